What follows belongs to an exercise in optimizing a design on an open flow for small area, a short achievable clock period and few clock cycles per item; a production flow would make more cautious choices. Where RTL was checked, it was by simulation tests only, not by an equivalence proof against the original. Order is by start time. A run may have started before the one above it ended, and the first run may already hold edits. Not every run is shown, and edits may drop behaviour that the tests do not exercise. Only the layout flow was run in runs 2 and 3; the RTL was not checked for function there. Power figures rest on the tool's default switching activity, not on a simulated workload.

<file path="design/flow/design.v">
`default_nettype none
module priority_sjf_aging_scheduler (
   input  wire        clock,
   input  wire        reset,
   input  wire        req_valid,
   output wire        req_ready,
   input  wire        req_opcode,
   input  wire [3:0]  req_slot,
   input  wire [7:0]  req_task_id,
   input  wire [15:0] req_arrive_at,
   input  wire [15:0] req_burst_length,
   input  wire [3:0]  req_initial_priority,
   output wire        rsp_valid,
   input  wire        rsp_ready,
   output wire [15:0] rsp_tick_time,
   output wire        rsp_idle,
   output wire [3:0]  rsp_running_slot,
   output wire [7:0]  rsp_running_id,
   output wire        rsp_context_switch,
   output wire        rsp_first_run,
   output wire        rsp_finished,
   output wire [15:0] rsp_finish_tick,
   output wire        rsp_all_done,
   output wire [15:0] rsp_switch_count,
   input  wire        csr_valid,
   output wire        csr_ready,
   input  wire [1:0]  csr_index,
   input  wire [15:0] csr_data
);
   localparam integer NS = 16;
   logic [7:0]  id_q   [NS];
   logic [15:0] mk_q   [NS];    
   logic [15:0] rem_q  [NS];
   logic [3:0]  pr_q   [NS];
   logic [NS-1:0] pend_q, queued_q, started_q, arr_ok_q, age_ok_q;
   logic [15:0] now_q;
   logic [15:0] sw_total_q;
   logic [7:0]  prev_id_q;       
   logic        busy_q;
   logic [15:0] thr_q;
   logic [3:0]  boost_q;
   logic        rsp_valid_q;
   logic [3:0]  r_slot_q;
   logic        r_sw_q, r_first_q, r_fin_q, r_done_q, r_tsat_q;
   logic out_free, tick_go, load_go;
   assign out_free  = !rsp_valid_q || rsp_ready;
   assign req_ready = out_free;
   assign csr_ready = 1'b1;
   assign tick_go   = req_valid && out_free && req_opcode;
   assign load_go   = req_valid && out_free && !req_opcode;
   logic        now_max;
   logic [15:0] now_next;
   logic        thr0, thr_le_d;
   logic [15:0] thr_eff;
   logic [16:0] x_tick, x_idle;
   logic [15:0] xg;
   logic        xg_ok;
   logic [4:0]  boost1;
   assign now_max  = (now_q == 16'hFFFF);
   assign now_next = now_max ? now_q : now_q + 16'd1;
   assign thr0     = (thr_q == 16'd0);
   assign thr_le_d = thr0 || ((thr_q == 16'd1) && !now_max);
   assign thr_eff  = (csr_valid && csr_index == 2'd0) ? csr_data : thr_q;
   assign x_tick   = {1'b0, now_next} - {1'b0, thr_q};
   assign x_idle   = {1'b0, now_q} - {1'b0, thr_eff};
   assign xg       = tick_go ? x_tick[15:0] : x_idle[15:0];
   assign xg_ok    = tick_go ? !x_tick[16] : !x_idle[16];
   assign boost1   = {1'b0, boost_q} + 5'd1;
   logic [NS-1:0] adm, q1, age;
   logic [3:0]    pr2 [NS];
   always_comb begin
      for (int i = 0; i < NS; i++) begin
         adm[i] = pend_q[i] && !queued_q[i] && arr_ok_q[i];
         q1[i]  = queued_q[i] || adm[i];
         age[i] = (pr_q[i] > 4'd1) &&
                  ((queued_q[i] && age_ok_q[i]) || (adm[i] && thr0));
         if (!age[i])
            pr2[i] = pr_q[i];
         else if ({1'b0, pr_q[i]} > boost1)
            pr2[i] = pr_q[i] - boost_q;
         else
            pr2[i] = 4'd1;
      end
   end
   logic        t_v   [2*NS-1];
   logic [3:0]  t_pr  [2*NS-1];
   logic [15:0] t_rem [2*NS-1];
   logic [7:0]  t_id  [2*NS-1];
   logic [3:0]  t_ix  [2*NS-1];
   always_comb begin
      for (int i = 0; i < NS; i++) begin
         t_v  [NS-1+i] = q1[i];
         t_pr [NS-1+i] = pr2[i];
         t_rem[NS-1+i] = rem_q[i];
         t_id [NS-1+i] = id_q[i];
         t_ix [NS-1+i] = 4'(i);
      end
      for (int n = NS-2; n >= 0; n--) begin
         logic b_wins;
         b_wins = t_v[2*n+2] && (!t_v[2*n+1] ||
                  (t_pr[2*n+2] < t_pr[2*n+1]) ||
                  ((t_pr[2*n+2] == t_pr[2*n+1]) && (t_rem[2*n+2] < t_rem[2*n+1])));
         t_v  [n] = t_v[2*n+1] || t_v[2*n+2];
         t_pr [n] = b_wins ? t_pr [2*n+2] : t_pr [2*n+1];
         t_rem[n] = b_wins ? t_rem[2*n+2] : t_rem[2*n+1];
         t_id [n] = b_wins ? t_id [2*n+2] : t_id [2*n+1];
         t_ix [n] = b_wins ? t_ix [2*n+2] : t_ix [2*n+1];
      end
   end
   logic        found, fin, sw, all_done;
   logic [3:0]  sel;
   logic [15:0] sel_rem, rem_dec;
   logic [7:0]  sel_id;
   logic [NS-1:0] run, pend_after;
   assign found   = t_v[0];
   assign sel     = t_ix[0];
   assign sel_rem = t_rem[0];
   assign sel_id  = t_id[0];
   assign rem_dec = sel_rem - 16'd1;
   assign fin     = (sel_rem == 16'd1);
   assign sw      = busy_q && found && (prev_id_q != sel_id);
   always_comb begin
      for (int i = 0; i < NS; i++)
         run[i] = found && (sel == 4'(i));
   end
   assign pend_after = pend_q & ~(run & {NS{fin}});
   assign all_done   = (pend_after == '0);
   always_ff @(posedge clock) begin
      for (int i = 0; i < NS; i++) begin
         if (load_go && req_slot == 4'(i)) begin
            id_q[i]  <= req_task_id;
            mk_q[i]  <= req_arrive_at;
            rem_q[i] <= req_burst_length;
            pr_q[i]  <= req_initial_priority;
         end else if (tick_go) begin
            pr_q[i] <= pr2[i];
            if (run[i]) begin
               rem_q[i] <= rem_dec;
               mk_q[i]  <= now_next;
            end else if (adm[i] || age[i]) begin
               mk_q[i]  <= now_q;
            end
         end
      end
   end
   always_ff @(posedge clock) begin
      for (int i = 0; i < NS; i++) begin
         if (load_go && req_slot == 4'(i)) begin
            started_q[i] <= 1'b0;
            arr_ok_q[i]  <= (req_arrive_at <= now_q);
         end else if (tick_go) begin
            started_q[i] <= started_q[i] || run[i];
            arr_ok_q[i]  <= arr_ok_q[i] || (mk_q[i] == now_next);
         end
         if (tick_go && run[i])
            age_ok_q[i] <= thr0;
         else if (tick_go && (adm[i] || age[i]))
            age_ok_q[i] <= thr_le_d;
         else
            age_ok_q[i] <= xg_ok && (mk_q[i] <= xg);
      end
   end
   always_ff @(posedge clock) begin
      if (reset) begin
         pend_q   <= '0;
         queued_q <= '0;
      end else begin
         for (int i = 0; i < NS; i++) begin
            if (load_go && req_slot == 4'(i)) begin
               pend_q[i]   <= (req_burst_length != 16'd0);
               queued_q[i] <= 1'b0;
            end else if (tick_go) begin
               pend_q[i]   <= pend_after[i];
               queued_q[i] <= q1[i] && !(run[i] && fin);
            end
         end
      end
   end
   always_ff @(posedge clock) begin
      if (reset) begin
         now_q       <= '0;
         sw_total_q  <= '0;
         prev_id_q   <= '0;
         busy_q      <= 1'b0;
         rsp_valid_q <= 1'b0;
      end else begin
         if (tick_go) begin
            now_q     <= now_next;
            busy_q    <= found;
            prev_id_q <= found ? sel_id : 8'd0;
            if (sw && sw_total_q != 16'hFFFF)
               sw_total_q <= sw_total_q + 16'd1;
            rsp_valid_q <= 1'b1;
         end else if (rsp_ready) begin
            rsp_valid_q <= 1'b0;
         end
      end
   end
   always_ff @(posedge clock) begin
      if (tick_go) begin
         r_slot_q  <= sel;
         r_sw_q    <= sw;
         r_first_q <= found && ((started_q & run) == '0);
         r_fin_q   <= found && fin;
         r_done_q  <= all_done;
         r_tsat_q  <= now_max;
      end
   end
   always_ff @(posedge clock) begin
      if (reset) begin
         thr_q   <= 16'd15;
         boost_q <= 4'd1;
      end else if (csr_valid) begin
         if (csr_index == 2'd0) thr_q   <= csr_data;
         if (csr_index == 2'd1) boost_q <= csr_data[3:0];
      end
   end
   assign rsp_valid          = rsp_valid_q;
   assign rsp_tick_time      = r_tsat_q ? now_q : now_q - 16'd1;
   assign rsp_idle           = !busy_q;
   assign rsp_running_slot   = r_slot_q;
   assign rsp_running_id     = prev_id_q;
   assign rsp_context_switch = r_sw_q;
   assign rsp_first_run      = r_first_q;
   assign rsp_finished       = r_fin_q;
   assign rsp_finish_tick    = r_fin_q ? now_q : 16'd0;
   assign rsp_all_done       = r_done_q;
   assign rsp_switch_count   = sw_total_q;
endmodule
`default_nettype wire
</file>
<file path="design/flow/run.sh">
#!/bin/bash
# synth_recipe.tcl (not shown) runs the flow's synth.tcl, then flattens the netlist and writes it again
# the make line also repeats each setting of config.mk as NAME=value (left out here)
make -C /OpenROAD-flow-scripts/flow DESIGN_CONFIG=/design/flow/config.mk WORK_HOME=/design/flow/orfs CLKGATE_MAP_FILE= SYNTH_SCRIPT=/design/flow/synth_recipe.tcl finish
</file>
<file path="design/flow/config.mk">
export PLATFORM = sky130hd
export DESIGN_NAME = priority_sjf_aging_scheduler
export DESIGN_NICKNAME = priority_sjf_aging_scheduler
export VERILOG_FILES = /design/flow/design.v
export SDC_FILE = /design/flow/constraint.sdc
export NUM_CORES = 4
export LEC_CHECK = 0
export CAP_MARGIN = 20
export CORE_MARGIN = 2
export CORE_UTILIZATION = 40
export PLACE_DENSITY = 0.6
export SLEW_MARGIN = 20
</file>
<file path="design/flow/constraint.sdc">
create_clock -name core_clock -period 10.0 [get_ports {clock}]
set_input_delay 2.0000 -clock core_clock [delete_from_list [all_inputs] [get_ports {clock}]]
set_output_delay 2.0000 -clock core_clock [all_outputs]
set_load 0.01 [all_outputs]
</file>
==> results of run 1 <==
[logic make-up (layout without fill, tap and decap cells)]
group | count (synthesis) | count (layout) | share of synthesized area (%)
AOI/OAI and AO/OA | 1855 | 1856 | 16.7
adders and majority gates | 696 | 696 | 13.2
xor gates and xnor gates | 445 | 445 | 5.85
muxes | 380 | 380 | 5.93
and+or+nand+nor | 2413 | 2413 | 16.6
DFF | 855 | 855 | 36.6
other | 1 | 3 | 0.00563
buffers and inverters | 870 | 2213 | 5.01
[cell type report]
cell class,instances,area (um^2),area share (%)
Inverter,417,1590,1.82
Clock buffer,136,2880,3.30
Timing Repair Buffer,1604,13600,15.5
Tap cell,2189,2740,3.14
Multi-Input combinational cell,5791,41400,47.5
Antenna cell,2,5.00,0.00573
Sequential cell,855,24400,28.0
Clock inverter,56,662,0.758
[cells in the mapped netlist (13+ instances only)]
| cell | number |
|---|---|
| mux2_2 | 118 |
| a22oi_1 | 26 |
| inv_1 | 396 |
| clkbuf_1 | 347 |
| nand2b_1 | 109 |
| nand3b_1 | 15 |
| a211oi_1 | 66 |
| o21ai_1 | 13 |
| edfxtp_1 | 729 |
| a22o_1 | 15 |
| and3_1 | 19 |
| and2_1 | 49 |
| ha_1 | 659 |
| or3_1 | 28 |
| a2bb2oi_1 | 18 |
| fa_1 | 18 |
| buf_2 | 29 |
| dfxtp_1 | 126 |
| a21oi_1 | 587 |
| o31a_1 | 26 |
| nor2_1 | 794 |
| a21o_1 | 136 |
| nor3_1 | 85 |
| o21a_1 | 61 |
| nor2b_1 | 113 |
| o21ai_0 | 654 |
| nand2_1 | 790 |
| or2_2 | 31 |
| a2111oi_0 | 19 |
| xnor2_1 | 351 |
| nand3_1 | 109 |
| mux2i_1 | 260 |
| nor4_1 | 84 |
| o31ai_1 | 33 |
| xor2_1 | 94 |
| and4_1 | 19 |
| maj3_1 | 16 |
| buf_1 | 70 |
| a31oi_1 | 30 |
| o22ai_1 | 24 |
| nand4_1 | 124 |
[worst max path at each step]
stage                             from                     endpoint  slack (ns)
2_1_floorplan  boost_q[0]$_SDFFE_PP1P_  sw_total_q[11]$_SDFFE_PP0P_       -2.88
3_3_place_gp   boost_q[0]$_SDFFE_PP1P_           r_done_q$_DFFE_PP_       -3.14
3_5_place_dp   boost_q[1]$_SDFFE_PP0P_           r_done_q$_DFFE_PP_       -3.31
4_1_cts        boost_q[0]$_SDFFE_PP1P_   sw_total_q[5]$_SDFFE_PP0P_       -2.59
5_1_grt        boost_q[0]$_SDFFE_PP1P_  sw_total_q[15]$_SDFFE_PP0P_       -3.23
6_report       boost_q[0]$_SDFFE_PP1P_  sw_total_q[15]$_SDFFE_PP0P_       -2.87
[power groups by stage]
stage	clock network, W	logic, W	registers [W]
6_report	0.00403	0.00237	0.00403
3_3_place_gp	0	0.00214	0.00410
5_1_grt	0.00418	0.00253	0.00403
3_5_place_dp	0	0.00219	0.00410
2_1_floorplan	0	0.00120	0.00409
4_1_cts	0.00406	0.00225	0.00403
[worst max-delay path: cells and delay by family, from the launching register on]
| family | cells | cell delay, ns |
|---|---|---|
| AO/OA/AOI/OAI | 35 | 6.48 |
| AND/OR/NAND/NOR | 15 | 2.30 |
| adder cells (fa/ha/maj) | 7 | 1.76 |
| buffers and inverters | 11 | 1.61 |
| flip-flops | 1 | 0.35 |
| multiplexers | 1 | 0.28 |
[routing by layer]
layer | part of all wire, % | track usage (%) | wire length, um
met2 | 43 | 49.4 | 121000
met3 | 11 | 6.96 | 31800
met1 | 42 | 44.3 | 118000
met5 | 0.016 | 0 | 46
met4 | 4.5 | 13.0 | 12700
[per-stage QoR]
step / area, um^2 / setup TNS, ns / hold WS (ns)
floorplan: 67800 / -2794.73 / 0.427
global route: 87300 / -3126.23 / 0.493
detailed placement: 81100 / -2928.38 / 0.457
finish: 87300 / -2707.52 / 0.471
global placement: 81100 / -2768.87 / 0.443
CTS: 86000 / -2392.63 / 0.468
[what timing repair did]
| item | CTS | global route |
|---|---|---|
| pin swaps | 50 | 91 |
| setup buffers | 50 | 32 |
| endpoints found under the setup margin | 1120 | 1120 |
| gates resized for setup | 210 | 227 |
| cloned | 5 | 3 |
[state kept, by name (all words and copies together), names as in the netlist, 4 cells and up]
register / count
id_q: 128
pend_q: 16
thr_q: 16
sw_total_q: 16
arr_ok_q: 16
r_slot_q: 4
started_q: 16
now_q: 16
queued_q: 16
pr_q: 64
mk_q: 256
age_ok_q: 16
rem_q: 256
prev_id_q: 8
boost_q: 4
==> flow_metrics.tcl, run 1 <==
set metrics [dict create \
    wl_per_cell_um 25.6 \
    synth_cell_types 111 \
    num_rows 149 \
    cp_common_cell "a21o_1" \
    synth_edf_count 729 \
    io_buffers 138 \
    ios 140 \
    fp.dieW_um 412 \
    first_global_vias 62400 \
    rrSetupSlack_ns -2.87 \
    slew-limit-headroom_pct 15.7 \
    hold_viol_final 0 \
    grt-ovfl-total 0 \
    crit_path_max_fanout 8 \
    ir_worst_vdd_mv 0.165 \
    avgSynthCellArea_um2 8.87 \
    synth_top_area_share_pct 32.8 \
    finalSetupViolCount 1120 \
    routabilityCongestion 0.995 \
    clock.fmax_ghz 0.0777 \
    sw_frac_of_total_pct 29.9 \
    synth_top_area_cell "edfxtp_1" \
    critical_path_class "register to register" \
    critPathRequiredTime_ns 10.66 \
    synthArstFlopShare_pct 0 \
    routed_wirelength_mm 283 \
    status "failed layout checks" \
    critPathLaunchType "register" \
    slew_violations 0 \
    die_h_um 412 \
    r2r_start "boost_q[0]$_SDFFE_PP1P_" \
    mostFrequentLayoutCells "buf_4 (1,336), nor2_1 (773), nand2_1 (772)" \
    clk_pin_slew_ns 0.06 \
    finalCritPeriodShare_pct 129 \
    placeableCoreArea_mm2 0.165 \
    cp-end-kind "register" \
    clkPwrFrac_pct 38.6 \
    via_per_inst 5.83 \
    drv_cap 0 \
    utilization_pct 52.8 \
    dieArea_mm2 0.170 \
    grt_max_degree 64 \
    internal_power_w 0.00732 \
    clock_latency_ns 0.74 \
    synth_area_leaders "edfxtp_1 (33%), ha_1 (12%), o21ai_0 (4.9%)" \
    fin_crit_ns 12.87 \
    clock_path_buffers 3 \
    layout.nets 9522 \
    clock_skew_ns 0.0289 \
    first_pass_iters 7 \
    hold_start "started_q[11]$_SDFFE_PP0P_" \
    layout-drive-gt1-share_pct 24.9 \
    cts_buffers 104 \
    cts_sinks 855 \
    ys_ff_latch 855 \
    start_util_pct 40.4 \
    grt_setup_unrepaired "yes" \
    p_leak_nw 36.2 \
    p_total_w 0.0104 \
    synth_warnings 11 \
    first_iter_violations 7165 \
    crit_path_max_incr_delay_ns 0.44 \
    synthCells 7515 \
    seq_area_frac_synth_pct 36.6 \
    seqPwrFrac_pct 38.6 \
    cpMaxStageDelayCell "a2111o_1" \
    area_growth_pct 30.9 \
    grt_pass1_wl_mm 406 \
    dp_slack_ns -3.31 \
    hold_path_class "register to register" \
    syn_nets 8264 \
    cts-htree-levels 3 \
    drc 0 \
    post-dp-hpwl_mm 201 \
    worstReg2RegEnd "sw_total_q[15]$_SDFFE_PP0P_" \
    placed_cells 10800 \
    final_common_cell "buf_4" \
    via_count 64400 \
    cts_tree "built" \
    cp.arrival_ns 13.52 \
    fin_cells 11100 \
    antenna_found_initial 12 \
    syn_area_mm2 0.0667 \
    ys.flop_type "edfxtp_1" \
    hold_buffers 0 \
    p_comb_share_pct 22.7 \
    power_density_mw_per_mm2 120 \
    worstHoldPathCells 2 \
    cts-root-buf "clkbuf_16" \
    fillers 15200 \
    setup_ws_ns -2.87 \
    p_switching_w 0.00312 \
    grt_use_total_pct 32.3 \
    holdPathEnd "started_q[11]$_SDFFE_PP0P_" \
    worstMarginPinSlew_ns 1.26 \
    failed_checks "negative setup slack" \
    reg2reg_depth 69 \
    drtAntennaViolNets 0 \
]
Testbench counts, summed over its fixed seeds: cycles 24,051, ticks 19,485.
==> run 2: changes to the inputs <==
--- a/design/flow/design.v
+++ b/design/flow/design.v
@@ -28,11 +28,24 @@
    input  wire [15:0] csr_data
 );
    localparam integer NS = 16;
+   function automatic logic [1:0] cmp16(logic [15:0] a, logic [15:0] b);
+      logic [15:0] l, e;
+      l = ~a & b;
+      e = ~(a ^ b);
+      for (int w = 1; w < 16; w = w * 2) begin
+         for (int k = 0; k < 16; k = k + 2 * w) begin
+            l[k] = l[k+w] | (e[k+w] & l[k]);
+            e[k] = e[k+w] & e[k];
+         end
+      end
+      cmp16 = {l[0], e[0]};
+   endfunction
    logic [7:0]  id_q   [NS];
    logic [15:0] mk_q   [NS];    
    logic [15:0] rem_q  [NS];
    logic [3:0]  pr_q   [NS];
-   logic [NS-1:0] pend_q, queued_q, started_q, arr_ok_q, age_ok_q;
+   logic [NS-1:0] pend_q, queued_q, started_q, ok_q;
+   logic [NS-1:0] le_q [NS];    
    logic [15:0] now_q;
    logic [15:0] sw_total_q;
    logic [7:0]  prev_id_q;       
@@ -56,24 +69,26 @@
    logic [15:0] xg;
    logic        xg_ok;
    logic [4:0]  boost1;
-   assign now_max  = (now_q == 16'hFFFF);
-   assign now_next = now_max ? now_q : now_q + 16'd1;
-   assign thr0     = (thr_q == 16'd0);
-   assign thr_le_d = thr0 || ((thr_q == 16'd1) && !now_max);
-   assign thr_eff  = (csr_valid && csr_index == 2'd0) ? csr_data : thr_q;
-   assign x_tick   = {1'b0, now_next} - {1'b0, thr_q};
-   assign x_idle   = {1'b0, now_q} - {1'b0, thr_eff};
-   assign xg       = tick_go ? x_tick[15:0] : x_idle[15:0];
-   assign xg_ok    = tick_go ? !x_tick[16] : !x_idle[16];
-   assign boost1   = {1'b0, boost_q} + 5'd1;
+   logic        ld_arr_ok;
+   assign now_max   = (now_q == 16'hFFFF);
+   assign now_next  = now_max ? now_q : now_q + 16'd1;
+   assign thr0      = (thr_q == 16'd0);
+   assign thr_le_d  = thr0 || ((thr_q == 16'd1) && !now_max);
+   assign thr_eff   = (csr_valid && csr_index == 2'd0) ? csr_data : thr_q;
+   assign x_tick    = {1'b0, now_next} - {1'b0, thr_q};
+   assign x_idle    = {1'b0, now_q} - {1'b0, thr_eff};
+   assign xg        = tick_go ? x_tick[15:0] : x_idle[15:0];
+   assign xg_ok     = tick_go ? !x_tick[16] : !x_idle[16];
+   assign boost1    = {1'b0, boost_q} + 5'd1;
+   assign ld_arr_ok = (req_arrive_at <= now_q);
    logic [NS-1:0] adm, q1, age;
    logic [3:0]    pr2 [NS];
    always_comb begin
       for (int i = 0; i < NS; i++) begin
-         adm[i] = pend_q[i] && !queued_q[i] && arr_ok_q[i];
+         adm[i] = pend_q[i] && !queued_q[i] && ok_q[i];
          q1[i]  = queued_q[i] || adm[i];
          age[i] = (pr_q[i] > 4'd1) &&
-                  ((queued_q[i] && age_ok_q[i]) || (adm[i] && thr0));
+                  ((queued_q[i] && ok_q[i]) || (adm[i] && thr0));
          if (!age[i])
             pr2[i] = pr_q[i];
          else if ({1'b0, pr_q[i]} > boost1)
@@ -82,49 +97,71 @@
             pr2[i] = 4'd1;
       end
    end
-   logic        t_v   [2*NS-1];
-   logic [3:0]  t_pr  [2*NS-1];
-   logic [15:0] t_rem [2*NS-1];
-   logic [7:0]  t_id  [2*NS-1];
-   logic [3:0]  t_ix  [2*NS-1];
-   always_comb begin
-      for (int i = 0; i < NS; i++) begin
-         t_v  [NS-1+i] = q1[i];
-         t_pr [NS-1+i] = pr2[i];
-         t_rem[NS-1+i] = rem_q[i];
-         t_id [NS-1+i] = id_q[i];
-         t_ix [NS-1+i] = 4'(i);
-      end
-      for (int n = NS-2; n >= 0; n--) begin
-         logic b_wins;
-         b_wins = t_v[2*n+2] && (!t_v[2*n+1] ||
-                  (t_pr[2*n+2] < t_pr[2*n+1]) ||
-                  ((t_pr[2*n+2] == t_pr[2*n+1]) && (t_rem[2*n+2] < t_rem[2*n+1])));
-         t_v  [n] = t_v[2*n+1] || t_v[2*n+2];
-         t_pr [n] = b_wins ? t_pr [2*n+2] : t_pr [2*n+1];
-         t_rem[n] = b_wins ? t_rem[2*n+2] : t_rem[2*n+1];
-         t_id [n] = b_wins ? t_id [2*n+2] : t_id [2*n+1];
-         t_ix [n] = b_wins ? t_ix [2*n+2] : t_ix [2*n+1];
-      end
-   end
-   logic        found, fin, sw, all_done;
+   logic [NS-1:0] best_pr, win;
+   always_comb begin
+      logic [NS-1:0] z;
+      best_pr = q1;
+      for (int b = 3; b >= 0; b--) begin
+         for (int i = 0; i < NS; i++)
+            z[i] = best_pr[i] && !pr2[i][b];
+         if (z != '0)
+            best_pr = z;
+      end
+      for (int i = 0; i < NS; i++) begin
+         win[i] = best_pr[i];
+         for (int j = 0; j < NS; j++) begin
+            if (j < i)
+               win[i] = win[i] && (!best_pr[j] || !le_q[j][i]);
+            else if (j > i)
+               win[i] = win[i] && (!best_pr[j] || le_q[i][j]);
+         end
+      end
+   end
+   logic        found, fin, sw, all_done, first;
    logic [3:0]  sel;
    logic [15:0] sel_rem, rem_dec;
    logic [7:0]  sel_id;
-   logic [NS-1:0] run, pend_after;
-   assign found   = t_v[0];
-   assign sel     = t_ix[0];
-   assign sel_rem = t_rem[0];
-   assign sel_id  = t_id[0];
+   logic [NS-1:0] pend_after;
+   always_comb begin
+      sel     = '0;
+      sel_rem = '0;
+      sel_id  = '0;
+      for (int i = 0; i < NS; i++) begin
+         if (win[i]) begin
+            sel     = sel | 4'(i);
+            sel_rem = sel_rem | rem_q[i];
+            sel_id  = sel_id | id_q[i];
+         end
+      end
+   end
+   assign found   = (q1 != '0);
    assign rem_dec = sel_rem - 16'd1;
    assign fin     = (sel_rem == 16'd1);
    assign sw      = busy_q && found && (prev_id_q != sel_id);
-   always_comb begin
-      for (int i = 0; i < NS; i++)
-         run[i] = found && (sel == 4'(i));
-   end
-   assign pend_after = pend_q & ~(run & {NS{fin}});
+   assign first   = (win & ~started_q) != '0;
+   assign pend_after = pend_q & ~(win & {NS{fin}});
    assign all_done   = (pend_after == '0);
+   logic [15:0]   cv;
+   logic [NS-1:0] chg, c_lt, c_eq;
+   logic          c_en;
+   assign cv   = tick_go ? rem_dec : req_burst_length;
+   assign c_en = tick_go || load_go;
+   always_comb begin
+      for (int i = 0; i < NS; i++) begin
+         chg[i] = tick_go ? win[i] : (req_slot == 4'(i));
+         {c_lt[i], c_eq[i]} = cmp16(rem_q[i], cv);
+      end
+   end
+   always_ff @(posedge clock) begin
+      for (int i = 0; i < NS; i++) begin
+         for (int j = i + 1; j < NS; j++) begin
+            if (c_en && chg[i])
+               le_q[i][j] <= !c_lt[j];               
+            else if (c_en && chg[j])
+               le_q[i][j] <= c_lt[i] || c_eq[i];     
+         end
+      end
+   end
    always_ff @(posedge clock) begin
       for (int i = 0; i < NS; i++) begin
          if (load_go && req_slot == 4'(i)) begin
@@ -134,7 +171,7 @@
             pr_q[i]  <= req_initial_priority;
          end else if (tick_go) begin
             pr_q[i] <= pr2[i];
-            if (run[i]) begin
+            if (win[i]) begin
                rem_q[i] <= rem_dec;
                mk_q[i]  <= now_next;
             end else if (adm[i] || age[i]) begin
@@ -147,17 +184,20 @@
       for (int i = 0; i < NS; i++) begin
          if (load_go && req_slot == 4'(i)) begin
             started_q[i] <= 1'b0;
-            arr_ok_q[i]  <= (req_arrive_at <= now_q);
+            ok_q[i]      <= ld_arr_ok;
          end else if (tick_go) begin
-            started_q[i] <= started_q[i] || run[i];
-            arr_ok_q[i]  <= arr_ok_q[i] || (mk_q[i] == now_next);
-         end
-         if (tick_go && run[i])
-            age_ok_q[i] <= thr0;
-         else if (tick_go && (adm[i] || age[i]))
-            age_ok_q[i] <= thr_le_d;
-         else
-            age_ok_q[i] <= xg_ok && (mk_q[i] <= xg);
+            started_q[i] <= started_q[i] || win[i];
+            if (!q1[i])
+               ok_q[i] <= ok_q[i] || (mk_q[i] == now_next);
+            else if (win[i])
+               ok_q[i] <= thr0;
+            else if (adm[i] || age[i])
+               ok_q[i] <= thr_le_d;
+            else
+               ok_q[i] <= xg_ok && (mk_q[i] <= xg);
+         end else if (queued_q[i]) begin
+            ok_q[i] <= xg_ok && (mk_q[i] <= xg);
+         end
       end
    end
    always_ff @(posedge clock) begin
@@ -171,7 +211,7 @@
                queued_q[i] <= 1'b0;
             end else if (tick_go) begin
                pend_q[i]   <= pend_after[i];
-               queued_q[i] <= q1[i] && !(run[i] && fin);
+               queued_q[i] <= q1[i] && !(win[i] && fin);
             end
          end
       end
@@ -187,7 +227,7 @@
          if (tick_go) begin
             now_q     <= now_next;
             busy_q    <= found;
-            prev_id_q <= found ? sel_id : 8'd0;
+            prev_id_q <= sel_id;
             if (sw && sw_total_q != 16'hFFFF)
                sw_total_q <= sw_total_q + 16'd1;
             rsp_valid_q <= 1'b1;
@@ -200,7 +240,7 @@
       if (tick_go) begin
          r_slot_q  <= sel;
          r_sw_q    <= sw;
-         r_first_q <= found && ((started_q & run) == '0);
+         r_first_q <= first;
          r_fin_q   <= found && fin;
          r_done_q  <= all_done;
          r_tsat_q  <= now_max;
==> flow_metrics.tcl, run 2 <==
set metrics [dict create \
    status "failed layout checks" \
    failed_checks "negative setup slack" \
    critPathLaunchType "register" \
    finalSetupViolCount 123 \
    synth_comb_area_leader "compound AO/OA/AOI/OAI gates" \
    io_buffers 138 \
    via_count 75700 \
    dieArea_mm2 0.186 \
    cts-root-buf "clkbuf_16" \
    synth_simple_gate_area_share_pct 17.2 \
    fp.dieW_um 431 \
    grt-ovfl-total 0 \
    synthAdderAreaFrac_pct 11.7 \
    reg_top3 "mk_q (256), rem_q (256), id_q (128)" \
    hold_start "started_q[4]$_SDFFE_PP0P_" \
    hold_viol_final 0 \
    synthMuxAreaShare_pct 1.71 \
    ys.flop_type "edfxtp_1" \
    synth_common_cells "nand2_1 (1,150), edfxtp_1 (849), o21ai_0 (744)" \
    critical_path_class "register to register" \
    grt_pass1_wl_mm 557 \
    drtAntennaViolNets 0 \
    cp-end-kind "register" \
    slew_violations 0 \
    critPathRequiredTime_ns 10.50 \
    crit_path_max_fanout 8 \
    clock.fmax_ghz 0.0908 \
    cp.arrival_ns 11.52 \
    clock_latency_ns 0.82 \
    power_density_mw_per_mm2 136 \
    grt_use_total_pct 42.7 \
    synth_warnings 7 \
    setup_tns_ns -104.71 \
    synthCells 8274 \
    clock_path_buffers 3 \
    synth_edf_count 849 \
    syn_area_mm2 0.0729 \
    fillers 16600 \
    synth_top_area_cell "edfxtp_1" \
    mostFrequentLayoutCells "buf_4 (1,236), nand2_1 (1,135), edfxtp_1 (849)" \
    cpMaxStageDelayCell "or4_4" \
    synthArstFlopShare_pct 0 \
    ir_worst_vdd_mv 0.193 \
    cp_common_cell "buf_12" \
    drc 0 \
    ys_ff_latch 959 \
    routabilityCongestion 1.06 \
    final_common_cell "buf_4" \
    finalCritPeriodShare_pct 110 \
    drv_cap 0 \
    die_h_um 431 \
    via_per_inst 6.38 \
    synth_area_leaders "edfxtp_1 (35%), ha_1 (11%), nand2_1 (5.9%)" \
    post-dp-hpwl_mm 297 \
    first_global_vias 71700 \
    layout-drive-gt1-share_pct 23.3 \
    antenna_found_initial 26 \
    grt_setup_unrepaired "yes" \
    area_growth_pct 29.1 \
    first_pass_iters 9 \
    r2r_start "thr_q[13]$_SDFFE_PP0P_" \
    cts_sinks 959 \
    routed_wirelength_mm 411 \
    synth_most_common_cell "nand2_1" \
    setup_ws_ns -1.02 \
    cts-htree-levels 3 \
    fin_crit_ns 11.02 \
    start_util_pct 40.3 \
    first_iter_violations 10700 \
    wl_per_cell_um 34.6 \
    clock_skew_ns 0.0576 \
    synth_top_area_share_pct 34.9 \
    placeableCoreArea_mm2 0.181 \
    synth_xor_area_share_pct 5.55 \
    cts_buffers 119 \
    crit_start "thr_q[13]$_SDFFE_PP0P_" \
    syn_nets 9009 \
    avgSynthCellArea_um2 8.82 \
    ios 140 \
    grt_max_degree 71 \
    slew-limit-headroom_pct 16.0 \
    utilization_pct 52.1 \
    layout.nets 10100 \
    seq_area_frac_synth_pct 38.0 \
    clk_pin_slew_ns 0.07 \
    p_leak_nw 38.9 \
    hold_path_class "register to register" \
    cts_tree "built" \
    synth_cell_types 115 \
    num_rows 156 \
    synth_compound_area_share_pct 20.2 \
    worstMarginPinSlew_ns 1.26 \
    crit_path_max_incr_delay_ns 0.56 \
]
==> run 2: worst max-delay path, delay by kind of cell, from the launching register on <==
family	cells	cell delay [ns]
xor+xnor	1	0.18
simple gates	12	3.08
buf+inv	15	2.29
fa+ha+maj	1	0.20
mux	1	0.32
flops	1	0.32
compound gates	21	4.25
==> run 2: logic make-up after synthesis <==
logic type	after synthesis
XOR/XNOR	462
adder cells (fa/ha/maj)	673
buffers and inverters	1052
multiplexers	113
flip-flops	959
AND/OR/NAND/NOR	2689
other	1
AO/OA/AOI/OAI	2325
==> run 2: area by class of cell <==
cell class | instances | area [um^2] | area share, %
diodes | 9 | 22.5 | 0.0239
clock buffers | 153 | 3220 | 3.42
clock inverters | 67 | 688 | 0.731
inverters | 506 | 1910 | 2.03
multi-input cells | 6263 | 44200 | 46.9
flip-flops and latches | 959 | 27700 | 29.4
well taps | 2370 | 2970 | 3.15
repair buffers | 1545 | 13500 | 14.4
==> run 2: report_power, final <==
group | internal (W) | switching, W
Combinational | 0.00151 | 0.00217
Sequential | 0.00459 | 0.0000784
Clock | 0.00255 | 0.00195
==> run 2: final timing paths <==
check / to / slack, ns / cells after the start
worst min register to register: started_q[4]$_SDFFE_PP0P_ / 0.46 / 2
worst max-delay path: le_q[1][11]$_DFFE_PP_ / -1.02 / 51
worst max register to register: le_q[1][11]$_DFFE_PP_ / -1.02 / 51
worst min-delay path: started_q[4]$_SDFFE_PP0P_ / 0.46 / 2
==> run 2: stage by stage <==
step / cell area (um^2) / std cells / power [W] / hold slack (ns) / setup WS, ns
3_5_place_dp: 86600 / 11500 / 0.00803 / 0.455 / -1.56
2_1_floorplan: 73500 / 8274 / 0.00644 / 0.437 / -0.0222
6_report: 94200 / 11900 / 0.0128 / 0.465 / -1.02
5_1_grt: 94200 / 11900 / 0.0132 / 0.489 / -1.09
4_1_cts: 92400 / 11800 / 0.0126 / 0.470 / -0.674
3_3_place_gp: 86600 / 11500 / 0.00796 / 0.448 / -1.58
==> run 2: layer usage <==
layer	track usage (%)	part of all wire (%)	vias up
li1	-	-	32300
met1	52.8	37	36800
met2	64.5	43	5258
met3	10.8	12	1409
met4	31.1	8.7	26
met5	0	0.059	-
==> run 2: timing repair <==
item | in CTS | in global routing
endpoints found under the setup margin | 121 | 137
gates resized for setup | 288 | 266
cloned | 9 | 8
hold buffers | 0 | 0
setup buffers | 57 | 51
hold endpoints to repair | 0 | 0
pin swaps | 82 | 74
==> run 3: changes to the inputs <==
--- a/design/flow/config.mk
+++ b/design/flow/config.mk
@@ -5,6 +5,7 @@
 export SDC_FILE = /design/flow/constraint.sdc
 export NUM_CORES = 4
 export LEC_CHECK = 0
+export ABC_AREA = 1
 export CAP_MARGIN = 20
 export CORE_MARGIN = 2
 export CORE_UTILIZATION = 40
==> flow_metrics.tcl, run 3 <==
set metrics [dict create \
    crit_path_max_incr_delay_ns 0.46 \
    r2r_start "boost_q[1]$_SDFFE_PP0P_" \
    ys.flop_type "edfxtp_1" \
    holdPathEnd "started_q[11]$_SDFFE_PP0P_" \
    synth_compound_area_share_pct 16.2 \
    synth_top_area_cell "edfxtp_1" \
    cts-root-buf "clkbuf_16" \
    post-dp-hpwl_mm 245 \
    drc 0 \
    cts_buffers 117 \
    p_leak_nw 37.7 \
    first_global_vias 66000 \
    synth_comb_area_leader "simple AND/OR/NAND/NOR gates" \
    critPathLaunchType "register" \
    synthCells 9145 \
    mostFrequentLayoutCells "nand2_1 (2,378), o21ai_0 (1,033), inv_1 (885)" \
    grt_max_degree 70 \
    via_count 71900 \
    hold_start "started_q[11]$_SDFFE_PP0P_" \
    dieArea_mm2 0.181 \
    reg_top3 "mk_q (256), rem_q (256), id_q (128)" \
    critPathRequiredTime_ns 10.49 \
    slew-limit-headroom_pct 10.7 \
    ir_worst_vdd_mv 0.176 \
    hold_path_class "register to register" \
    rrSetupSlack_ns 0.37 \
    antenna_found_initial 18 \
    clk_pin_slew_ns 0.06 \
    drv_cap 0 \
    layout.nets 10400 \
    first_pass_iters 8 \
    worstHoldPathCells 2 \
    via_per_inst 5.96 \
    hold_viol_final 0 \
    critical_path_class "register to register" \
    worstReg2RegEnd "le_q[1][5]$_DFFE_PP_" \
    fp.dieW_um 425 \
    syn_area_mm2 0.0709 \
    synth_xor_area_share_pct 2.97 \
    routabilityCongestion 1.02 \
    cts-htree-levels 3 \
    synth_edf_count 849 \
    status "no timing/DRC/antenna violations" \
    clock.fmax_ghz 0.104 \
    finalCritPeriodShare_pct 96.3 \
    slew_violations 0 \
    cp.arrival_ns 10.12 \
    synth_cell_types 65 \
    drtAntennaViolNets 0 \
    clock_skew_ns 0.0515 \
    synth_top_area_share_pct 35.9 \
    grt_pass1_wl_mm 481 \
    seq_area_frac_synth_pct 39.1 \
    synthMuxAreaShare_pct 0.0459 \
    first_iter_violations 9257 \
    cp-end-kind "register" \
    ys_ff_latch 959 \
    cts_tree "built" \
    io_buffers 138 \
    grt-ovfl-total 0 \
    synthAdderAreaFrac_pct 11.9 \
    fillers 17300 \
    clock_path_buffers 3 \
    placeableCoreArea_mm2 0.176 \
    synth_simple_gate_area_share_pct 21.7 \
    setup_tns_ns 0 \
    avgSynthCellArea_um2 7.75 \
    synth_area_leaders "edfxtp_1 (36%), nand2_1 (13%), ha_1 (11%)" \
    clock_latency_ns 0.81 \
    grt_use_total_pct 37.3 \
    syn_nets 9880 \
    reg2reg_depth 72 \
    layout-drive-gt1-share_pct 13.1 \
    synth_common_cells "nand2_1 (2,408), o21ai_0 (1,077), inv_1 (910)" \
    synth_most_common_cell "nand2_1" \
    crit_path_max_fanout 16 \
    fin_crit_ns 9.63 \
    setup_ws_ns 0.367 \
    utilization_pct 47.9 \
    cpMaxStageDelayCell "nor4_4" \
    die_h_um 425 \
    worstMarginPinSlew_ns 1.34 \
    power_density_mw_per_mm2 208 \
    ios 140 \
    cts_sinks 959 \
    num_rows 154 \
    synth_warnings 7 \
    area_growth_pct 18.9 \
    synthArstFlopShare_pct 0 \
    multi_input_area_mm2 0.0387 \
    cp_common_cell "nand2_1" \
    grt_setup_unrepaired "yes" \
    wl_per_cell_um 29.0 \
    finalSetupViolCount 0 \
    routed_wirelength_mm 350 \
    ff_latch_area_mm2 0.0277 \
    final_common_cell "nand2_1" \
    dp_slack_ns -0.315 \
    start_util_pct 40.3 \
]
## run 3: changes by cell type in the layout (fill, tap and decap cells not counted), sizes merged, moves of 121 or more
cell / before / now
o21ai: 782 / 1179
nand2b: 121 / 0
inv: 505 / 920
buf: 1410 / 716
nand3: 116 / 308
nand2: 1151 / 2459
xnor2: 369 / 97
a22oi: 134 / 6
## run 3: area by class of cell
class,instances,area share [%]
Multi-Input combinational cell,6738,45.9
Clock inverter,70,0.853
Clock buffer,152,3.67
Tap cell,2340,3.47
Antenna cell,6,0.0178
Inverter,942,4.20
Sequential cell,959,32.8
Timing Repair Buffer,859,9.01
## run 3: worst max-delay path: cells and delay by family (launching register included)
| family | cells | cell delay [ns] |
|---|---|---|
| adders and majority gates | 3 | 0.86 |
| and+or+nand+nor | 49 | 5.51 |
| AOI/OAI and AO/OA | 4 | 0.31 |
| buffers and inverters | 16 | 2.19 |
| DFF | 1 | 0.36 |
## run 3: where the power goes
group,internal [W],switching [W]
Combinational,0.00274,0.00506
Sequential,0.00515,0.000158
Clock,0.00247,0.00197
Total,0.0104,0.00719
## run 3: layer usage
| metal | up-vias | part of all wire [%] | track usage [%] | routed length (um) |
|---|---|---|---|---|
| li1 | 32000 | - | - | - |
| met1 | 34200 | 39 | 48.4 | 136000 |
| met2 | 4690 | 43 | 57.7 | 151000 |
| met3 | 1044 | 11 | 6.76 | 37400 |
| met4 | 0 | 7.3 | 22.5 | 25700 |
| met5 | - | 0 | 0 | 0 |
## run 3: per-stage QoR
stage | total power (W) | hold slack, ns | std cells | cell area (um^2)
4_1_cts | 0.0169 | 0.455 | 12000 | 82400
2_1_floorplan | 0.00921 | 0.430 | 9145 | 70900
3_3_place_gp | 0.0124 | 0.437 | 11800 | 78500
5_1_grt | 0.0183 | 0.477 | 12100 | 84300
6_report | 0.0176 | 0.462 | 12100 | 84300
3_5_place_dp | 0.0125 | 0.445 | 11800 | 78500
## run 3: what timing repair did
| item | CTS | global route |
|---|---|---|
| setup endpoints to repair | 101 | 120 |
| gates cloned | 0 | 8 |
| hold buffers | 0 | 0 |
| setup buffers | 7 | 63 |
| pin swaps | 2 | 45 |
| gates resized for setup | 6 | 298 |
## run 3: logic make-up after synthesis
group,count (synthesis)
AOI/OAI and AO/OA,2136
xor gates and xnor gates,236
buffers and inverters,1448
muxes,3
DFF,959
and+or+nand+nor,3699
adders and majority gates,663
other,1
## run 3: how the worst max path moves through the flow
| stage | end | cells after the start | slack [ns] | startpoint |
|---|---|---|---|---|
| 2_1_floorplan | le_q[8][15]$_DFFE_PP_ | 67 | 0.15 | boost_q[1]$_SDFFE_PP0P_ |
| 3_3_place_gp | le_q[4][12]$_DFFE_PP_ | 66 | -0.38 | boost_q[0]$_SDFFE_PP1P_ |
| 3_5_place_dp | le_q[4][11]$_DFFE_PP_ | 66 | -0.31 | boost_q[0]$_SDFFE_PP1P_ |
| 4_1_cts | le_q[6][13]$_DFFE_PP_ | 69 | 0.01 | boost_q[0]$_SDFFE_PP1P_ |
| 5_1_grt | le_q[5][8]$_DFFE_PP_ | 75 | -0.09 | boost_q[1]$_SDFFE_PP0P_ |
| 6_report | le_q[1][5]$_DFFE_PP_ | 72 | 0.37 | boost_q[1]$_SDFFE_PP0P_ |
==> run 4: changes to the inputs <==
--- a/design/flow/design.v
+++ b/design/flow/design.v
@@ -51,6 +51,7 @@
    logic [7:0]  prev_id_q;       
    logic        busy_q;
    logic [15:0] thr_q;
+   logic        thr0_q, thr1_q;   
    logic [3:0]  boost_q;
    logic        rsp_valid_q;
    logic [3:0]  r_slot_q;
@@ -72,8 +73,8 @@
    logic        ld_arr_ok;
    assign now_max   = (now_q == 16'hFFFF);
    assign now_next  = now_max ? now_q : now_q + 16'd1;
-   assign thr0      = (thr_q == 16'd0);
-   assign thr_le_d  = thr0 || ((thr_q == 16'd1) && !now_max);
+   assign thr0      = thr0_q;
+   assign thr_le_d  = thr0_q || (thr1_q && !now_max);
    assign thr_eff   = (csr_valid && csr_index == 2'd0) ? csr_data : thr_q;
    assign x_tick    = {1'b0, now_next} - {1'b0, thr_q};
    assign x_idle    = {1'b0, now_q} - {1'b0, thr_eff};
@@ -162,22 +163,22 @@
          end
       end
    end
-   always_ff @(posedge clock) begin
-      for (int i = 0; i < NS; i++) begin
-         if (load_go && req_slot == 4'(i)) begin
-            id_q[i]  <= req_task_id;
-            mk_q[i]  <= req_arrive_at;
-            rem_q[i] <= req_burst_length;
-            pr_q[i]  <= req_initial_priority;
-         end else if (tick_go) begin
+   logic [15:0] mkv;
+   assign mkv = tick_go ? now_q : req_arrive_at;
+   always_ff @(posedge clock) begin
+      for (int i = 0; i < NS; i++) begin
+         if (load_go && req_slot == 4'(i))
+            id_q[i] <= req_task_id;
+         if (c_en && chg[i])
+            rem_q[i] <= cv;
+         if (tick_go && win[i])
+            mk_q[i] <= now_next;
+         else if ((load_go && req_slot == 4'(i)) || (tick_go && (adm[i] || age[i])))
+            mk_q[i] <= mkv;
+         if (load_go && req_slot == 4'(i))
+            pr_q[i] <= req_initial_priority;
+         else if (tick_go)
             pr_q[i] <= pr2[i];
-            if (win[i]) begin
-               rem_q[i] <= rem_dec;
-               mk_q[i]  <= now_next;
-            end else if (adm[i] || age[i]) begin
-               mk_q[i]  <= now_q;
-            end
-         end
       end
    end
    always_ff @(posedge clock) begin
@@ -249,9 +250,15 @@
    always_ff @(posedge clock) begin
       if (reset) begin
          thr_q   <= 16'd15;
+         thr0_q  <= 1'b0;
+         thr1_q  <= 1'b0;
          boost_q <= 4'd1;
       end else if (csr_valid) begin
-         if (csr_index == 2'd0) thr_q   <= csr_data;
+         if (csr_index == 2'd0) begin
+            thr_q  <= csr_data;
+            thr0_q <= (csr_data == 16'd0);
+            thr1_q <= (csr_data == 16'd1);
+         end
          if (csr_index == 2'd1) boost_q <= csr_data[3:0];
       end
    end
==> flow_metrics.tcl, run 4 <==
set metrics [dict create \
    ir_worst_vdd_mv 0.158 \
    die_h_um 413 \
    wl_per_cell_um 24.5 \
    clock.fmax_ghz 0.105 \
    cpMaxStageDelayCell "nor4_4" \
    via_count 61300 \
    p_comb_share_pct 32.6 \
    io_buffers 138 \
    layout.nets 9301 \
    antenna_found_initial 6 \
    seqPwrFrac_pct 34.8 \
    ys_ff_latch 961 \
    cp.arrival_ns 10.13 \
    p_switching_w 0.00499 \
    sw_frac_of_total_pct 36.2 \
    via_per_inst 5.65 \
    synth_cell_types 69 \
    syn_nets 8968 \
    grt_pass1_wl_mm 382 \
    grt_use_total_pct 30.3 \
    worstHoldPathCells 2 \
    syn_area_mm2 0.0668 \
    finalCritPeriodShare_pct 95.1 \
    critPathTopFamily "simple AND/OR/NAND/NOR gates" \
    ys.flop_type "edfxtp_1" \
    grt_max_degree 62 \
    placeableCoreArea_mm2 0.165 \
    mostFrequentLayoutCells "nand2_1 (2,473), inv_1 (971), edfxtp_1 (849)" \
    utilization_pct 46.9 \
    synth_most_common_cell "nand2_1" \
    fin_crit_ns 9.51 \
    clk_pin_slew_ns 0.06 \
    dp_slack_ns -0.324 \
    ios 140 \
    num_rows 149 \
    crit_path_max_incr_delay_ns 0.34 \
    layout-drive-gt1-share_pct 9.98 \
    final_common_cell "nand2_1" \
    drtAntennaViolNets 0 \
    routed_wirelength_mm 266 \
    hold_viol_final 0 \
    synth_common_cells "nand2_1 (2,482), inv_1 (975), edfxtp_1 (849)" \
    cts-root-buf "clkbuf_16" \
    dieArea_mm2 0.170 \
    first_iter_violations 7225 \
    hold_path_class "register to register" \
    rrSetupSlack_ns 0.49 \
    avgSynthCellArea_um2 8.11 \
    slew-limit-headroom_pct 20.6 \
    post-dp-hpwl_mm 192 \
    clock_path_buffers 3 \
    grt-ovfl-total 0 \
    crit_path_max_fanout 16 \
    cts_buffers 113 \
    synth_warnings 7 \
    fillers 16000 \
    synth_top_area_cell "edfxtp_1" \
    area_growth_pct 16.1 \
    finalSetupViolCount 0 \
    holdPathEnd "started_q[11]$_SDFFE_PP0P_" \
    cts_sinks 961 \
    reg2reg_depth 70 \
    cts_tree "built" \
    first_pass_iters 7 \
    synth_area_leaders "edfxtp_1 (38%), nand2_1 (14%), ha_1 (12%)" \
    clock_latency_ns 0.78 \
    multi_input_area_mm2 0.0348 \
    critical_path_class "register to register" \
    cp_common_cell "nand2_1" \
    slew_violations 0 \
    critPathLaunchType "register" \
    cp-end-kind "register" \
    fp.dieW_um 413 \
    worstMarginPinSlew_ns 1.19 \
    setup_ws_ns 0.490 \
    power_density_mw_per_mm2 178 \
    synthCells 8233 \
    antenna_cells 0 \
    start_util_pct 40.4 \
    p_leak_nw 35.4 \
    cts-htree-levels 3 \
    critPathRequiredTime_ns 10.62 \
    r2r_start "boost_q[0]$_SDFFE_PP1P_" \
    clkPwrFrac_pct 32.7 \
    routabilityCongestion 0.979 \
    synthArstFlopShare_pct 0 \
    seq_area_frac_synth_pct 41.5 \
    ff_latch_area_mm2 0.0277 \
    crit_buf_inv 15 \
    reg_top3 "mk_q (256), rem_q (256), id_q (128)" \
    internal_power_w 0.00880 \
    worstReg2RegEnd "le_q[11][12]$_DFFE_PP_" \
    drc 0 \
    hold_buffers 0 \
    clock_skew_ns 0.0473 \
    first_global_vias 57400 \
    synth_edf_count 849 \
    drv_cap 0 \
    synth_top_area_share_pct 38.2 \
    status "no timing/DRC/antenna violations" \
    hold_start "started_q[11]$_SDFFE_PP0P_" \
]
==> run 4: cell count changes after synthesis, sizes merged, moves of 52 or more <==
| cell | delta |
|---|---|
| a21oi | -279 |
| buf | -52 |
| clkbuf | -163 |
| inv | +61 |
| nand2 | +85 |
| o21ai | -517 |
==> run 4: how the worst max path moves through the flow <==
stage                                  from                     end  cells after the start
finish              boost_q[0]$_SDFFE_PP1P_  le_q[11][12]$_DFFE_PP_                     70
global route        boost_q[2]$_SDFFE_PP0P_   le_q[5][12]$_DFFE_PP_                     71
CTS                 boost_q[2]$_SDFFE_PP0P_  le_q[11][14]$_DFFE_PP_                     71
detailed placement  boost_q[2]$_SDFFE_PP0P_    le_q[6][9]$_DFFE_PP_                     64
global placement    boost_q[2]$_SDFFE_PP0P_   le_q[6][14]$_DFFE_PP_                     69
floorplan           boost_q[1]$_SDFFE_PP0P_   le_q[6][15]$_DFFE_PP_                     64
==> run 4: layout make-up <==
| class | count | area share (%) |
|---|---|---|
| multi-input combinational | 5995 | 44.9 |
| inverter | 990 | 4.80 |
| tap | 2189 | 3.53 |
| clock buffer | 143 | 3.94 |
| sequential | 961 | 35.8 |
| clock inverter | 70 | 1.18 |
| timing repair buffer | 505 | 5.92 |
==> run 4: cell families (layout without fill, tap and decap cells) <==
family,count (synthesis),in the layout,synth area share (%)
and+or+nand+nor,3701,3705,23.1
AOI/OAI and AO/OA,1381,1381,11.8
buffers and inverters,1281,1708,7.80
DFF,961,961,41.5
adders and majority gates,663,663,12.6
xor gates and xnor gates,239,239,3.13
muxes,6,6,0.0918
other,1,1,0.00561
==> run 4: tightest hold or removal path: stages (launching register included) <==
cell and delay, ns:
dfxtp_1 0.30, inv_1 0.06, a21oi_1 0.06
==> run 4: per-layer routing <==
metal / track usage (%) / share of wire (%) / up-vias
met5: 0 / 0.013 / -
met4: 12.5 / 4.5 / 6
met1: 41.7 / 42 / 29300
met3: 5.24 / 9.9 / 561
li1: - / - / 28400
met2: 47.0 / 44 / 3125
==> run 4: power by group through the flow <==
stage                     sequential, W  combinational (W)  clock, W
after floorplan                 0.00482            0.00246         0
after global placement          0.00487            0.00412         0
after detailed placement        0.00487            0.00419         0
after CTS                       0.00479            0.00422   0.00452
after global routing            0.00480            0.00487   0.00467
final                           0.00479            0.00449   0.00450
==> run 4: per-stage QoR <==
step / cell area [um^2] / cells / setup TNS (ns) / total power (W) / hold WS (ns)
floorplan: 66800 / 8233 / 0 / 0.00728 / 0.436
global placement: 72500 / 10600 / -3.21 / 0.00898 / 0.449
detailed placement: 72500 / 10600 / -3.21 / 0.00906 / 0.450
CTS: 76500 / 10800 / 0 / 0.0135 / 0.458
global route: 77500 / 10900 / -0.635 / 0.0143 / 0.480
finish: 77500 / 10900 / 0 / 0.0138 / 0.459
==> run 4: repair_timing <==
action	in CTS	in global routing
setup endpoints to repair	13	121
setup buffers	6	52
resized for setup	3	104
pin swaps	3	26
cloned	0	5
Testbench counts for the RTL of run 4, summed over its fixed seeds: cycles 24,051, ticks 19,485.
==> run 5: changes to the inputs <==
--- a/design/flow/design.v
+++ b/design/flow/design.v
@@ -44,8 +44,10 @@
    logic [15:0] mk_q   [NS];    
    logic [15:0] rem_q  [NS];
    logic [3:0]  pr_q   [NS];
+   logic [3:0]  fpr_q  [NS];    
    logic [NS-1:0] pend_q, queued_q, started_q, ok_q;
    logic [NS-1:0] le_q [NS];    
+   logic [NS-1:0] lc_q;         
    logic [15:0] now_q;
    logic [15:0] sw_total_q;
    logic [7:0]  prev_id_q;       
@@ -69,7 +71,7 @@
    logic [16:0] x_tick, x_idle;
    logic [15:0] xg;
    logic        xg_ok;
-   logic [4:0]  boost1;
+   logic [3:0]  boost_eff;
    logic        ld_arr_ok;
    assign now_max   = (now_q == 16'hFFFF);
    assign now_next  = now_max ? now_q : now_q + 16'd1;
@@ -80,7 +82,7 @@
    assign x_idle    = {1'b0, now_q} - {1'b0, thr_eff};
    assign xg        = tick_go ? x_tick[15:0] : x_idle[15:0];
    assign xg_ok     = tick_go ? !x_tick[16] : !x_idle[16];
-   assign boost1    = {1'b0, boost_q} + 5'd1;
+   assign boost_eff = (csr_valid && csr_index == 2'd1) ? csr_data[3:0] : boost_q;
    assign ld_arr_ok = (req_arrive_at <= now_q);
    logic [NS-1:0] adm, q1, age;
    logic [3:0]    pr2 [NS];
@@ -90,14 +92,14 @@
          q1[i]  = queued_q[i] || adm[i];
          age[i] = (pr_q[i] > 4'd1) &&
                   ((queued_q[i] && ok_q[i]) || (adm[i] && thr0));
-         if (!age[i])
-            pr2[i] = pr_q[i];
-         else if ({1'b0, pr_q[i]} > boost1)
-            pr2[i] = pr_q[i] - boost_q;
-         else
-            pr2[i] = 4'd1;
-      end
-   end
+         pr2[i] = age[i] ? fpr_q[i] : pr_q[i];
+      end
+   end
+   function automatic logic [3:0] aged(logic [3:0] p, logic [3:0] b);
+      aged = ({1'b0, p} > {1'b0, b} + 5'd1) ? p - b : 4'd1;
+   endfunction
+   logic [15:0]   pr_oh [NS];
+   logic [15:0]   present, below, min_oh;
    logic [NS-1:0] best_pr, win;
    always_comb begin
       logic [NS-1:0] z;
@@ -112,9 +114,9 @@
          win[i] = best_pr[i];
          for (int j = 0; j < NS; j++) begin
             if (j < i)
-               win[i] = win[i] && (!best_pr[j] || !le_q[j][i]);
+               win[i] = win[i] && (!best_pr[j] || !rel[j][i]);
             else if (j > i)
-               win[i] = win[i] && (!best_pr[j] || le_q[i][j]);
+               win[i] = win[i] && (!best_pr[j] || rel[i][j]);
          end
       end
    end
@@ -143,34 +145,47 @@
    assign pend_after = pend_q & ~(win & {NS{fin}});
    assign all_done   = (pend_after == '0);
    logic [15:0]   cv;
-   logic [NS-1:0] chg, c_lt, c_eq;
-   logic          c_en;
-   assign cv   = tick_go ? rem_dec : req_burst_length;
-   assign c_en = tick_go || load_go;
-   always_comb begin
-      for (int i = 0; i < NS; i++) begin
-         chg[i] = tick_go ? win[i] : (req_slot == 4'(i));
+   logic [NS-1:0] c_lt, c_eq, chg;
+   logic [NS-1:0] rel [NS];     
+   always_comb begin
+      cv = '0;
+      for (int i = 0; i < NS; i++)
+         if (lc_q[i]) cv = cv | rem_q[i];
+      for (int i = 0; i < NS; i++)
          {c_lt[i], c_eq[i]} = cmp16(rem_q[i], cv);
-      end
-   end
-   always_ff @(posedge clock) begin
-      for (int i = 0; i < NS; i++) begin
+      for (int i = 0; i < NS; i++) begin
+         rel[i] = '0;
          for (int j = i + 1; j < NS; j++) begin
-            if (c_en && chg[i])
-               le_q[i][j] <= !c_lt[j];               
-            else if (c_en && chg[j])
-               le_q[i][j] <= c_lt[i] || c_eq[i];     
-         end
-      end
-   end
-   logic [15:0] mkv;
-   assign mkv = tick_go ? now_q : req_arrive_at;
+            if (lc_q[i])
+               rel[i][j] = !c_lt[j];              
+            else if (lc_q[j])
+               rel[i][j] = c_lt[i] || c_eq[i];    
+            else
+               rel[i][j] = le_q[i][j];
+         end
+      end
+   end
+   always_comb begin
+      for (int i = 0; i < NS; i++)
+         chg[i] = (tick_go && win[i]) || (load_go && req_slot == 4'(i));
+   end
+   always_ff @(posedge clock) begin
+      lc_q <= reset ? '0 : chg;
+      for (int i = 0; i < NS; i++)
+         for (int j = i + 1; j < NS; j++)
+            le_q[i][j] <= rel[i][j];
+   end
+   logic [15:0] mkv, rem_wd;
+   assign mkv    = tick_go ? now_q : req_arrive_at;
+   assign rem_wd = tick_go ? rem_dec : req_burst_length;
+   logic [3:0] ld_fpr;
+   assign ld_fpr = aged(req_initial_priority, boost_eff);
    always_ff @(posedge clock) begin
       for (int i = 0; i < NS; i++) begin
          if (load_go && req_slot == 4'(i))
             id_q[i] <= req_task_id;
-         if (c_en && chg[i])
-            rem_q[i] <= cv;
+         if (chg[i])
+            rem_q[i] <= rem_wd;
          if (tick_go && win[i])
             mk_q[i] <= now_next;
          else if ((load_go && req_slot == 4'(i)) || (tick_go && (adm[i] || age[i])))
@@ -179,6 +194,10 @@
             pr_q[i] <= req_initial_priority;
          else if (tick_go)
             pr_q[i] <= pr2[i];
+         if (load_go && req_slot == 4'(i))
+            fpr_q[i] <= ld_fpr;
+         else
+            fpr_q[i] <= aged(tick_go ? pr2[i] : pr_q[i], boost_eff);
       end
    end
    always_ff @(posedge clock) begin
==> flow_metrics.tcl, run 5 <==
set metrics [dict create \
    status "no timing/DRC/antenna violations" \
    synthMuxAreaShare_pct 0.278 \
    first_iter_violations 9316 \
    cts-root-buf "clkbuf_16" \
    routabilityCongestion 1.02 \
    area_growth_pct 14.0 \
    hold_viol_final 0 \
    clock_latency_ns 0.81 \
    drtAntennaViolNets 0 \
    placed_cells 11000 \
    synth_cell_types 63 \
    synthAdderAreaFrac_pct 13.0 \
    crit_start "thr0_q$_SDFFE_PP0P_" \
    via_per_inst 5.99 \
    fin_cells 11200 \
    placed_area_mm2 0.0742 \
    layout.nets 9606 \
    synth_top_area_cell "edfxtp_1" \
    drv_cap 0 \
    first_pass_iters 9 \
    routed_wirelength_mm 320 \
    reg2reg_depth 51 \
    syn_nets 9438 \
    post-dp-hpwl_mm 228 \
    synth_comb_area_leader "simple AND/OR/NAND/NOR gates" \
    antenna_found_initial 19 \
    grt_max_degree 123 \
    synthArstFlopShare_pct 0 \
    cts_setup_buffers 0 \
    crit_path_max_fanout 20 \
    io_buffers 138 \
    first_global_vias 62100 \
    ys_ff_latch 1041 \
    crit_path_max_incr_delay_ns 0.88 \
    syn_area_mm2 0.0689 \
    synth_common_cells "nand2_1 (2,464), inv_1 (857), o21ai_0 (717)" \
    dieArea_mm2 0.176 \
    finalSetupViolCount 0 \
    worstMarginPinSlew_ns 1.29 \
    dp_slack_ns 1.01 \
    worstHoldPathCells 2 \
    layout-drive-gt1-share_pct 7.39 \
    power_density_mw_per_mm2 197 \
    critPathLaunchType "register" \
    grt_pass1_wl_mm 449 \
    synth_top_area_share_pct 29.0 \
    num_rows 152 \
    ctsResizeCount 0 \
    synth_compound_area_share_pct 15.1 \
    clock_path_buffers 3 \
    rrSetupSlack_ns 0.57 \
    hold_buffers 0 \
    synthCells 8663 \
    grt-ovfl-total 0 \
    wl_per_cell_um 28.5 \
    cp-end-kind "register" \
    ir_worst_vdd_mv 0.173 \
    hold_path_class "register to register" \
    synth_area_leaders "edfxtp_1 (29%), nand2_1 (13%), ha_1 (12%)" \
    setup_ws_ns 0.569 \
    cts_buffers 119 \
    setup_tns_ns 0 \
    synth_simple_gate_area_share_pct 21.8 \
    synth_most_common_cell "nand2_1" \
    critPathRequiredTime_ns 10.51 \
    final_cell_area_mm2 0.0786 \
    reg_top3 "mk_q (256), rem_q (256), id_q (128)" \
    drc 0 \
    critical_path_class "register to register" \
    ios 140 \
    cp.arrival_ns 9.94 \
    fin_crit_ns 9.43 \
    cp_common_cell "nand2_1" \
    cts-htree-levels 3 \
    p_leak_nw 35.0 \
    synth_xor_area_share_pct 2.89 \
    via_count 67300 \
    slew_violations 0 \
    fp.dieW_um 419 \
    cts_sinks 1041 \
    ys.flop_type "edfxtp_1" \
    final_common_cell "nand2_1" \
    finalCritPeriodShare_pct 94.3 \
    cts_tree "built" \
    seq_area_frac_synth_pct 39.9 \
    slew-limit-headroom_pct 14.2 \
    cpMaxStageDelayCell "nor2_4" \
    synth_edf_count 665 \
    clock.fmax_ghz 0.106 \
    start_util_pct 40.2 \
    grt_use_total_pct 35.5 \
    hold_start "started_q[0]$_SDFFE_PP0P_" \
    placeableCoreArea_mm2 0.171 \
    clk_pin_slew_ns 0.06 \
    avgSynthCellArea_um2 7.95 \
    clock_skew_ns 0.0669 \
    mostFrequentLayoutCells "nand2_1 (2,461), inv_1 (852), o21ai_0 (704)" \
    grt_setup_unrepaired "no" \
    r2r_start "thr0_q$_SDFFE_PP0P_" \
    die_h_um 419 \
    synth_warnings 9 \
]
==> run 5: power breakdown <==
| part | total (W) | switching [W] | internal (W) |
|---|---|---|---|
| combinational | 0.00518 | 0.00355 | 0.00163 |
| sequential | 0.00546 | 0.000243 | 0.00522 |
| clock | 0.00480 | 0.00204 | 0.00277 |
| total | 0.0154 | 0.00583 | 0.00962 |
==> run 5: layout make-up <==
type | count | area [um^2]
inverters | 870 | 3270
flip-flops and latches | 1041 | 27500
well taps | 2310 | 2890
multi-input cells | 6374 | 36900
clock buffers | 156 | 3460
diodes | 3 | 7.51
fillers | 16800 | 92800
repair buffers | 425 | 3660
clock inverters | 70 | 827
==> run 5: cells by family after synthesis <==
family / Yosys count
and+or+nand+nor: 3646
AOI/OAI and AO/OA: 1778
buffers and inverters: 1248
DFF: 1041
adders and majority gates: 703
xor gates and xnor gates: 227
muxes: 19
other: 1
==> run 5: path summary, 6_finish.rpt <==
check | to
max | rem_q[10][8]$_DFFE_PP_
min | started_q[0]$_SDFFE_PP0P_
min reg2reg | started_q[0]$_SDFFE_PP0P_
max reg2reg | rem_q[10][8]$_DFFE_PP_
==> run 5: worst max-delay path, delay by kind of cell (launching register included) <==
family                     cells  cell delay, ns
and+or+nand+nor               44            6.53
buffers and inverters          4            1.50
AOI/OAI and AO/OA              2            0.41
adders and majority gates      1            0.30
DFF                            1            0.33
==> run 5: through the flow <==
stage	power, W	hold slack, ns	util [%]
final	0.0154	0.459	45.8
after detailed placement	0.0105	0.451	43.3
after CTS	0.0153	0.459	45.8
after floorplan	0.00856	0.430	-
after global placement	0.0104	0.448	43.3
after global routing	0.0161	0.494	45.8
==> run 5: metal layers <==
layer  GRT usage [%]  vias up  wire, um
met5               0        -       362
met1            48.4    31900    129000
met2            53.0     4371    135000
met4            17.0       24     18100
li1                -    30100         -
met3            7.82      931     37900
Testbench counts for the RTL of run 5, summed over its fixed seeds: cycles 24,051, ticks 19,485.
==> run 6: changes to the inputs <==
--- a/design/flow/config.mk
+++ b/design/flow/config.mk
@@ -6,6 +6,7 @@
 export NUM_CORES = 4
 export LEC_CHECK = 0
 export ABC_AREA = 1
+export ABC_CLOCK_PERIOD_IN_PS = 4000
 export CAP_MARGIN = 20
 export CORE_MARGIN = 2
 export CORE_UTILIZATION = 40
==> flow_metrics.tcl, run 6 <==
set metrics [dict create \
    status "no timing/DRC/antenna violations" \
    area_growth_pct 14.0 \
    first_pass_iters 9 \
    via_count 67300 \
    post-dp-hpwl_mm 228 \
    fp.dieW_um 419 \
    slew_violations 0 \
    synth_cell_types 63 \
    wl_per_cell_um 28.5 \
    drc 0 \
    layout.nets 9606 \
    placeableCoreArea_mm2 0.171 \
    syn_area_mm2 0.0689 \
    cts-root-buf "clkbuf_16" \
    cp-end-kind "register" \
    reg_top3 "mk_q (256), rem_q (256), id_q (128)" \
    dieArea_mm2 0.176 \
    synth_area_leaders "edfxtp_1 (29%), nand2_1 (13%), ha_1 (12%)" \
    synthArstFlopShare_pct 0 \
    hold_buffers 0 \
    synth_warnings 9 \
    worstMarginPinSlew_ns 1.29 \
    setup_ws_ns 0.569 \
    grt-busiest-layer "met2" \
    die_h_um 419 \
    reg2reg_depth 51 \
    critical_path_class "register to register" \
    dp_slack_ns 1.01 \
    grt_pass1_wl_mm 449 \
    p_total_w 0.0154 \
    synth_top_area_cell "edfxtp_1" \
    cts_buffers 119 \
    routabilityCongestion 1.02 \
    grt_max_degree 123 \
    clk_pin_slew_ns 0.06 \
    seq_area_frac_synth_pct 39.9 \
    holdPathEnd "started_q[0]$_SDFFE_PP0P_" \
    ios 140 \
    clock_skew_ns 0.0669 \
    cts_setup_buffers 0 \
    hold_viol_final 0 \
    cpMaxStageDelayCell "nor2_4" \
    mostFrequentLayoutCells "nand2_1 (2,461), inv_1 (852), o21ai_0 (704)" \
    avgSynthCellArea_um2 7.95 \
    rrSetupSlack_ns 0.57 \
    layout-drive-gt1-share_pct 7.39 \
    fin_crit_ns 9.43 \
    grt_use_total_pct 35.5 \
    grt_use_met1_pct 48.4 \
    p_leak_nw 35.0 \
    whs_ns 0.459 \
    use_met2_pct 53.0 \
    syn_nets 9438 \
    r2r_start "thr0_q$_SDFFE_PP0P_" \
    drv_cap 0 \
    synth_top_area_share_pct 29.0 \
    start_util_pct 40.2 \
    io_buffers 138 \
    power_density_mw_per_mm2 197 \
    grt_setup_unrepaired "no" \
    setup_tns_ns 0 \
    critPathLaunchType "register" \
    routed_wirelength_mm 320 \
    final_common_cell "nand2_1" \
    num_rows 152 \
    clock_latency_ns 0.81 \
    ys.flop_type "edfxtp_1" \
    cts_tree "built" \
    ys_ff_latch 1041 \
    clock.fmax_ghz 0.106 \
    crit_path_max_incr_delay_ns 0.88 \
    grt-ovfl-total 0 \
    worstReg2RegEnd "rem_q[10][8]$_DFFE_PP_" \
    gr-usage-met3_pct 7.82 \
    worstHoldPathCells 2 \
    cp.arrival_ns 9.94 \
    first_iter_violations 9316 \
    synthCells 8663 \
    cts_sinks 1041 \
    cp_common_cell "nand2_1" \
    drtAntennaViolNets 0 \
    cts-htree-levels 3 \
    hold_start "started_q[0]$_SDFFE_PP0P_" \
    antenna_found_initial 19 \
    finalCritPeriodShare_pct 94.3 \
    clock_path_buffers 3 \
    finalSetupViolCount 0 \
    ctsResizeCount 0 \
    synth_most_common_cell "nand2_1" \
    critPathRequiredTime_ns 10.51 \
    via_per_inst 5.99 \
    slew-limit-headroom_pct 14.2 \
    crit_path_max_fanout 20 \
    synth_common_cells "nand2_1 (2,464), inv_1 (857), o21ai_0 (717)" \
    crit_start "thr0_q$_SDFFE_PP0P_" \
    hold_path_class "register to register" \
    synth_edf_count 665 \
    first_global_vias 62100 \
    ir_worst_vdd_mv 0.173 \
]
==> run 6: cell counts after synthesis <==
No cell type changed its count.
==> run 6: kinds of logic (layout without fill, tap and decap cells) <==
group | after synthesis | count (layout) | share of synthesized area, %
simple gates | 3646 | 3646 | 21.8
xor+xnor | 227 | 227 | 2.89
mux | 19 | 19 | 0.278
flops | 1041 | 1041 | 39.9
fa+ha+maj | 703 | 703 | 13.0
other cells | 1 | 4 | 0.00544
buf+inv | 1248 | 1521 | 7.04
compound gates | 1778 | 1778 | 15.1
==> run 6: per-stage QoR <==
stage	std cells	instance area, um^2	util [%]
CTS	11200	78500	45.8
detailed placement	11000	74200	43.3
floorplan	8663	68900	-
finish	11200	78600	45.8
global placement	11000	74200	43.3
global route	11200	78500	45.8
==> run 6: area by class of cell <==
class,count,area (um^2)
Fill cell,16800,92800
Multi-Input combinational cell,6374,36900
Sequential cell,1041,27500
Timing Repair Buffer,425,3660
Clock buffer,156,3460
Inverter,870,3270
Tap cell,2310,2890
Clock inverter,70,827
Antenna cell,3,7.51
==> run 6: metal layers <==
metal  vias up  share of wire (%)  wire length, um
met3       931                 12            37900
met5         -               0.11              362
met4        24                5.7            18100
li1      30100                  -                -
met1     31900                 40           129000
met2      4371                 42           135000
==> run 6: worst max path at each step <==
stage,endpoint,slack (ns),cells past startpoint
detailed placement,rem_q[13][10]$_DFFE_PP_,1.01,51
finish,rem_q[10][8]$_DFFE_PP_,0.57,51
global route,rem_q[5][10]$_DFFE_PP_,0.12,51
global placement,rem_q[2][1]$_DFFE_PP_,0.52,45
floorplan,ok_q[11]$_DFFE_PP_,2.38,39
CTS,rem_q[10][10]$_DFFE_PP_,0.98,51
==> run 6: critical path, delay by kind of cell (launching register included) <==
family                     cells  cell delay, ns
and+or+nand+nor               44            6.53
buffers and inverters          4            1.50
adders and majority gates      1            0.30
AOI/OAI and AO/OA              2            0.41
DFF                            1            0.33
==> run 6: where the power goes <==
| group | switching, W | internal, W | total [W] | leakage (nW) |
|---|---|---|---|---|
| clock | 0.00204 | 0.00277 | 0.00480 | 2.11 |
| combinational | 0.00355 | 0.00163 | 0.00518 | 23.8 |
| sequential | 0.000243 | 0.00522 | 0.00546 | 9.15 |
| total | 0.00583 | 0.00962 | 0.0154 | 35.0 |
==> run 7: changes to the inputs <==
--- a/design/flow/config.mk
+++ b/design/flow/config.mk
@@ -5,10 +5,10 @@
 export SDC_FILE = /design/flow/constraint.sdc
 export NUM_CORES = 4
 export LEC_CHECK = 0
-export ABC_AREA = 1
 export ABC_CLOCK_PERIOD_IN_PS = 4000
 export CAP_MARGIN = 20
 export CORE_MARGIN = 2
 export CORE_UTILIZATION = 40
 export PLACE_DENSITY = 0.6
+export SETUP_SLACK_MARGIN = 2
 export SLEW_MARGIN = 20
==> flow_metrics.tcl, run 7 <==
set metrics [dict create \
    hold_buffers 0 \
    r2r_start "ok_q[5]$_DFFE_PP_" \
    cts-htree-levels 3 \
    cts_sinks 1041 \
    avgSynthCellArea_um2 9.29 \
    antenna_found_initial 13 \
    io_buffers 138 \
    hold_path_class "register to register" \
    drc 0 \
    layout.nets 8881 \
    synth_top_area_share_pct 28.5 \
    clock_path_buffers 3 \
    power_density_mw_per_mm2 175 \
    crit_start "ok_q[5]$_DFFE_PP_" \
    grt_use_total_pct 38.9 \
    final_common_cell "ha_1" \
    finalSetupViolCount 0 \
    drtAntennaViolNets 0 \
    layout-drive-gt1-share_pct 16.9 \
    slew-limit-headroom_pct 13.3 \
    hold_viol_final 0 \
    ys.flop_type "edfxtp_1" \
    crit_path_max_incr_delay_ns 0.59 \
    worstMarginPinSlew_ns 1.29 \
    ys_ff_latch 1041 \
    seq_area_frac_synth_pct 39.3 \
    reg_top3 "mk_q (256), rem_q (256), id_q (128)" \
    placeableCoreArea_mm2 0.174 \
    via_count 69400 \
    grt_max_degree 105 \
    synth_most_common_cell "nor2_1" \
    syn_area_mm2 0.0700 \
    seqPwrFrac_pct 35.5 \
    fp.dieW_um 422 \
    cp.arrival_ns 8.58 \
    clock.fmax_ghz 0.125 \
    grt_setup_unrepaired "yes" \
    cts_buffers 120 \
    grt_pass1_wl_mm 496 \
    p_total_w 0.0150 \
    slew_violations 0 \
    synth_cell_types 104 \
    clkPwrFrac_pct 32.1 \
    clk_pin_slew_ns 0.07 \
    critPathRequiredTime_ns 10.55 \
    cts-root-buf "clkbuf_16" \
    num_rows 153 \
    fin_crit_ns 8.02 \
    area_growth_pct 22.3 \
    critical_path_class "register to register" \
    first_global_vias 64000 \
    ir_worst_vdd_mv 0.156 \
    placed_cells 10100 \
    final_cell_area_mm2 0.0857 \
    wl_per_cell_um 34.4 \
    die_h_um 422 \
    synthCells 7536 \
    sw_frac_of_total_pct 36.0 \
    status "no timing/DRC/antenna violations" \
    synth_area_leaders "edfxtp_1 (29%), ha_1 (12%), dfxtp_1 (11%)" \
    cts_tree "built" \
    synth_edf_count 665 \
    crit_buf_inv 11 \
    cp-end-kind "register" \
    p_comb_share_pct 32.3 \
    cp_common_cell "buf_4" \
    synth_warnings 9 \
    whs_ns 0.451 \
    synth_common_cells "nor2_1 (695), ha_1 (684), a21oi_1 (666)" \
    p_leak_nw 36.2 \
    grt-ovfl-total 0 \
    p_switching_w 0.00541 \
    syn_nets 8311 \
    critPathLaunchType "register" \
    clock_latency_ns 0.85 \
    via_per_inst 6.57 \
    hold_start "started_q[13]$_SDFFE_PP0P_" \
    placed_area_mm2 0.0773 \
    routabilityCongestion 1.06 \
    internal_power_w 0.00961 \
    ios 140 \
    post-dp-hpwl_mm 256 \
    crit_path_max_fanout 10 \
    fin_cells 10600 \
    routed_wirelength_mm 363 \
    setup_tns_ns 0 \
    cpMaxStageDelayCell "edfxtp_1" \
    first_pass_iters 12 \
    clock_skew_ns 0.0726 \
    start_util_pct 40.2 \
    mostFrequentLayoutCells "ha_1 (678), nor2_1 (677), edfxtp_1 (665)" \
    synth_top_area_cell "edfxtp_1" \
    drv_cap 0 \
    finalCritPeriodShare_pct 80.2 \
    first_iter_violations 11300 \
    synthArstFlopShare_pct 0 \
    critPathTopFamily "simple AND/OR/NAND/NOR gates" \
    dieArea_mm2 0.178 \
]
run 7: cell types whose count changed in the layout (fill, tap and decap cells not counted), moves of 74 or more:
cell      change
a22oi_1      +75
nor2_1      +159
xnor2_1     +233
nand2_1    -1991
a21o_1      +239
o22ai_1     -100
nor2b_1      +74
buf_4       +295
a21oi_1     +201
o21ai_0     -454
inv_1       -361
nand3_1     -121
xor2_1      -107
nand2b_1    +104
run 7: power groups by stage:
stage                     clock network (W)  logic [W]  registers [W]
after floorplan                           0    0.00252        0.00531
after global placement                    0    0.00423        0.00541
after detailed placement                  0    0.00430        0.00542
after CTS                           0.00483    0.00446        0.00533
after global routing                0.00499    0.00510        0.00537
final                               0.00483    0.00486        0.00534
run 7: final timing paths:
kind | to | slack (ns) | cells after the start
setup reg to reg | r_done_q$_DFFE_PP_ | 1.98 | 34
hold / removal | started_q[13]$_SDFFE_PP0P_ | 0.45 | 2
setup / recovery | r_done_q$_DFFE_PP_ | 1.98 | 34
hold reg to reg | started_q[13]$_SDFFE_PP0P_ | 0.45 | 2
run 7: kinds of logic (layout without fill, tap and decap cells):
kind of cell | after synthesis | count (layout) | share of synthesized area, %
AO/OA/AOI/OAI | 2253 | 2254 | 21.6
XOR/XNOR | 359 | 359 | 4.49
adder cells (fa/ha/maj) | 703 | 703 | 12.8
buffers and inverters | 921 | 1598 | 5.07
flip-flops | 1041 | 1041 | 39.3
multiplexers | 150 | 150 | 2.24
other | 1 | 15 | 0.00535
AND/OR/NAND/NOR | 2108 | 2108 | 14.5
run 7: cell type report:
class / instances / area [um^2]
diodes: 14 / 35.0
clock buffers: 149 / 3230
clock inverters: 81 / 1020
fillers: 16200 / 88300
inverters: 524 / 2020
multi-input cells: 5575 / 41000
flip-flops and latches: 1041 / 27600
well taps: 2325 / 2910
repair buffers: 844 / 7900
run 7: worst min-delay path: stages (launching register included):
cell and delay [ns]:
dfxtp_1 0.31, inv_1 0.05, a21oi_1 0.05
run 7: routing by layer:
metal	vias to the layer above	GRT usage [%]	part of all wire, %
li1	29300	-	-
met1	33800	53.3	40
met2	5198	55.4	40
met3	1147	11.5	14
met4	6	19.5	6.2
met5	-	0	0.034
run 7: per-stage QoR:
step,setup slack [ns],utilization (%)
2_1_floorplan,1.96,-
3_3_place_gp,0.508,44.4
3_5_place_dp,0.542,44.4
4_1_cts,1.99,47.8
5_1_grt,1.91,49.2
6_report,1.98,49.2
run 7: timing repair:
item | in CTS | in global routing
gates resized for setup | 215 | 318
setup endpoints to repair | 454 | 259
pin swaps | 42 | 117
gates cloned | 5 | 5
setup buffers | 83 | 124
==> run 8: changes to the inputs <==
==> design/flow/design.v (replaced) <==
`default_nettype none
module priority_sjf_aging_scheduler (
   input  wire        clock,
   input  wire        reset,
   input  wire        req_valid,
   output wire        req_ready,
   input  wire        req_opcode,
   input  wire [3:0]  req_slot,
   input  wire [7:0]  req_task_id,
   input  wire [15:0] req_arrive_at,
   input  wire [15:0] req_burst_length,
   input  wire [3:0]  req_initial_priority,
   output wire        rsp_valid,
   input  wire        rsp_ready,
   output wire [15:0] rsp_tick_time,
   output wire        rsp_idle,
   output wire [3:0]  rsp_running_slot,
   output wire [7:0]  rsp_running_id,
   output wire        rsp_context_switch,
   output wire        rsp_first_run,
   output wire        rsp_finished,
   output wire [15:0] rsp_finish_tick,
   output wire        rsp_all_done,
   output wire [15:0] rsp_switch_count,
   input  wire        csr_valid,
   output wire        csr_ready,
   input  wire [1:0]  csr_index,
   input  wire [15:0] csr_data
);
   localparam integer NS = 16;
   function automatic logic [1:0] cmp16(logic [15:0] a, logic [15:0] b);
      logic [15:0] l, e;
      l = ~a & b;
      e = ~(a ^ b);
      for (int w = 1; w < 16; w = w * 2) begin
         for (int k = 0; k < 16; k = k + 2 * w) begin
            l[k] = l[k+w] | (e[k+w] & l[k]);
            e[k] = e[k+w] & e[k];
         end
      end
      cmp16 = {l[0], e[0]};
   endfunction
   function automatic logic [3:0] aged(logic [3:0] p, logic [3:0] b);
      aged = ({1'b0, p} > {1'b0, b} + 5'd1) ? p - b : 4'd1;
   endfunction
   logic [7:0]  id_q   [NS];
   logic [15:0] mk_q   [NS];    
   logic [15:0] rem_q  [NS];
   logic [3:0]  pr_q   [NS];
   logic [3:0]  pa_q   [NS];    
   logic [NS-1:0] pend_q, queued_q, started_q, ok_q;
   logic [NS-1:0] le_q [NS];    
   logic [NS-1:0] lc_q;         
   logic [15:0]   cv_q;         
   logic [15:0] now_q;
   logic [16:0] x_q;            
   logic [15:0] sw_total_q;
   logic [7:0]  prev_id_q;      
   logic        busy_q;
   logic        thr0_q, thr1_q;  
   logic [3:0]  boost_q;
   logic        stall_q;        
   logic        rsp_valid_q;
   logic [3:0]  r_slot_q;
   logic        r_sw_q, r_first_q, r_fin_q, r_done_q, r_tsat_q;
   logic out_free, tick_go, load_go, thr_wr, boost_wr;
   assign out_free  = !rsp_valid_q || rsp_ready;
   assign req_ready = out_free && !stall_q;
   assign csr_ready = 1'b1;
   assign tick_go   = req_valid && req_ready && req_opcode;
   assign load_go   = req_valid && req_ready && !req_opcode;
   assign thr_wr    = csr_valid && (csr_index == 2'd0);
   assign boost_wr  = csr_valid && (csr_index == 2'd1);
   logic        now_max;
   logic [15:0] now_next;
   logic        thr_le_d, thr0_n;
   logic [16:0] x_inc, xg;
   logic [3:0]  boost_n;
   logic        ld_arr_ok;
   assign now_max   = (now_q == 16'hFFFF);
   assign now_next  = now_max ? now_q : now_q + 16'd1;
   assign thr_le_d  = thr0_q || (thr1_q && !now_max);
   assign x_inc     = now_max ? x_q : x_q + 17'd1;
   assign xg        = stall_q ? x_q : x_inc;
   assign thr0_n    = thr_wr ? (csr_data == 16'd0) : thr0_q;
   assign boost_n   = boost_wr ? csr_data[3:0] : boost_q;
   assign ld_arr_ok = (req_arrive_at <= now_q);
   logic [NS-1:0] adm, q1, age, rem1;
   always_comb begin
      for (int i = 0; i < NS; i++) begin
         adm[i]  = pend_q[i] && !queued_q[i] && ok_q[i];
         q1[i]   = queued_q[i] || adm[i];
         age[i]  = (pr_q[i] > 4'd1) && ok_q[i] && (queued_q[i] || (pend_q[i] && thr0_q));
         rem1[i] = (rem_q[i] == 16'd1);
      end
   end
   logic [NS-1:0] c_lt, c_eq;
   logic [NS-1:0] rel [NS];     
   always_comb begin
      for (int i = 0; i < NS; i++)
         {c_lt[i], c_eq[i]} = cmp16(rem_q[i], cv_q);
      for (int i = 0; i < NS; i++) begin
         rel[i] = '0;
         for (int j = i + 1; j < NS; j++) begin
            if (lc_q[i])
               rel[i][j] = !c_lt[j];              
            else if (lc_q[j])
               rel[i][j] = c_lt[i] || c_eq[i];    
            else
               rel[i][j] = le_q[i][j];
         end
      end
   end
   logic [NS-1:0] best_pr, win;
   always_comb begin
      logic [NS-1:0] z;
      best_pr = q1;
      for (int b = 3; b >= 0; b--) begin
         for (int i = 0; i < NS; i++)
            z[i] = best_pr[i] && !pa_q[i][b];
         if (z != '0)
            best_pr = z;
      end
      for (int i = 0; i < NS; i++) begin
         win[i] = best_pr[i];
         for (int j = 0; j < NS; j++) begin
            if (j < i)
               win[i] = win[i] && (!best_pr[j] || !rel[j][i]);
            else if (j > i)
               win[i] = win[i] && (!best_pr[j] || rel[i][j]);
         end
      end
   end
   logic        found, fin, sw, all_done, first;
   logic [3:0]  sel;
   logic [15:0] sel_rem, rem_dec;
   logic [7:0]  sel_id;
   logic [NS-1:0] done_run, pend_after;
   always_comb begin
      sel     = '0;
      sel_rem = '0;
      sel_id  = '0;
      for (int i = 0; i < NS; i++) begin
         if (win[i]) begin
            sel     = sel | 4'(i);
            sel_rem = sel_rem | rem_q[i];
            sel_id  = sel_id | id_q[i];
         end
      end
   end
   assign found      = (q1 != '0);
   assign rem_dec    = sel_rem - 16'd1;
   assign done_run   = win & rem1;
   assign fin        = (done_run != '0);
   assign sw         = busy_q && found && (prev_id_q != sel_id);
   assign first      = (win & ~started_q) != '0;
   assign pend_after = pend_q & ~done_run;
   assign all_done   = (pend_after == '0);
   logic [NS-1:0] ld, chg;
   logic [15:0]   mkv, rem_wd;
   always_comb begin
      for (int i = 0; i < NS; i++) begin
         ld[i]  = load_go && (req_slot == 4'(i));
         chg[i] = (tick_go && win[i]) || ld[i];
      end
   end
   assign mkv    = tick_go ? now_q : req_arrive_at;
   assign rem_wd = tick_go ? rem_dec : req_burst_length;
   always_ff @(posedge clock) begin
      lc_q <= reset ? '0 : chg;
      if (chg != '0)
         cv_q <= rem_wd;
      for (int i = 0; i < NS; i++)
         for (int j = i + 1; j < NS; j++)
            le_q[i][j] <= rel[i][j];
   end
   logic [NS-1:0] pend_n, queued_n, ok_n, age_n;
   logic [3:0]    pr_n [NS];
   always_comb begin
      for (int i = 0; i < NS; i++) begin
         pend_n[i]   = pend_q[i];
         queued_n[i] = queued_q[i];
         ok_n[i]     = ok_q[i];
         pr_n[i]     = pr_q[i];
         if (ld[i]) begin
            pend_n[i]   = (req_burst_length != 16'd0);
            queued_n[i] = 1'b0;
            ok_n[i]     = ld_arr_ok;
            pr_n[i]     = req_initial_priority;
         end else if (tick_go) begin
            pend_n[i]   = pend_after[i];
            queued_n[i] = q1[i] && !done_run[i];
            pr_n[i]     = pa_q[i];
            if (!q1[i])
               ok_n[i] = ok_q[i] || (mk_q[i] == now_next);
            else if (win[i])
               ok_n[i] = thr0_q;
            else if (adm[i] || age[i])
               ok_n[i] = thr_le_d;
            else
               ok_n[i] = !xg[16] && (mk_q[i] <= xg[15:0]);
         end else if (stall_q && queued_q[i]) begin
            ok_n[i] = !xg[16] && (mk_q[i] <= xg[15:0]);
         end
         age_n[i] = (pr_n[i] > 4'd1) && ok_n[i] && (queued_n[i] || (pend_n[i] && thr0_n));
      end
   end
   always_ff @(posedge clock) begin
      for (int i = 0; i < NS; i++) begin
         if (ld[i])
            id_q[i] <= req_task_id;
         if (chg[i])
            rem_q[i] <= rem_wd;
         if (tick_go && win[i])
            mk_q[i] <= now_next;
         else if (ld[i] || (tick_go && (adm[i] || age[i])))
            mk_q[i] <= mkv;
         pr_q[i]      <= pr_n[i];
         pa_q[i]      <= age_n[i] ? aged(pr_n[i], boost_n) : pr_n[i];
         ok_q[i]      <= ok_n[i];
         if (ld[i])
            started_q[i] <= 1'b0;
         else if (tick_go && win[i])
            started_q[i] <= 1'b1;
      end
   end
   always_ff @(posedge clock) begin
      if (reset) begin
         pend_q   <= '0;
         queued_q <= '0;
      end else begin
         pend_q   <= pend_n;
         queued_q <= queued_n;
      end
   end
   always_ff @(posedge clock) begin
      if (reset) begin
         now_q       <= '0;
         sw_total_q  <= '0;
         prev_id_q   <= '0;
         busy_q      <= 1'b0;
         rsp_valid_q <= 1'b0;
      end else begin
         if (tick_go) begin
            now_q     <= now_next;
            busy_q    <= found;
            prev_id_q <= sel_id;
            if (sw && sw_total_q != 16'hFFFF)
               sw_total_q <= sw_total_q + 16'd1;
            rsp_valid_q <= 1'b1;
         end else if (rsp_ready) begin
            rsp_valid_q <= 1'b0;
         end
      end
   end
   always_ff @(posedge clock) begin
      if (tick_go) begin
         r_slot_q  <= sel;
         r_sw_q    <= sw;
         r_first_q <= first;
         r_fin_q   <= fin;
         r_done_q  <= all_done;
         r_tsat_q  <= now_max;
      end
   end
   always_ff @(posedge clock) begin
      if (reset) begin
         x_q     <= 17'h1FFF1;    
         thr0_q  <= 1'b0;
         thr1_q  <= 1'b0;
         boost_q <= 4'd1;
         stall_q <= 1'b0;
      end else begin
         stall_q <= thr_wr;
         if (thr_wr) begin
            x_q    <= {1'b0, now_q} - {1'b0, csr_data};
            thr0_q <= (csr_data == 16'd0);
            thr1_q <= (csr_data == 16'd1);
         end else if (tick_go) begin
            x_q    <= x_inc;
         end
         if (boost_wr) boost_q <= csr_data[3:0];
      end
   end
   assign rsp_valid          = rsp_valid_q;
   assign rsp_tick_time      = r_tsat_q ? now_q : now_q - 16'd1;
   assign rsp_idle           = !busy_q;
   assign rsp_running_slot   = r_slot_q;
   assign rsp_running_id     = prev_id_q;
   assign rsp_context_switch = r_sw_q;
   assign rsp_first_run      = r_first_q;
   assign rsp_finished       = r_fin_q;
   assign rsp_finish_tick    = r_fin_q ? now_q : 16'd0;
   assign rsp_all_done       = r_done_q;
   assign rsp_switch_count   = sw_total_q;
endmodule
`default_nettype wire
--- a/design/flow/config.mk
+++ b/design/flow/config.mk
@@ -10,5 +10,5 @@
 export CORE_MARGIN = 2
 export CORE_UTILIZATION = 40
 export PLACE_DENSITY = 0.6
-export SETUP_SLACK_MARGIN = 2
+export SETUP_SLACK_MARGIN = 3.5
 export SLEW_MARGIN = 20
==> flow_metrics.tcl, run 8 <==
set metrics [dict create \
    status "no timing/DRC/antenna violations" \
    dieArea_mm2 0.171 \
    syn_nets 7689 \
    drc 0 \
    routabilityCongestion 1.08 \
    crit_path_max_incr_delay_ns 0.41 \
    synthArstFlopShare_pct 0 \
    first_iter_violations 8749 \
    synth_top_area_share_pct 29.7 \
    reg2reg_depth 33 \
    clk_pin_slew_ns 0.06 \
    synth_most_common_cell "edfxtp_1" \
    ir_worst_vdd_mv 0.193 \
    synth_warnings 9 \
    rrSetupSlack_ns 2.69 \
    placeableCoreArea_mm2 0.167 \
    cp-end-kind "register" \
    critical_path_class "register to register" \
    fillers 15300 \
    cts_sinks 1059 \
    clock_skew_ns 0.0387 \
    cp_common_cell "buf_6" \
    synth_xor_area_share_pct 4.59 \
    synthCells 6939 \
    finalCritPeriodShare_pct 73.1 \
    wl_per_cell_um 35.1 \
    synthAdderAreaFrac_pct 12.8 \
    clock.fmax_ghz 0.137 \
    worstHoldPathCells 2 \
    setup_ws_ns 2.69 \
    drtAntennaViolNets 0 \
    reg_top3 "mk_q (256), rem_q (256), id_q (128)" \
    ys_ff_latch 1059 \
    ios 140 \
    holdPathEnd "started_q[2]$_SDFFE_PP0P_" \
    slew-limit-headroom_pct 13.9 \
    layout-drive-gt1-share_pct 19.2 \
    grt_use_total_pct 38.3 \
    grt-ovfl-total 0 \
    layout.nets 8264 \
    num_rows 150 \
    synth_common_cells "edfxtp_1 (665), ha_1 (661), nand2_1 (525)" \
    clock_path_buffers 3 \
    power_density_mw_per_mm2 168 \
    synth_simple_gate_area_share_pct 14.4 \
    worstMarginPinSlew_ns 1.28 \
    fin_crit_ns 7.31 \
    die_h_um 414 \
    via_per_inst 6.47 \
    first_pass_iters 7 \
    io_buffers 138 \
    finalSetupViolCount 0 \
    synth_cell_types 92 \
    worstReg2RegEnd "rem_q[13][11]$_DFFE_PP_" \
    critPathLaunchType "register" \
    hold_viol_final 0 \
    grt_setup_unrepaired "yes" \
    fp.dieW_um 414 \
    cp.arrival_ns 7.98 \
    placed_area_mm2 0.0733 \
    fin_cells 9831 \
    synth_comb_area_leader "compound AO/OA/AOI/OAI gates" \
    antenna_found_initial 20 \
    crit_path_max_fanout 7 \
    synthMuxAreaShare_pct 3.61 \
    first_global_vias 58000 \
    post-dp-hpwl_mm 243 \
    cts-htree-levels 4 \
    r2r_start "pend_q[10]$_SDFF_PP0_" \
    cpMaxStageDelayCell "or3_4" \
    cts_buffers 130 \
    synth_top_area_cell "edfxtp_1" \
    final_common_cell "edfxtp_1" \
    critPathRequiredTime_ns 10.67 \
    p_leak_nw 35.4 \
    final_cell_area_mm2 0.0847 \
    start_util_pct 40.2 \
    grt_pass1_wl_mm 459 \
    synth_compound_area_share_pct 18.4 \
    routed_wirelength_mm 345 \
    cts_tree "built" \
    p_total_w 0.0142 \
    ys.flop_type "edfxtp_1" \
    cts-root-buf "clkbuf_16" \
    hold_start "started_q[2]$_SDFFE_PP0P_" \
    hold_path_class "register to register" \
    area_growth_pct 26.0 \
    placed_cells 9251 \
    slew_violations 0 \
    seq_area_frac_synth_pct 41.5 \
    synth_area_leaders "edfxtp_1 (30%), ha_1 (12%), dfxtp_1 (12%)" \
    clock_latency_ns 0.81 \
    syn_area_mm2 0.0672 \
    dp_slack_ns 0.209 \
    setup_tns_ns 0 \
    via_count 63600 \
    synth_edf_count 665 \
    avgSynthCellArea_um2 9.68 \
    mostFrequentLayoutCells "edfxtp_1 (665), ha_1 (660), nand2_1 (486)" \
    grt_max_degree 92 \
    drv_cap 0 \
]
[run 8: repair_timing]
| item | CTS | global route |
|---|---|---|
| pin swaps | 83 | 122 |
| hold buffers | 0 | 0 |
| resized for setup | 379 | 414 |
| setup buffers | 148 | 147 |
| setup endpoints to repair | 1232 | 758 |
| cloned | 16 | 24 |
[run 8: how the worst max path moves through the flow]
stage	start	end	slack, ns	cells after the start
detailed placement	ok_q[4]$_DFF_P_	rem_q[7][13]$_DFFE_PP_	0.21	25
finish	pend_q[10]$_SDFF_PP0_	rem_q[13][11]$_DFFE_PP_	2.69	33
floorplan	pend_q[3]$_SDFF_PP0_	cv_q[14]$_DFFE_PP_	3.49	32
CTS	ok_q[15]$_DFF_P_	rem_q[2][13]$_DFFE_PP_	2.81	34
global route	pend_q[10]$_SDFF_PP0_	rem_q[13][11]$_DFFE_PP_	2.60	34
global placement	ok_q[4]$_DFF_P_	rem_q[1][13]$_DFFE_PP_	0.17	25
[run 8: metrics by stage]
| stage | util (%) | hold slack (ns) |
|---|---|---|
| 2_1_floorplan | - | 0.422 |
| 4_1_cts | 48.4 | 0.450 |
| 5_1_grt | 50.7 | 0.474 |
| 3_5_place_dp | 43.9 | 0.441 |
| 3_3_place_gp | 43.8 | 0.430 |
| 6_report | 50.7 | 0.451 |
[run 8: per-layer routing]
layer / vias to the layer above / part of all wire [%] / global-route usage (%)
met5: - / 0.021 / 0
met4: 10 / 6.3 / 18.7
met3: 895 / 12 / 9.43
met2: 4126 / 42 / 57.2
met1: 31500 / 39 / 51.8
li1: 27000 / - / -
[run 8: kinds of logic after synthesis]
logic type,after synthesis
compound gates,1842
xor+xnor,352
fa+ha+maj,678
buf+inv,820
flops,1059
mux,236
other cells,1
simple gates,1951
[run 8: worst max-delay path, delay by kind of cell (launching register included)]
kind	cells	cell delay, ns
buffers and inverters	12	1.98
and+or+nand+nor	9	2.29
AOI/OAI and AO/OA	11	2.31
DFF	1	0.36
xor gates and xnor gates	1	0.23
[run 8: layout make-up]
cell class	instances	area, um^2	area share, %
clock buffer	170	3500	4.14
tap	2204	2760	3.26
clock inverter	67	688	0.813
antenna	8	20.0	0.0236
timing repair buffer	790	7920	9.36
inverter	464	1770	2.09
multi-input combinational	5069	40100	47.3
sequential	1059	27900	33.0
[run 8: where the power goes]
part	leakage (nW)	internal [W]	total, W	switching [W]
combinational	24.1	0.00150	0.00395	0.00245
sequential	9.30	0.00512	0.00553	0.000409
clock	2.03	0.00267	0.00475	0.00208
total	35.4	0.00928	0.0142	0.00494
Testbench counts for the RTL of run 8, summed over its fixed seeds: cycles 24,051, ticks 19,485.
==> run 9: changes to the inputs <==
--- a/design/flow/config.mk
+++ b/design/flow/config.mk
@@ -9,6 +9,8 @@
 export CAP_MARGIN = 20
 export CORE_MARGIN = 2
 export CORE_UTILIZATION = 40
+export CTS_BUF_LIST = sky130_fd_sc_hd__clkbuf_8
+export CTS_CLUSTER_SIZE = 30
 export PLACE_DENSITY = 0.6
-export SETUP_SLACK_MARGIN = 3.5
+export SETUP_SLACK_MARGIN = 3
 export SLEW_MARGIN = 20
==> flow_metrics.tcl, run 9 <==
set metrics [dict create \
    drc 0 \
    setup_tns_ns 0 \
    grt_max_degree 101 \
    synthCells 6939 \
    r2r_start "ok_q[12]$_DFF_P_" \
    synthArstFlopShare_pct 0 \
    finalCritPeriodShare_pct 73.9 \
    worstReg2RegEnd "rem_q[4][13]$_DFFE_PP_" \
    post-dp-hpwl_mm 247 \
    finalSetupViolCount 0 \
    utilization_pct 49.4 \
    rrSetupSlack_ns 2.61 \
    first_iter_violations 8217 \
    cts_sinks 1059 \
    worstMarginPinSlew_ns 1.41 \
    drv_cap 0 \
    crit_path_max_incr_delay_ns 0.43 \
    drtAntennaViolNets 0 \
    via_per_inst 6.38 \
    wl_per_cell_um 34.6 \
    cp.arrival_ns 8.09 \
    routed_wirelength_mm 342 \
    num_rows 150 \
    synth_cell_types 92 \
    power_density_mw_per_mm2 165 \
    layout-drive-gt1-share_pct 17.9 \
    clock.fmax_ghz 0.135 \
    synth_common_cells "edfxtp_1 (665), ha_1 (661), nand2_1 (525)" \
    final_common_cell "edfxtp_1" \
    cts-htree-levels 4 \
    syn_nets 7689 \
    antenna_found_initial 18 \
    synth_most_common_cell "edfxtp_1" \
    crit_path_max_fanout 8 \
    critPathLaunchType "register" \
    critPathRequiredTime_ns 10.70 \
    holdPathEnd "started_q[3]$_SDFFE_PP0P_" \
    area_growth_pct 22.7 \
    grt_pass1_wl_mm 467 \
    hold_path_class "register to register" \
    placed_area_mm2 0.0730 \
    grt_use_total_pct 38.9 \
    fin_crit_ns 7.39 \
    cts-root-buf "clkbuf_8" \
    synth_top_area_cell "edfxtp_1" \
    p_leak_nw 34.8 \
    grt_setup_unrepaired "yes" \
    grt-ovfl-total 0 \
    synth_warnings 9 \
    ir_worst_vdd_mv 0.142 \
    routabilityCongestion 1.05 \
    synth_top_area_share_pct 29.7 \
    first_pass_iters 10 \
    synth_area_leaders "edfxtp_1 (30%), ha_1 (12%), dfxtp_1 (12%)" \
    critical_path_class "register to register" \
    via_count 63000 \
    mostFrequentLayoutCells "edfxtp_1 (665), ha_1 (660), inv_1 (519)" \
    start_util_pct 40.2 \
    dieArea_mm2 0.171 \
    syn_area_mm2 0.0672 \
    reg_top3 "mk_q (256), rem_q (256), id_q (128)" \
    hold_buffers 0 \
    reg2reg_depth 34 \
    synth_edf_count 665 \
    final_cell_area_mm2 0.0824 \
    layout.nets 8241 \
    clock_skew_ns 0.0815 \
    hold_start "started_q[3]$_SDFFE_PP0P_" \
    setup_ws_ns 2.61 \
    ys.flop_type "edfxtp_1" \
    fp.dieW_um 414 \
    status "no timing/DRC/antenna violations" \
    cts_tree "built" \
    cts_buffers 193 \
    ios 140 \
    slew-limit-headroom_pct 5.46 \
    avgSynthCellArea_um2 9.68 \
    clock_path_buffers 3 \
    dp_slack_ns 0.632 \
    whs_ns 0.449 \
    first_global_vias 59200 \
    worstHoldPathCells 2 \
    clock_latency_ns 1.00 \
    io_buffers 138 \
    cp-end-kind "register" \
    slew_violations 0 \
    ys_ff_latch 1059 \
    seq_area_frac_synth_pct 41.5 \
    hold_viol_final 0 \
    cpMaxStageDelayCell "nor4_2" \
    clk_pin_slew_ns 0.07 \
    die_h_um 414 \
    placeableCoreArea_mm2 0.167 \
]
[run 9: critical path, delay by kind of cell (launching register included)]
family	cells	cell delay (ns)
AO/OA/AOI/OAI	11	2.30
XOR/XNOR	1	0.32
buffers and inverters	12	2.01
flip-flops	1	0.35
AND/OR/NAND/NOR	10	2.09
[run 9: power breakdown]
group	switching [W]	leakage (nW)	internal (W)
sequential	0.000433	9.29	0.00512
clock	0.00208	2.20	0.00215
combinational	0.00241	23.3	0.00144
total	0.00493	34.8	0.00871
[run 9: kinds of logic (layout without fill, tap and decap cells)]
| group | Yosys count | in the layout | share of synthesized area (%) |
|---|---|---|---|
| DFF | 1059 | 1059 | 41.5 |
| xor gates and xnor gates | 352 | 352 | 4.59 |
| other | 1 | 12 | 0.00558 |
| muxes | 236 | 238 | 3.61 |
| adders and majority gates | 678 | 678 | 12.8 |
| and+or+nand+nor | 1951 | 1956 | 14.4 |
| buffers and inverters | 820 | 1529 | 4.77 |
| AOI/OAI and AO/OA | 1842 | 1843 | 18.4 |
[run 9: layout make-up]
cell class                 count  area [um^2]
timing repair buffer         705         6750
sequential                  1059        27900
fill                       15700        84600
clock buffer                 212         2920
antenna                       11         27.5
tap                         2204         2760
inverter                     464         1750
clock inverter               148          905
multi-input combinational   5068        39400
[run 9: metal layers]
| metal | track usage (%) | part of all wire, % | wire length (um) | vias to the layer above |
|---|---|---|---|---|
| met5 | 0 | 0.032 | 108 | - |
| met4 | 19.3 | 6.0 | 20500 | 16 |
| met3 | 13.0 | 13 | 43000 | 879 |
| met2 | 56.3 | 41 | 141000 | 3936 |
| met1 | 51.7 | 40 | 137000 | 31200 |
| li1 | - | - | - | 27000 |
[run 9: worst max path at each step]
stage	slack, ns	depth (start not counted)	startpoint	to
final	2.61	34	ok_q[12]$_DFF_P_	rem_q[4][13]$_DFFE_PP_
after global routing	2.52	34	pend_q[15]$_SDFF_PP0_	rem_q[9][14]$_DFFE_PP_
after CTS	2.92	30	pend_q[15]$_SDFF_PP0_	cv_q[0]$_DFFE_PP_
after detailed placement	0.63	26	pend_q[10]$_SDFF_PP0_	rem_q[4][12]$_DFFE_PP_
after global placement	0.68	26	pend_q[10]$_SDFF_PP0_	rem_q[7][14]$_DFFE_PP_
after floorplan	3.01	26	cv_q[0]$_DFFE_PP_	cv_q[9]$_DFFE_PP_
[run 9: through the flow]
stage          std cells  power, W
2_1_floorplan       6939   0.00744
3_3_place_gp        9248   0.00884
3_5_place_dp        9251   0.00893
5_1_grt             9867    0.0141
6_report            9871    0.0136
4_1_cts             9802    0.0134
[run 9: what timing repair did]
action                     in CTS  in global routing
setup endpoints to repair    1232                485
resized for setup             488                186
pin swaps                      98                 34
setup buffers                 172                 51
gates cloned                   19                  7
==> run 10: changes to the inputs <==
--- a/design/flow/design.v
+++ b/design/flow/design.v
@@ -85,13 +85,14 @@
    assign thr0_n    = thr_wr ? (csr_data == 16'd0) : thr0_q;
    assign boost_n   = boost_wr ? csr_data[3:0] : boost_q;
    assign ld_arr_ok = (req_arrive_at <= now_q);
-   logic [NS-1:0] adm, q1, age, rem1;
+   logic [NS-1:0] adm, q1, age, rem1, id_dif;
    always_comb begin
       for (int i = 0; i < NS; i++) begin
          adm[i]  = pend_q[i] && !queued_q[i] && ok_q[i];
          q1[i]   = queued_q[i] || adm[i];
          age[i]  = (pr_q[i] > 4'd1) && ok_q[i] && (queued_q[i] || (pend_q[i] && thr0_q));
          rem1[i] = (rem_q[i] == 16'd1);
+         id_dif[i] = (id_q[i] != prev_id_q);
       end
    end
    logic [NS-1:0] c_lt, c_eq;
@@ -113,14 +114,23 @@
    end
    logic [NS-1:0] best_pr, win;
    always_comb begin
-      logic [NS-1:0] z;
-      best_pr = q1;
-      for (int b = 3; b >= 0; b--) begin
+      logic [NS-1:0] alive;
+      logic [3:0]    pres;
+      alive = q1;
+      for (int b = 2; b >= 0; b = b - 2) begin
+         pres = '0;
          for (int i = 0; i < NS; i++)
-            z[i] = best_pr[i] && !pa_q[i][b];
-         if (z != '0)
-            best_pr = z;
+            if (alive[i]) pres[pa_q[i][b+:2]] = 1'b1;
+         for (int i = 0; i < NS; i++) begin
+            case (pa_q[i][b+:2])
+               2'd0: alive[i] = alive[i];
+               2'd1: alive[i] = alive[i] && !pres[0];
+               2'd2: alive[i] = alive[i] && !pres[0] && !pres[1];
+               default: alive[i] = alive[i] && !pres[0] && !pres[1] && !pres[2];
+            endcase
+         end
       end
+      best_pr = alive;
       for (int i = 0; i < NS; i++) begin
          win[i] = best_pr[i];
          for (int j = 0; j < NS; j++) begin
@@ -152,7 +162,7 @@
    assign rem_dec    = sel_rem - 16'd1;
    assign done_run   = win & rem1;
    assign fin        = (done_run != '0);
-   assign sw         = busy_q && found && (prev_id_q != sel_id);
+   assign sw         = busy_q && ((win & id_dif) != '0);
    assign first      = (win & ~started_q) != '0;
    assign pend_after = pend_q & ~done_run;
    assign all_done   = (pend_after == '0);
--- a/design/flow/config.mk
+++ b/design/flow/config.mk
@@ -12,5 +12,5 @@
 export CTS_BUF_LIST = sky130_fd_sc_hd__clkbuf_8
 export CTS_CLUSTER_SIZE = 30
 export PLACE_DENSITY = 0.6
-export SETUP_SLACK_MARGIN = 3
+export SETUP_SLACK_MARGIN = 3.5
 export SLEW_MARGIN = 20
==> flow_metrics.tcl, run 10 <==
set metrics [dict create \
    status "no timing/DRC/antenna violations" \
    placeableCoreArea_mm2 0.174 \
    hold_viol_final 0 \
    slew_violations 0 \
    setup_ws_ns 3.02 \
    grt_use_total_pct 36.4 \
    p_leak_nw 36.0 \
    post-dp-hpwl_mm 239 \
    synth_cell_types 114 \
    final_cell_area_mm2 0.0867 \
    wl_per_cell_um 32.0 \
    avgSynthCellArea_um2 9.44 \
    cts_tree "built" \
    clock.fmax_ghz 0.143 \
    synth_warnings 9 \
    ios 140 \
    final_common_cell "edfxtp_1" \
    crit_path_max_fanout 8 \
    layout-drive-gt1-share_pct 19.2 \
    synthMuxAreaShare_pct 1.89 \
    whs_ns 0.453 \
    fp.dieW_um 422 \
    syn_nets 8157 \
    routed_wirelength_mm 338 \
    critical_path_class "register to register" \
    synth_edf_count 665 \
    first_iter_violations 8317 \
    synth_area_leaders "edfxtp_1 (29%), ha_1 (12%), dfxtp_1 (11%)" \
    drtAntennaViolNets 0 \
    mostFrequentLayoutCells "edfxtp_1 (665), ha_1 (660), nor2_1 (606)" \
    synth_compound_area_share_pct 18.7 \
    dieArea_mm2 0.178 \
    power_density_mw_per_mm2 164 \
    drv_cap 0 \
    cts_buffers 193 \
    cp.arrival_ns 7.69 \
    antenna_found_initial 13 \
    synthAdderAreaFrac_pct 12.3 \
    cts_sinks 1059 \
    critPathRequiredTime_ns 10.71 \
    seq_area_frac_synth_pct 39.9 \
    die_h_um 422 \
    grt_setup_unrepaired "yes" \
    synthArstFlopShare_pct 0 \
    ir_worst_vdd_mv 0.138 \
    finalCritPeriodShare_pct 69.8 \
    synth_comb_area_leader "compound AO/OA/AOI/OAI gates" \
    p_total_w 0.0142 \
    synth_simple_gate_area_share_pct 15.9 \
    clk_pin_slew_ns 0.06 \
    synth_most_common_cell "edfxtp_1" \
    grt_max_degree 108 \
    cts-htree-levels 4 \
    clock_latency_ns 1.02 \
    fin_crit_ns 6.98 \
    setup_tns_ns 0 \
    ys.flop_type "edfxtp_1" \
    cp-end-kind "register" \
    grt-ovfl-total 0 \
    synth_top_area_share_pct 28.6 \
    reg_top3 "mk_q (256), rem_q (256), id_q (128)" \
    syn_area_mm2 0.0699 \
    dp_slack_ns 0.909 \
    area_growth_pct 24.1 \
    start_util_pct 40.2 \
    synth_common_cells "edfxtp_1 (665), ha_1 (661), nor2_1 (626)" \
    drc 0 \
    first_pass_iters 7 \
    routabilityCongestion 1.07 \
    io_buffers 138 \
    synth_xor_area_share_pct 6.18 \
    first_global_vias 62900 \
    layout.nets 8812 \
    via_per_inst 6.28 \
    cts-root-buf "clkbuf_8" \
    slew-limit-headroom_pct 7.07 \
    reg2reg_depth 25 \
    synthCells 7407 \
    clock_skew_ns 0.0908 \
    finalSetupViolCount 0 \
    num_rows 153 \
    grt_pass1_wl_mm 467 \
    hold_path_class "register to register" \
    worstHoldPathCells 2 \
    critPathLaunchType "register" \
    placed_area_mm2 0.0755 \
    clock_path_buffers 3 \
    ys_ff_latch 1059 \
    via_count 66300 \
    synth_top_area_cell "edfxtp_1" \
    worstMarginPinSlew_ns 1.38 \
]
[run 10: worst max-delay path, cell delays in order, from the launching register on]
cell       delay (ns)
edfxtp_1         0.54
buf_4            0.27
ha_1             0.30
nand4_1          0.13
nor2_1           0.63
a221o_1          0.50
a311oi_4         0.18
o31a_2           0.29
nand2_1          0.10
o21ai_0          0.08
o21ai_0          0.71
nor2b_2          0.36
a2111oi_4        0.11
buf_4            0.18
nand4_1          0.14
o2111ai_2        0.17
nor4_4           0.34
nand4_1          0.17
buf_4            0.18
nor4_4           0.28
buf_6            0.19
nand3_4          0.10
xor2_4           0.26
o21ai_4          0.14
buf_6            0.17
buf_6            0.12
[run 10: worst paths after layout]
path / end / slack [ns] / start
worst max-delay path: rem_q[4][9]$_DFFE_PP_ / 3.02 / cv_q[12]$_DFFE_PP_
worst max register to register: rem_q[4][9]$_DFFE_PP_ / 3.02 / cv_q[12]$_DFFE_PP_
worst min register to register: started_q[12]$_SDFFE_PP0P_ / 0.45 / started_q[12]$_SDFFE_PP0P_
worst min-delay path: started_q[12]$_SDFFE_PP0P_ / 0.45 / started_q[12]$_SDFFE_PP0P_
[run 10: logic make-up after synthesis]
group           Yosys count
compound gates         1965
xor+xnor                493
fa+ha+maj               678
buf+inv                 891
flops                  1059
mux                     127
other cells               1
simple gates           2193
[run 10: routing by layer]
layer / wire length (um) / GRT usage, % / vias to the layer above / share of wire (%)
met2: 147000 / 56.1 / 4010 / 44
met5: 66 / 0 / - / 0.020
met4: 25500 / 23.0 / 10 / 7.5
met1: 130000 / 45.7 / 32400 / 39
li1: - / - / 28800 / -
met3: 34500 / 8.60 / 1085 / 10
[run 10: repair_timing]
action | CTS | global route
setup buffers | 249 | 94
resized for setup | 560 | 263
pin swaps | 118 | 117
gates cloned | 16 | 14
hold buffers | 0 | 0
endpoints found under the setup margin | 1231 | 448
[run 10: final cells by class]
| cell class | count | area, um^2 |
|---|---|---|
| diodes | 8 | 20.0 |
| clock buffers | 215 | 2960 |
| clock inverters | 142 | 1050 |
| fillers | 16200 | 87100 |
| inverters | 518 | 1960 |
| multi-input cells | 5464 | 41900 |
| flip-flops and latches | 1059 | 28000 |
| well taps | 2325 | 2910 |
| repair buffers | 826 | 8000 |
[run 10: per-stage QoR]
step,cells,util [%]
2_1_floorplan,7407,-
3_3_place_gp,9819,43.4
3_5_place_dp,9819,43.5
4_1_cts,10400,48.6
5_1_grt,10600,49.9
6_report,10600,49.9
[run 10: report_power, final]
part           switching [W]  total (W)  leakage, nW  internal [W]
combinational        0.00261    0.00421         24.4       0.00159
sequential          0.000473    0.00560         9.30       0.00513
clock                0.00212    0.00441         2.26       0.00230
Testbench counts for the RTL of run 10, summed over its fixed seeds: cycles 24,051, ticks 19,485.
==> run 11: changes to the inputs <==
--- a/design/flow/design.v
+++ b/design/flow/design.v
@@ -28,17 +28,18 @@
    input  wire [15:0] csr_data
 );
    localparam integer NS = 16;
-   function automatic logic [1:0] cmp16(logic [15:0] a, logic [15:0] b);
+   function automatic logic lt16c(logic [15:0] a, logic [15:0] b, logic ci);
       logic [15:0] l, e;
       l = ~a & b;
       e = ~(a ^ b);
+      l[0] = l[0] | (e[0] & ci);
       for (int w = 1; w < 16; w = w * 2) begin
          for (int k = 0; k < 16; k = k + 2 * w) begin
             l[k] = l[k+w] | (e[k+w] & l[k]);
             e[k] = e[k+w] & e[k];
          end
       end
-      cmp16 = {l[0], e[0]};
+      lt16c = l[0];
    endfunction
    function automatic logic [3:0] aged(logic [3:0] p, logic [3:0] b);
       aged = ({1'b0, p} > {1'b0, b} + 5'd1) ? p - b : 4'd1;
@@ -95,18 +96,21 @@
          id_dif[i] = (id_q[i] != prev_id_q);
       end
    end
-   logic [NS-1:0] c_lt, c_eq;
+   logic [NS-1:0] c_ci, c_out;
    logic [NS-1:0] rel [NS];     
    always_comb begin
+      c_ci[NS-1] = 1'b0;
+      for (int i = NS - 2; i >= 0; i--)
+         c_ci[i] = c_ci[i+1] || lc_q[i+1];
       for (int i = 0; i < NS; i++)
-         {c_lt[i], c_eq[i]} = cmp16(rem_q[i], cv_q);
+         c_out[i] = lt16c(rem_q[i], cv_q, c_ci[i]);
       for (int i = 0; i < NS; i++) begin
          rel[i] = '0;
          for (int j = i + 1; j < NS; j++) begin
             if (lc_q[i])
-               rel[i][j] = !c_lt[j];              
+               rel[i][j] = !c_out[j];             
             else if (lc_q[j])
-               rel[i][j] = c_lt[i] || c_eq[i];    
+               rel[i][j] = c_out[i];              
             else
                rel[i][j] = le_q[i][j];
          end
@@ -114,23 +118,14 @@
    end
    logic [NS-1:0] best_pr, win;
    always_comb begin
-      logic [NS-1:0] alive;
-      logic [3:0]    pres;
-      alive = q1;
-      for (int b = 2; b >= 0; b = b - 2) begin
-         pres = '0;
+      logic [NS-1:0] z;
+      best_pr = q1;
+      for (int b = 3; b >= 0; b--) begin
          for (int i = 0; i < NS; i++)
-            if (alive[i]) pres[pa_q[i][b+:2]] = 1'b1;
-         for (int i = 0; i < NS; i++) begin
-            case (pa_q[i][b+:2])
-               2'd0: alive[i] = alive[i];
-               2'd1: alive[i] = alive[i] && !pres[0];
-               2'd2: alive[i] = alive[i] && !pres[0] && !pres[1];
-               default: alive[i] = alive[i] && !pres[0] && !pres[1] && !pres[2];
-            endcase
-         end
+            z[i] = best_pr[i] && !pa_q[i][b];
+         if (z != '0)
+            best_pr = z;
       end
-      best_pr = alive;
       for (int i = 0; i < NS; i++) begin
          win[i] = best_pr[i];
          for (int j = 0; j < NS; j++) begin
--- a/design/flow/config.mk
+++ b/design/flow/config.mk
@@ -12,5 +12,5 @@
 export CTS_BUF_LIST = sky130_fd_sc_hd__clkbuf_8
 export CTS_CLUSTER_SIZE = 30
 export PLACE_DENSITY = 0.6
-export SETUP_SLACK_MARGIN = 3.5
+export SETUP_SLACK_MARGIN = 3
 export SLEW_MARGIN = 20
==> flow_metrics.tcl, run 11 <==
set metrics [dict create \
    synth_top_area_share_pct 29.2 \
    num_rows 151 \
    clock.fmax_ghz 0.137 \
    status "no timing/DRC/antenna violations" \
    crit_path_max_fanout 29 \
    start_util_pct 40.3 \
    grt_pass1_wl_mm 440 \
    synth_cell_types 109 \
    cts_buffers 193 \
    dp_slack_ns 0.729 \
    critical_path_class "register to register" \
    synth_warnings 9 \
    ys.flop_type "edfxtp_1" \
    clock_latency_ns 1.01 \
    placeableCoreArea_mm2 0.170 \
    wl_per_cell_um 31.3 \
    hold_viol_final 0 \
    final_common_cell "edfxtp_1" \
    slew_violations 0 \
    drc 0 \
    synth_edf_count 665 \
    fillers 15800 \
    grt_max_degree 123 \
    placed_cells 9505 \
    synth_most_common_cell "edfxtp_1" \
    syn_nets 7951 \
    final_cell_area_mm2 0.0820 \
    setup_tns_ns 0 \
    mostFrequentLayoutCells "edfxtp_1 (665), ha_1 (660), a21oi_1 (573)" \
    utilization_pct 48.3 \
    placed_area_mm2 0.0739 \
    post-dp-hpwl_mm 227 \
    io_buffers 138 \
    p_leak_nw 33.9 \
    power_density_mw_per_mm2 165 \
    clock_skew_ns 0.0883 \
    worstMarginPinSlew_ns 1.24 \
    critPathLaunchType "register" \
    grt_use_total_pct 35.0 \
    cp.arrival_ns 7.95 \
    fp.dieW_um 418 \
    fin_crit_ns 7.28 \
    first_iter_violations 8118 \
    layout.nets 8406 \
    finalSetupViolCount 0 \
    slew-limit-headroom_pct 16.3 \
    synth_common_cells "edfxtp_1 (665), ha_1 (661), a21oi_1 (591)" \
    syn_area_mm2 0.0684 \
    first_pass_iters 12 \
    antenna_found_initial 21 \
    synthCells 7201 \
    setup_ws_ns 2.72 \
    avgSynthCellArea_um2 9.50 \
    cts-root-buf "clkbuf_8" \
    cts_sinks 1059 \
    area_growth_pct 19.9 \
    dieArea_mm2 0.174 \
    via_count 62600 \
    synth_top_area_cell "edfxtp_1" \
    finalCritPeriodShare_pct 72.8 \
    reg2reg_depth 25 \
    drv_cap 0 \
    synth_area_leaders "edfxtp_1 (29%), ha_1 (12%), dfxtp_1 (12%)" \
    ys_ff_latch 1059 \
    worstHoldPathCells 2 \
    seq_area_frac_synth_pct 40.7 \
    cp-end-kind "register" \
    clk_pin_slew_ns 0.06 \
    grt-ovfl-total 0 \
    ir_worst_vdd_mv 0.159 \
    synthArstFlopShare_pct 0 \
    ios 140 \
    cts_tree "built" \
    hold_path_class "register to register" \
    via_per_inst 6.23 \
    clock_path_buffers 3 \
    first_global_vias 59200 \
    routed_wirelength_mm 315 \
    grt_setup_unrepaired "yes" \
    cts-htree-levels 4 \
    routabilityCongestion 1.05 \
    reg_top3 "mk_q (256), rem_q (256), id_q (128)" \
    fin_cells 10000 \
    drtAntennaViolNets 0 \
    critPathRequiredTime_ns 10.67 \
    layout-drive-gt1-share_pct 15.8 \
    die_h_um 418 \
]
run 11: repair_timing:
| item | CTS | global route |
|---|---|---|
| gates resized for setup | 313 | 184 |
| hold buffers | 0 | 0 |
| hold endpoints to repair | 0 | 0 |
| setup buffers | 103 | 56 |
| pin swaps | 80 | 72 |
| cloned | 9 | 5 |
| setup endpoints to repair | 1170 | 468 |
run 11: metal layers:
layer	routed length [um]	vias up	track usage [%]
li1	-	27600	-
met4	19700	14	18.5
met1	125000	30500	45.5
met2	139000	3658	54.6
met3	30400	966	7.26
met5	95	-	0
run 11: cells by family after synthesis:
kind of cell | count (synthesis) | share of synthesized area, %
muxes | 138 | 2.09
DFF | 1059 | 40.7
and+or+nand+nor | 2009 | 14.4
xor gates and xnor gates | 493 | 6.31
other | 1 | 0.00548
buffers and inverters | 867 | 5.07
AOI/OAI and AO/OA | 1956 | 18.9
adders and majority gates | 678 | 12.6
run 11: metrics by stage:
step	hold WS [ns]	total power [W]
floorplan	0.426	0.00744
global placement	0.444	0.00878
detailed placement	0.446	0.00885
CTS	0.455	0.0134
global route	0.476	0.0141
finish	0.458	0.0136
run 11: path summary, 6_finish.rpt:
kind                               from                         end  slack (ns)
min          started_q[14]$_SDFFE_PP0P_  started_q[14]$_SDFFE_PP0P_        0.46
max                 lc_q[12]$_SDFF_PP0_     rem_q[11][15]$_DFFE_PP_        2.72
max reg2reg         lc_q[12]$_SDFF_PP0_     rem_q[11][15]$_DFFE_PP_        2.72
min reg2reg  started_q[14]$_SDFFE_PP0P_  started_q[14]$_SDFFE_PP0P_        0.46
run 11: cell type report:
class | instances | area (um^2) | area share [%]
inverter | 504 | 1910 | 2.32
timing repair buffer | 616 | 5560 | 6.78
multi-input combinational | 5282 | 39800 | 48.6
clock inverter | 140 | 1040 | 1.27
antenna | 15 | 37.5 | 0.0458
tap | 2218 | 2780 | 3.38
sequential | 1059 | 27900 | 34.0
clock buffer | 214 | 2950 | 3.59
run 11: critical path, stage by stage, from the launching register on:
cell and delay [ns]:
dfxtp_1 0.30, buf_4 0.28, nor4_4 0.28, nand3_1 0.21, or3_1 0.41, o211ai_1 0.19, a21oi_1 0.09, a211oi_1 0.39
o21ai_0 0.36, a21oi_2 0.35, buf_4 0.31, nand2_1 0.08, o21ai_0 0.08, o21ai_0 0.26, or2_2 0.43, o22ai_1 0.14
nor4_1 0.08, buf_4 0.19, and2_2 0.25, buf_4 0.20, a222oi_1 0.53, nand4_1 0.32, nor4_4 0.33, nand2_1 0.12
a2111o_1 0.52, o221a_4 0.21
run 11: power by group:
group          total [W]  switching, W  internal (W)
Sequential       0.00554      0.000423       0.00512
Clock            0.00439       0.00205       0.00234
Combinational    0.00363       0.00230       0.00133
Testbench counts for the RTL of run 11, summed over its fixed seeds: cycles 24,051, ticks 19,485.

[port drivers added, routing unchanged]
No port has a modelled driver above. Below, the same layouts with a new extraction and two added sets of constraints.
Step 1 sets driving cells, clkbuf_16 on the clock port and buf_2 on the other inputs (assumed; they add their load-dependent delay and slew).
Step 2 adds t to the input delays and takes it off the output delays; t is the mean of the earliest and latest rising clock arrival at the registers after step 1. Input paths then give back, and output paths get back, about the clock's delay inside the block.
Slacks: ideal / step 1 / step 2; pairs: ideal / step 1.
| run | t, ns | slack for setup (ns) | worst hold slack (ns) | latest minus earliest clock arrival (ns) | cell pins on the clock port's net |
|---|---|---|---|---|---|
| run 1 | 0.811 | -2.869 / -2.869 / -2.869 | 0.471 / 0.471 / 0.471 | 0.029 / 0.029 | 1 |
| run 2 | 0.872 | -1.017 / -1.017 / -1.017 | 0.465 / 0.465 / 0.465 | 0.060 / 0.060 | 1 |
| run 3 | 0.871 | 0.367 / 0.367 / 0.367 | 0.462 / 0.462 / 0.462 | 0.052 / 0.053 | 1 |
| run 4 | 0.843 | 0.490 / 0.490 / 0.490 | 0.459 / 0.459 / 0.459 | 0.053 / 0.053 | 1 |
| run 5 | 0.865 | 0.569 / 0.569 / 0.569 | 0.459 / 0.459 / 0.459 | 0.067 / 0.067 | 1 |
| run 6 | 0.865 | 0.569 / 0.569 / 0.569 | 0.459 / 0.459 / 0.459 | 0.067 / 0.067 | 1 |
| run 7 | 0.899 | 1.976 / 1.976 / 1.642 | 0.451 / 0.451 / 0.451 | 0.073 / 0.073 | 1 |
| run 8 | 0.869 | 2.685 / 2.685 / 2.685 | 0.451 / 0.451 / 0.451 | 0.039 / 0.039 | 1 |
| run 9 | 1.051 | 2.609 / 2.609 / 2.609 | 0.449 / 0.449 / 0.449 | 0.081 / 0.082 | 1 |
| run 10 | 1.065 | 3.024 / 3.024 / 2.473 | 0.453 / 0.453 / 0.453 | 0.093 / 0.093 | 1 |
| run 11 | 1.053 | 2.716 / 2.716 / 2.716 | 0.458 / 0.458 / 0.458 | 0.089 / 0.088 | 1 |
For run 10, which loses most, drivers alone change the setup slack by 0.000 ns; drivers and shift together by -0.551 ns.
